Source: an optimization exercise on an open RTL-to-GDS flow (aim: small area). Production flows keep margins and buffers that such runs may drop. Only simulation tests tie the RTL to the original design; equivalence was not proved. The runs stand in the order in which they began. Some may have run side by side, so a run need not build on the results above it, and the first need not be the original design. The series may have gaps, and a smaller design here may also do less where the tests do not look. Power and IR drop assume default switching activity. The flow treats the clock pin as an ideal source, which a real chip does not have.

<file path="config.mk">
export PLATFORM = sky130hd
export DESIGN_NAME = systolic_feeder
export DESIGN_NICKNAME = systolic_feeder
export VERILOG_FILES = /design/flow/design.v
export SDC_FILE = /design/flow/constraint.sdc
export NUM_CORES = 4
export LEC_CHECK = 0
export ABC_AREA = 1
export CAP_MARGIN = 20
export CORE_MARGIN = 2
export CORE_UTILIZATION = 40
export SLEW_MARGIN = 20
</file>
<file path="constraint.sdc">
create_clock -name core_clock -period 7.0 [get_ports {clk}]
set_input_delay 1.4000 -clock core_clock [delete_from_list [all_inputs] [get_ports {clk}]]
set_output_delay 1.4000 -clock core_clock [all_outputs]
set_load 0.01 [all_outputs]
</file>
<file path="design.v">
module systolic_feeder #(
  parameter int NUM_SIZE     = 16,
  parameter int GRID_SIZE    = 2,
  parameter int BUFFER_LEN   = 32,
  parameter int ADDRESS_LEN  = 5,
  parameter int DRAIN_CYCLES = 3,
  localparam int CHAN_W      = (GRID_SIZE > 1) ? $clog2(GRID_SIZE) : 1
) (
  input  logic                          clk,
  input  logic                          rst,
  input  logic                          wr_en,
  input  logic                          wr_sel,
  input  logic [CHAN_W-1:0]             wr_chan,
  input  logic [ADDRESS_LEN-1:0]        wr_addr,
  input  logic [NUM_SIZE-1:0]           wr_data,
  input  logic [ADDRESS_LEN:0]          len,
  input  logic                          start,
  output logic [NUM_SIZE*GRID_SIZE-1:0] north_input,
  output logic [NUM_SIZE*GRID_SIZE-1:0] west_input,
  output logic                          ce,
  output logic                          busy,
  output logic                          done
);
  localparam int LEN_W = ADDRESS_LEN + 1;
  logic             run_r, busy_r, done_r;
  logic             last_r;         
  logic [LEN_W-1:0] a_r;            
  logic [LEN_W-1:0] len_r;
  logic             mem_valid;      
  logic             idle, drain;
  logic [LEN_W-1:0] len_clamped;
  logic             go, go_run, eq_len;
  logic             en0, en1;
  logic             wr_ok;
  assign idle        = !busy_r && !done_r;
  assign drain       = busy_r && !run_r;
  assign len_clamped = len[LEN_W-1] ? LEN_W'(BUFFER_LEN) : len;
  assign go          = idle && start;
  assign go_run      = go && (len_clamped != '0);
  assign eq_len      = (a_r == len_r);
  assign wr_ok       = idle && wr_en;
  assign en0 = (go_run && mem_valid) || (run_r && !last_r && !eq_len);
  assign en1 = run_r && !last_r;
  always_ff @(posedge clk or posedge rst) begin
    if (rst) begin
      run_r     <= 1'b0;
      busy_r    <= 1'b0;
      done_r    <= 1'b0;
      last_r    <= 1'b0;
      a_r       <= '0;
      len_r     <= '0;
      mem_valid <= 1'b0;
    end else begin
      mem_valid <= 1'b1;
      done_r    <= 1'b0;
      if (idle) begin
        if (start) begin
          len_r <= len_clamped;
          if (len_clamped == '0) begin
            done_r <= 1'b1;
          end else begin
            run_r  <= 1'b1;
            busy_r <= 1'b1;
            last_r <= 1'b0;
            a_r    <= LEN_W'(1);
          end
        end
      end else if (run_r) begin
        if (last_r) begin
          run_r <= 1'b0;
          a_r   <= '0;
        end else begin
          last_r <= eq_len;
          a_r    <= a_r + 1'b1;
        end
      end else if (drain) begin
        if (a_r[1]) begin
          busy_r <= 1'b0;
          done_r <= 1'b1;
          a_r    <= '0;
        end else begin
          a_r <= a_r + 1'b1;
        end
      end
    end
  end
  logic [BUFFER_LEN:0]   dec;
  logic [BUFFER_LEN-1:0] sel0, sel1;
  always_comb begin
    for (int e = 0; e <= BUFFER_LEN; e++) dec[e] = (a_r == LEN_W'(e));
  end
  assign sel0 = {BUFFER_LEN{en0}} & dec[BUFFER_LEN-1:0];
  assign sel1 = {BUFFER_LEN{en1}} & dec[BUFFER_LEN:1];
  logic byp_n, byp_w;
  assign byp_n = go_run && wr_en && !wr_sel && (wr_chan == '0) && (wr_addr == '0);
  assign byp_w = go_run && wr_en &&  wr_sel && (wr_chan == '0) && (wr_addr == '0);
  logic [NUM_SIZE*GRID_SIZE-1:0] north_rd, west_rd;
  for (genvar bi = 0; bi < 2; bi++) begin : g_bus
    for (genvar gi = 0; gi < GRID_SIZE; gi++) begin : g_chan
      logic [NUM_SIZE-1:0]   mem [BUFFER_LEN];
      logic [BUFFER_LEN-1:0] we, hold, sel;
      logic                  byp;
      logic [NUM_SIZE-1:0]   rd;
      always_comb begin
        for (int e = 0; e < BUFFER_LEN; e++)
          we[e] = wr_ok && (wr_sel == bi[0]) && (wr_chan == CHAN_W'(gi)) &&
                  (wr_addr == ADDRESS_LEN'(e));
      end
      assign hold = ~we & {BUFFER_LEN{mem_valid}};
      always_ff @(posedge clk) begin
        for (int e = 0; e < BUFFER_LEN; e++)
          mem[e] <= ({NUM_SIZE{we[e]}} & wr_data) | ({NUM_SIZE{hold[e]}} & mem[e]);
      end
      assign byp = (gi == 0) ? ((bi == 0) ? byp_n : byp_w) : 1'b0;
      assign sel = ((gi == 0) ? sel0 : sel1) & ~{{(BUFFER_LEN-1){1'b0}}, byp};
      always_comb begin
        rd = {NUM_SIZE{byp}} & wr_data;
        for (int e = 0; e < BUFFER_LEN; e++)
          rd = rd | ({NUM_SIZE{sel[e]}} & mem[e]);
      end
      if (bi == 0) begin : g_n
        assign north_rd[gi*NUM_SIZE +: NUM_SIZE] = rd;
      end else begin : g_w
        assign west_rd[gi*NUM_SIZE +: NUM_SIZE] = rd;
      end
    end
  end
  logic [NUM_SIZE*GRID_SIZE-1:0] north_reg, west_reg;
  always_ff @(posedge clk or posedge rst) begin
    if (rst) begin
      north_reg <= '0;
      west_reg  <= '0;
    end else begin
      north_reg <= north_rd;
      west_reg  <= west_rd;
    end
  end
  assign north_input = north_reg;
  assign west_input  = west_reg;
  assign ce          = busy_r;
  assign busy        = busy_r;
  assign done        = done_r;
endmodule
</file>
<file path="run.sh">
#!/bin/bash
# synth_recipe.tcl (not shown) runs the flow's synth.tcl, then flattens the netlist and writes it again
# the make line also repeats each setting of config.mk as NAME=value (left out here)
make -C /OpenROAD-flow-scripts/flow DESIGN_CONFIG=/design/flow/config.mk WORK_HOME=/design/flow/orfs CLKGATE_MAP_FILE= SYNTH_SCRIPT=/design/flow/synth_recipe.tcl finish
</file>
==> results of run 1 <==
==> per-stage QoR <==
stage | area [sq um] | util (%)
final | 93100 | 45.0
after global routing | 93100 | 45.0
after CTS | 93100 | 45.0
after detailed placement | 85700 | 41.4
after global placement | 85600 | 41.4
after floorplan | 83200 | -
==> metal layers <==
metal / global-route usage, % / wire length (um)
met1: 40.2 / 133000
met2: 46.2 / 144000
met3: 6.09 / 36300
met4: 16.6 / 21000
met5: 0 / 29
==> placed cells by master, fill, tap and decap left out, drive strengths merged, types with 2 or more instances in the layout <==
master,instances
clkbuf,318
clkinvlp,4
o21ai,1271
and3,2
o221ai,4
nor2,530
a211oi,35
dfrtp,81
bufinv,15
nor4,14
o211ai,35
o22ai,1188
o2111ai,15
diode,9
nand2,1005
a22oi,2
a21oi,84
a31oi,3
clkinv,68
ha,4
dfxtp,2048
buf,217
clkdlybuf4s50,99
a221oi,18
nand3,2201
nand4,81
inv,921
or2,2
nor3,21
==> cells by family after synthesis <==
kind of cell               share of synthesized area [%]
adders and majority gates                         0.0601
other                                            0.00451
DFF                                                 51.7
and+or+nand+nor                                     21.1
buffers and inverters                               8.98
AOI/OAI and AO/OA                                   18.2
==> worst max-delay path, stage by stage <==
cell	delay, ns
clkdlybuf4s50_1	0.90
clkinv_1	0.64
nand4_1	0.32
nor2_1	0.07
nand3_1	0.77
inv_1	0.65
nand2_1	0.19
o211ai_1	0.11
nor2_1	0.24
nand3_1	0.11
==> cell type report <==
type                       count  area [sq um]  share of cell area, %
inverter                     918          3520                   3.78
clock buffer                 318          6390                   6.86
tap                         2704          3380                   3.63
clock inverter                90           976                   1.05
sequential                  2129         43000                   46.2
timing repair buffer         316          2790                   2.99
antenna                        9          22.5                 0.0242
multi-input combinational   6519         33000                   35.5
==> power by group through the flow <==
| stage | Combinational (mW) | Clock [mW] | Sequential (mW) |
|---|---|---|---|
| CTS | 3.61 | 12.1 | 12.3 |
| global placement | 3.60 | 0 | 12.6 |
| global route | 3.87 | 12.5 | 12.3 |
| finish | 3.76 | 12.0 | 12.3 |
| detailed placement | 3.60 | 0 | 12.6 |
| floorplan | 2.40 | 0 | 12.5 |
==> path summary, 6_finish.rpt <==
path,endpoint,slack [ns],depth (start not counted)
min,g_bus[1].g_chan[1].mem[5][14],0.47,2
max in group asynchronous,north_reg[16],4.59,3
min in group asynchronous,busy_r,0.96,2
max,west_reg[14],2.29,10
min reg2reg,g_bus[1].g_chan[1].mem[5][14],0.47,2
max reg2reg,west_reg[14],2.59,9
==> results.cfg, run 1 <==
[floorplan]
die_h_um = 460
core-area_sq_mm = 0.207
die-area_sq_mm = 0.212
fp.dieW_um = 460
initial_core_util_pct = 40.2
rows = 167
pin_count = 100

[worst_setup_path]
start_kind = input pin
reg2reg_from = busy_r
crit_required_ns = 7.74
worst_setup_path_end_kind = flip-flop
critPathMaxFanout = 17
worstPathArrival_ns = 5.44
crit_type = input pin to flip-flop
critical_path.startpoint = wr_addr[4]

[clocking]
ctsHoldBuffers = 0
cts_setup_buffers = 0
cts_root_buf = clkbuf_16
cts_htree_levels = 4
cts_buffers = 218
clk_pin_slew_worst_paths_ns = 0.06
clock_sinks = 2129
clockBufferDepth = 3
clk_latency_ns = 0.89
cts_resized = 0
cts_tree = done

[sta]
slew_headroom_pct = 22.2
holdWs_ns = 0.468
worst_slack_ns = 2.29
slew_violations = 0
fin_crit_ns = 4.71
skew_ns = 0.0414
setup_viol = 0
fin_setup_tns_ns = 0
finalHoldViolations = 0
period_share_pct = 67.2
rsz0062_at_grt = no
clock.fmax_mhz = 213
tightest_slew_ns = 1.16

[drt]
wl_mm = 334
drtIter0Drc = 11088
antenna_left = 0
vias_per_cell = 6.12
first_pass_iters = 7
avgRoutedWirePerCell_um = 25.7
num_vias = 79600
drcViolationCount = 0

[pwr]
power-per-cell-area_mw_per_mm2 = 301
switching_share_pct = 29.8
p_comb_share_pct = 13.4
switching_power_mw = 8.36
finalPower_mw = 28.0
ir_worst_vdd_mv = 0.379
p_leak_nw = 33.9
power_frac_seq_pct = 43.9
intPower_mw = 19.7
clockPowerShare_pct = 42.7

[synthesis]
post_synth_num_cell_types = 36
yosys_warnings = 5
synthFlopType = dfxtp_1
synth-edff-count = 0
synth_most_common_cell = nand3_1
async_flop_share_pct = 3.80
ys_ff_latch = 2129
yosysTopAreaCell = dfxtp_1
synth_top_area_share_pct = 49.3
synthCells = 10575
ys_seq_area_share_pct = 51.7
synth_area_leaders = dfxtp_1 (49%), nand3_1 (13%), o22ai_1 (8.9%)
syn_area_sq_mm = 0.0832
avgSynthCellArea_sq_um = 7.87
synth_commonest_cells = nand3_1 (2201), dfxtp_1 (2048), o21ai_0 (1270)

[cells_and_area]
drive_gt1_share_pct = 6.50
fill_cells = 20301
area_growth_pct = 11.9
final_nets = 10139
largest_register_ffs = 2048
fin_cells = 13003

[placed_design]
dp_cells = 12585
pre_cts_slack_ns = 1.51
port_buffers = 99
dp_hpwl_mm = 198
gp_congestion = 0.916

[global_route]
overflow = 0
grt_first_pass_wirelength_mm = 485
track_usage_pct = 30.3
grt_start_max_net_pins = 210
antenna_found_initial = 20
grt_pass1_vias = 72125

[job]
cap_viol_max_count = 0

[min_path]
min_from = g_bus[1].g_chan[1].mem[5][14]
hp-class = flip-flop to flip-flop

[outcome]
status = finished clean
==> inputs of run 2 (changes only) <==
--- a/design.v
+++ b/design.v
@@ -100,2 +100,3 @@
       logic [NUM_SIZE-1:0]   mem [BUFFER_LEN];
+      logic [NUM_SIZE-1:0]   mem_d [BUFFER_LEN];
       logic [BUFFER_LEN-1:0] we, hold, sel;
@@ -109,5 +110,9 @@
       assign hold = ~we & {BUFFER_LEN{mem_valid}};
+      for (genvar e = 0; e < BUFFER_LEN; e++) begin : g_ent
+        for (genvar b = 0; b < NUM_SIZE; b++) begin : g_bit
+          sf_wbit u_w (.we(we[e]), .hold(hold[e]), .wd(wr_data[b]), .q(mem[e][b]), .d(mem_d[e][b]));
+        end
+      end
       always_ff @(posedge clk) begin
-        for (int e = 0; e < BUFFER_LEN; e++)
-          mem[e] <= ({NUM_SIZE{we[e]}} & wr_data) | ({NUM_SIZE{hold[e]}} & mem[e]);
+        for (int e = 0; e < BUFFER_LEN; e++) mem[e] <= mem_d[e];
       end
@@ -115,6 +120,15 @@
       assign sel = ((gi == 0) ? sel0 : sel1) & ~{{(BUFFER_LEN-1){1'b0}}, byp};
-      always_comb begin
-        rd = {NUM_SIZE{byp}} & wr_data;
-        for (int e = 0; e < BUFFER_LEN; e++)
-          rd = rd | ({NUM_SIZE{sel[e]}} & mem[e]);
+      for (genvar b = 0; b < NUM_SIZE; b++) begin : g_rbit
+        logic [32:0] s, d;
+        logic [10:0] y_n;
+        assign s = {byp, sel};
+        for (genvar e = 0; e < BUFFER_LEN; e++) begin : g_d
+          assign d[e] = mem[e][b];
+        end
+        assign d[32] = wr_data[b];
+        for (genvar k = 0; k < 11; k++) begin : g_aoi
+          sf_aoi222 u_a (.s0(s[3*k]), .d0(d[3*k]), .s1(s[3*k+1]), .d1(d[3*k+1]),
+                         .s2(s[3*k+2]), .d2(d[3*k+2]), .y_n(y_n[k]));
+        end
+        sf_nand11 u_n (.a(y_n), .y(rd[b]));
       end
@@ -143 +157,22 @@
 endmodule
+module sf_wbit (
+  input  logic we,
+  input  logic hold,
+  input  logic wd,
+  input  logic q,
+  output logic d
+);
+  assign d = (we & wd) | (hold & q);
+endmodule
+module sf_aoi222 (
+  input  logic s0, d0, s1, d1, s2, d2,
+  output logic y_n
+);
+  assign y_n = ~((s0 & d0) | (s1 & d1) | (s2 & d2));
+endmodule
+module sf_nand11 (
+  input  logic [10:0] a,
+  output logic        y
+);
+  assign y = ~(&a);
+endmodule
--- a/config.mk
+++ b/config.mk
@@ -7,3 +7,2 @@
 export LEC_CHECK = 0
-export ABC_AREA = 1
 export CAP_MARGIN = 20
@@ -12 +11,2 @@
 export SLEW_MARGIN = 20
+export SYNTH_HIERARCHICAL = 1
==> run 2 against run 1 <==
  * Still clean
  * Synthesized cell count decreased by 46%
  * First-iteration DRC count increased by 3.0%
  * Routed wire length decreased by 15%
  * Clock skew decreased by 0.0045 ns
  * Cell count decreased by 32%
  * Count of clock-buffer cells in the layout decreased by 10
  * Flip-flop and latch count unchanged
  * Register-to-register slack got worse by 0.14 ns
  * Largest cell class unchanged
  * Largest power group unchanged
==> results.cfg, run 2 <==
[clocking]
cts_root_buf = clkbuf_16
clock_sinks = 2129
cts_buffers = 214
cts_tree = done
clockBufferDepth = 3
cts_setup_buffers = 0
clk_latency_ns = 0.88
ctsHoldBuffers = 0
cts_htree_levels = 4
clk_pin_slew_worst_paths_ns = 0.06
cts_resized = 0

[cells_and_area]
final_nets = 6287
area_growth_pct = 19.1
layout_common_cells = a22o_1 (2048), dfxtp_1 (2048), a222oi_1 (704)
largest_register_ffs = 2048
drive_gt1_share_pct = 12.3
fin_cells = 8782
final_util_pct = 48.0
final_area_sq_mm = 0.0859

[sta]
holdWs_ns = 0.467
slew_violations = 0
worst_slack_ns = 2.27
setup_viol = 0
fin_setup_tns_ns = 0
skew_ns = 0.0369
tightest_slew_ns = 1.17
fin_crit_ns = 4.73
period_share_pct = 67.5
clock.fmax_mhz = 212
rsz0062_at_grt = no
finalHoldViolations = 0
slew_headroom_pct = 22.1

[synthesis]
avgSynthCellArea_sq_um = 12.7
syn_area_sq_mm = 0.0721
ys_ff_latch = 2129
synth_area_leaders = dfxtp_1 (57%), a22o_1 (25%), a222oi_1 (9.8%)
yosysTopAreaCell = dfxtp_1
post_synth_num_cell_types = 51
synthCells = 5665
yosys_warnings = 19
synth-edff-count = 0
async_flop_share_pct = 3.80
synthFlopType = dfxtp_1
ys_seq_area_share_pct = 59.6
synth_top_area_share_pct = 56.8
synth_commonest_cells = a22o_1 (2048), dfxtp_1 (2048), a222oi_1 (704)

[worst_setup_path]
crit_type = input pin to flip-flop
worst-r2r-setup-slack_ns = 2.45
reg2reg_from = mem_valid
r2r_end = west_reg[4]
worst_setup_path_end_kind = flip-flop
worstPathArrival_ns = 5.47
critPathMaxFanout = 25
cp_cell_sequence = clkdlybuf4s50_1 > nor4_4 > a211oi_2 > a211oi_4 > buf_12 > nor3_2 > buf_4 > a222oi_1 > nand4_1 > or3_1
cp_slowest_stage_delay_ns = 0.67
crit_slowest_cell = a211oi_4
r2r_cells = 10
start_kind = input pin
crit_required_ns = 7.75

[min_path]
hp-class = flip-flop to flip-flop
holdPathStages = 1
min_from = g_bus[0].g_chan[1].mem[31][11]
min_to = g_bus[0].g_chan[1].mem[31][11]

[placed_design]
pre_cts_slack_ns = 1.43
gp_congestion = 0.960
place_area_sq_mm = 0.0785
dp_hpwl_mm = 175
dp_cells = 8386
port_buffers = 99

[floorplan]
die_h_um = 429
initial_core_util_pct = 40.3
fp.dieW_um = 429
die-area_sq_mm = 0.184
pin_count = 100
rows = 155
core-area_sq_mm = 0.179

[drt]
wl_mm = 283
avgRoutedWirePerCell_um = 32.3
first_pass_iters = 11
drcViolationCount = 0
antenna_left = 0
vias_per_cell = 6.99
drtIter0Drc = 11422
num_vias = 61401

[global_route]
grt_first_pass_wirelength_mm = 409
grt_pass1_vias = 57668
antenna_found_initial = 12
grt_start_max_net_pins = 86
track_usage_pct = 29.3
overflow = 0

[pwr]
power-per-cell-area_mw_per_mm2 = 302
ir_worst_vdd_mv = 0.221
finalPower_mw = 26.0
p_leak_nw = 32.3

[outcome]
status = finished clean

[job]
cap_viol_max_count = 0
-- run 2: cell types whose count changed after synthesis, moves of 51 or more --
| cell | delta |
|---|---|
| a22o_1 | +2048 |
| buf_2 | -171 |
| o21ai_0 | -1264 |
| o22ai_1 | -1186 |
| buf_1 | -98 |
| nand2_1 | -945 |
| inv_1 | -898 |
| clkbuf_1 | -694 |
| nor2_1 | -263 |
| a222oi_1 | +704 |
| nand4_1 | +51 |
| a21oi_1 | -78 |
| nand3_1 | -2133 |
| or3_1 | +65 |
-- run 2: layout make-up --
| cell class | count | area, sq um |
|---|---|---|
| antenna | 3 | 7.51 |
| clock inverter | 82 | 1050 |
| tap | 2355 | 2950 |
| sequential | 2129 | 43000 |
| inverter | 10 | 45.0 |
| timing repair buffer | 384 | 3210 |
| clock buffer | 308 | 6270 |
| fill | 15704 | 92900 |
| multi-input combinational | 3511 | 29400 |
-- run 2: per-layer routing --
metal,track usage [%],part of all wire [%],up-vias
met5,0,0.0028,-
met4,13.6,5.1,2
met3,6.31,11,699
met2,44.1,43,4147
met1,40.1,41,30639
li1,-,-,25914
-- run 2: kinds of logic after synthesis --
family / count (synthesis) / synth area share [%]
AO/OA/AOI/OAI: 2796 / 35.1
XOR/XNOR: 7 / 0.0850
adder cells (fa/ha/maj): 4 / 0.0694
buffers and inverters: 56 / 0.356
flip-flops: 2129 / 59.6
multiplexers: 2 / 0.0295
other: 2 / 0.0104
AND/OR/NAND/NOR: 669 / 4.74
-- run 2: Yosys stat by module (local to each module, per instance) --
module | area, sq um | times used
systolic_feeder | 45600 | 1
sf_wbit | 8.76 | 2048
sf_aoi222 | 10.0 | 704
sf_nand11 | 23.8 | 64
-- run 2: critical path: cells and delay by family --
kind	cells	cell delay [ns]
compound gates	3	1.43
buf+inv	3	1.06
simple gates	4	1.54
-- run 2: worst max path at each step --
stage                start            to  slack, ns  cells past startpoint
floorplan            start  north_reg[0]       2.39                      9
global placement    len[5]  west_reg[13]       1.43                     10
detailed placement  len[5]   west_reg[4]       1.43                     10
CTS                 len[5]   west_reg[4]       2.34                     10
global route        len[5]  west_reg[10]       2.26                     10
finish              len[5]   west_reg[4]       2.27                     10
-- run 2: report_power, final --
group	leakage [nW]	total [mW]	internal, mW	switching [mW]
Clock	3.61	11.9	6.89	5.03
Combinational	11.1	1.74	0.365	1.38
Sequential	17.6	12.3	12.2	0.0848
==> inputs of run 3 (changes only) <==
--- a/config.mk
+++ b/config.mk
@@ -9,3 +9,5 @@
 export CORE_MARGIN = 2
-export CORE_UTILIZATION = 40
+export CORE_UTILIZATION = 60
+export CTS_BUF_LIST = sky130_fd_sc_hd__clkbuf_4 sky130_fd_sc_hd__clkbuf_8
+export CTS_CLUSTER_SIZE = 20
 export SLEW_MARGIN = 20
==> run 3 against run 2 <==
  * Still clean
  * Routed wire length fell by 2.9%
  * Fmax rose by 3.6%
  * Flip-flop and latch count did not move
  * Synthesized area did not move
  * Die area fell by 33%
  * Register-to-register slack barely moved
  * Critical path type is now flip-flop to flip-flop
  * Highest routed layer unchanged
==> results.cfg, run 3 <==
[outcome]
status = finished clean

[placed_design]
port_buffers = 99
place_area_sq_mm = 0.0775
dp_hpwl_mm = 161
gp_congestion = 0.928

[sta]
tightest_slew_ns = 1.25
fin_setup_tns_ns = 0
slew_headroom_pct = 16.3
period_share_pct = 65.2
clock.fmax_mhz = 219
setup_viol = 0
rsz0062_at_grt = no
slew_violations = 0
skew_ns = 0.0315
finalHoldViolations = 0
fin_crit_ns = 4.56
holdWs_ns = 0.469

[clocking]
cts_setup_buffers = 0
cts_htree_levels = 5
cts_root_buf = clkbuf_8
clockBufferDepth = 4
cts_buffers = 343
cts_resized = 0
cts_tree = done
clk_pin_slew_worst_paths_ns = 0.07
clock_sinks = 2129
ctsHoldBuffers = 0
clk_latency_ns = 1.03

[worst_setup_path]
crit_required_ns = 7.89
worst_setup_path_end_kind = flip-flop
worstPathArrival_ns = 5.45
cp_cell_sequence = inv_4 > a211oi_2 > a211oi_4 > buf_4 > nor3_2 > buf_4 > a222oi_1 > nand4_1 > or3_1
critPathMaxFanout = 27
cp_top_family = buffers and inverters
crit_type = flip-flop to flip-flop
start_kind = flip-flop
cp_slowest_stage_delay_ns = 0.85
crit_slowest_cell = dfrtp_1
crit_top_cell = buf_4
crit_buf_inv = 3

[job]
cap_viol_max_count = 0

[synthesis]
avgSynthCellArea_sq_um = 12.7
yosysTopAreaCell = dfxtp_1
ys_seq_area_share_pct = 59.6
synth_compound_area_share_pct = 35.1
synth_commonest_cells = a22o_1 (2048), dfxtp_1 (2048), a222oi_1 (704)
yosys.area_share.simple_pct = 4.74
synth_mux_area_share_pct = 0.0295
synthAdderAreaFrac_pct = 0.0694
synth_area_leaders = dfxtp_1 (57%), a22o_1 (25%), a222oi_1 (9.8%)
synth_comb_area_leader = compound AO/OA/AOI/OAI gates
synth_top_area_share_pct = 56.8
synthFlopType = dfxtp_1
syn_area_sq_mm = 0.0721
post_synth_num_cell_types = 51
async_flop_share_pct = 3.80
synth-edff-count = 0
synthCells = 5665
ys_ff_latch = 2129
synth_xor_xnor_area_share_pct = 0.0850
yosys_warnings = 19

[drt]
drtIter0Drc = 11932
drcViolationCount = 0
first_pass_iters = 13
num_vias = 62984
antenna_left = 0
vias_per_cell = 7.65
avgRoutedWirePerCell_um = 33.4
wl_mm = 275

[cells_and_area]
drive_gt1_share_pct = 15.4
final_nets = 6412
final_util_pct = 70.7
final_area_sq_mm = 0.0846
largest_register_ffs = 2048
layout_common_cells = a22o_1 (2048), dfxtp_1 (2048), a222oi_1 (704)
area_growth_pct = 17.3

[pwr]
finalPower_mw = 25.1
power-per-cell-area_mw_per_mm2 = 296
p_leak_nw = 32.5
ir_worst_vdd_mv = 0.221

[min_path]
hp-class = flip-flop to flip-flop

[floorplan]
rows = 127
initial_core_util_pct = 60.3
die_h_um = 351
pin_count = 100
die-area_sq_mm = 0.123
core-area_sq_mm = 0.120
fp.dieW_um = 351

[global_route]
grt_first_pass_wirelength_mm = 400
grt_start_max_net_pins = 91
antenna_found_initial = 13
overflow = 0
grt_pass1_vias = 59466
track_usage_pct = 43.1
==> run 3: cell count changes in the layout (fill, tap and decap cells not counted), moves of 4 or more <==
cell       before  now
clkbuf_4        0  108
clkinv_16       4    0
inv_6           8    0
clkbuf_16     220    0
diode_2         3    9
clkinv_2       43   39
clkbuf_8       43  433
clkbuf_1       45    0
bufinv_16      18    2
nor2_1        178  185
nor2_2         77   71
==> run 3: stage by stage <==
| step | instances | setup slack (ns) |
|---|---|---|
| finish | 8234 | 2.44 |
| global route | 8228 | 2.37 |
| CTS | 8223 | 2.66 |
| detailed placement | 7640 | 1.59 |
| global placement | 7640 | 1.70 |
| floorplan | 5696 | 2.39 |
==> run 3: power breakdown <==
group	switching (mW)	leakage [nW]	internal, mW	total [mW]
clock network	4.88	3.79	6.17	11.1
logic	1.37	11.1	0.333	1.70
registers	0.0871	17.6	12.2	12.3
total	6.34	32.5	18.7	25.1
==> run 3: path summary, 6_finish.rpt <==
| kind | from | end | slack, ns | cells past startpoint |
|---|---|---|---|---|
| min in group asynchronous | rst | north_reg[19] | 0.83 | 2 |
| setup / recovery | mem_valid | north_reg[13] | 2.44 | 9 |
| max in group asynchronous | rst | len_r[5] | 4.77 | 3 |
| setup reg to reg | mem_valid | north_reg[13] | 2.44 | 9 |
| hold reg to reg | g_bus[0].g_chan[1].mem[16][11] | g_bus[0].g_chan[1].mem[16][11] | 0.47 | 1 |
| hold / removal | g_bus[0].g_chan[1].mem[16][11] | g_bus[0].g_chan[1].mem[16][11] | 0.47 | 1 |
==> run 3: Yosys stat by module, one instance, submodules excluded <==
module,copies in the design,cells inside
sf_nand11,64,4
systolic_feeder,1,2657
sf_wbit,2048,1
sf_aoi222,704,1
==> run 3: area by class of cell <==
cell class / count / area [sq um]
clock buffer: 541 / 6770
antenna: 9 / 22.5
inverter: 10 / 42.5
multi-input combinational: 3511 / 29400
tap: 1612 / 2020
clock inverter: 42 / 263
sequential: 2129 / 43000
fill: 8689 / 35000
timing repair buffer: 380 / 3150
==> run 3: kinds of logic after synthesis <==
| kind of cell | after synthesis |
|---|---|
| buffers and inverters | 56 |
| and+or+nand+nor | 669 |
| xor gates and xnor gates | 7 |
| adders and majority gates | 4 |
| DFF | 2129 |
| other | 2 |
| muxes | 2 |
| AOI/OAI and AO/OA | 2796 |
==> run 3: routing by layer <==
metal	GRT usage, %	up-vias	part of all wire [%]
met1	58.1	30882	38
li1	-	26176	-
met2	61.5	4887	42
met5	0	-	0.033
met3	11.1	1023	13
met4	27.7	16	7.0
==> inputs of run 4 (changes only) <==
--- a/design.v
+++ b/design.v
@@ -128,5 +128,11 @@
         assign d[32] = wr_data[b];
-        for (genvar k = 0; k < 11; k++) begin : g_aoi
+        for (genvar k = 0; k < 10; k++) begin : g_aoi
           sf_aoi222 u_a (.s0(s[3*k]), .d0(d[3*k]), .s1(s[3*k+1]), .d1(d[3*k+1]),
                          .s2(s[3*k+2]), .d2(d[3*k+2]), .y_n(y_n[k]));
+        end
+        if (gi == 0) begin : g_last3
+          sf_aoi222 u_a (.s0(s[30]), .d0(d[30]), .s1(s[31]), .d1(d[31]),
+                         .s2(s[32]), .d2(d[32]), .y_n(y_n[10]));
+        end else begin : g_last2
+          sf_aoi22 u_a (.s0(s[30]), .d0(d[30]), .s1(s[31]), .d1(d[31]), .y_n(y_n[10]));
         end
@@ -172,2 +178,8 @@
 endmodule
+module sf_aoi22 (
+  input  logic s0, d0, s1, d1,
+  output logic y_n
+);
+  assign y_n = ~((s0 & d0) | (s1 & d1));
+endmodule
 module sf_nand11 (
==> flow/run.sh (new file) <==
#!/bin/bash
set -o pipefail
export CTS_ARGS="-sink_clustering_enable -repair_clock_nets -dont_use_dummy_load"
bash standard.sh > standard_flow.log 2>&1
==> standard.sh (new file) <==
#!/bin/bash
# synth_recipe.tcl (not shown) runs the flow's synth.tcl, then flattens the netlist and writes it again
# the make line also repeats each setting of config.mk as NAME=value (left out here)
make -C /OpenROAD-flow-scripts/flow DESIGN_CONFIG=/design/flow/config.mk WORK_HOME=/design/flow/orfs CLKGATE_MAP_FILE= SYNTH_SCRIPT=/design/flow/synth_recipe.tcl "${@:-finish}"
--- a/config.mk
+++ b/config.mk
@@ -9,5 +9,3 @@
 export CORE_MARGIN = 2
-export CORE_UTILIZATION = 60
-export CTS_BUF_LIST = sky130_fd_sc_hd__clkbuf_4 sky130_fd_sc_hd__clkbuf_8
-export CTS_CLUSTER_SIZE = 20
+export CORE_UTILIZATION = 40
 export SLEW_MARGIN = 20
removed: run.sh
==> run 4 against run 3 <==
  * Final area is 0.82% lower
  * Count of clock-buffer cells in the layout shrank 330
  * Synthesized cell count about the same
  * Core utilization decreased by 24 points
  * Synthesized area grew 0.11%
  * Register-to-register slack better by 0.15 ns
  * Fmax decreased by 9.3%
==> results.cfg, run 4 <==
[outcome]
status = finished clean

[drt]
num_vias = 60896
antenna_left = 0
vias_per_cell = 7.10
avgRoutedWirePerCell_um = 33.6
first_pass_iters = 8
drtIter0Drc = 10933
drcViolationCount = 0
wl_mm = 288

[global_route]
antenna_found_initial = 17
grt_pass1_vias = 56563
track_usage_pct = 29.9
grt.met1_usage_pct = 42.6
grt.busiest_layer = met2
grt_first_pass_wirelength_mm = 414
grt_start_max_net_pins = 90
grtUsageMet3_pct = 6.27
overflow = 0
use_met2_pct = 43.0

[worst_setup_path]
r2r_cells = 9
worstPathArrival_ns = 5.70
crit_top_cell = buf_4
crit_type = input pin to flip-flop
start_kind = input pin
critPathMaxFanout = 17
crit_buf_inv = 3
crit_required_ns = 7.67
cp_slowest_stage_delay_ns = 0.96
cp_top_family = simple AND/OR/NAND/NOR gates
crit_slowest_cell = nor3_1
cp.depth = 10
cp_cell_sequence = clkdlybuf4s50_1 > nor3_1 > nand2_1 > nor3_2 > buf_4 > nor4_2 > buf_4 > a222oi_1 > nand4_1 > or3_1
worst_setup_path_end_kind = flip-flop

[sta]
clock.fmax_mhz = 199
period_share_pct = 71.8
setup_viol = 0
tightest_slew_ns = 1.19
fin_setup_tns_ns = 0
fin_crit_ns = 5.03
rsz0062_at_grt = no
finalHoldViolations = 0
worst_slack_ns = 1.97
slew_headroom_pct = 20.8
skew_ns = 0.0758
slew_violations = 0

[cells_and_area]
drive_gt1_share_pct = 11.2
layout_common_cells = a22o_1 (2048), dfxtp_1 (2048), a222oi_1 (672)
multi_input_area_sq_mm = 0.0294
final_nets = 6259
final_area_sq_mm = 0.0839
largest_register_ffs = 2048
register_area_sq_mm = 0.0430
fill_cells = 15866
area_growth_pct = 16.2

[floorplan]
core-area_sq_mm = 0.179
die-area_sq_mm = 0.184
die_h_um = 429
initial_core_util_pct = 40.3
fp.dieW_um = 429
rows = 155
pin_count = 100

[min_path]
hp-class = flip-flop to flip-flop
holdPathStages = 1

[synthesis]
syn_area_sq_mm = 0.0722
synthFlopType = dfxtp_1
synth_commonest_cells = a22o_1 (2048), dfxtp_1 (2048), a222oi_1 (672)
synth-edff-count = 0
post_synth_num_cell_types = 52
yosys_warnings = 19
synth_area_leaders = dfxtp_1 (57%), a22o_1 (25%), a222oi_1 (9.3%)
synthCells = 5664
avgSynthCellArea_sq_um = 12.8
synth_top_area_share_pct = 56.8
ys_ff_latch = 2129
yosysTopAreaCell = dfxtp_1
async_flop_share_pct = 3.80
ys_seq_area_share_pct = 59.6

[clocking]
cts_htree_levels = 4
cts_tree = done
cts_buffers = 211
clock_sinks = 2129
clockBufferDepth = 3
cts_setup_buffers = 0
ctsHoldBuffers = 0
clk_pin_slew_worst_paths_ns = 0.05
cts_root_buf = clkbuf_16
clk_latency_ns = 0.85
cts_resized = 0

[placed_design]
port_buffers = 99
dp_hpwl_mm = 182
place_area_sq_mm = 0.0785
gp_congestion = 0.946
pre_cts_slack_ns = 1.33

[pwr]
power-per-cell-area_mw_per_mm2 = 282
p_leak_nw = 31.3
ir_worst_vdd_mv = 0.237

[job]
cap_viol_max_count = 0
==> run 4: cell count changes after synthesis, sizes merged <==
| cell | before | now |
|---|---|---|
| conb | 2 | 1 |
| a22oi | 2 | 34 |
| a222oi | 704 | 672 |
==> run 4: final timing paths <==
kind                                               from                            to  slack [ns]
hold reg to reg            g_bus[1].g_chan[1].mem[4][5]  g_bus[1].g_chan[1].mem[4][5]        0.47
max in group asynchronous                           rst                 north_reg[16]        4.81
min in group asynchronous                           rst                        done_r        0.95
hold / removal             g_bus[1].g_chan[1].mem[4][5]  g_bus[1].g_chan[1].mem[4][5]        0.47
setup / recovery                             wr_addr[2]                   west_reg[9]        1.97
setup reg to reg                                 a_r[1]                   west_reg[0]        2.59
==> run 4: final cells by class <==
class / instances / area share (%)
well taps: 2355 / 3.51
repair buffers: 391 / 3.91
flip-flops and latches: 2129 / 51.3
diodes: 7 / 0.0209
inverters: 10 / 0.0537
clock buffers: 211 / 6.29
multi-input cells: 3479 / 35.0
==> run 4: cell families (layout without fill, tap and decap cells) <==
| family | Yosys count | count (layout) | synth area share, % |
|---|---|---|---|
| AOI/OAI and AO/OA | 2796 | 2796 | 35.1 |
| xor gates and xnor gates | 7 | 7 | 0.0849 |
| adders and majority gates | 4 | 4 | 0.0693 |
| buffers and inverters | 56 | 612 | 0.355 |
| DFF | 2129 | 2129 | 59.6 |
| muxes | 2 | 2 | 0.0295 |
| other | 1 | 8 | 0.00519 |
| and+or+nand+nor | 669 | 669 | 4.73 |
==> run 4: per-stage QoR <==
step	power (mW)	std cells	hold WS, ns	utilization [%]
after floorplan	13.2	5664	0.438	-
after global placement	14.2	8356	0.451	43.8
after detailed placement	14.2	8360	0.451	43.9
after CTS	23.7	8571	0.470	46.8
after global routing	24.3	8576	0.476	46.9
final	23.7	8582	0.466	46.9
==> run 4: metal layers <==
layer,vias to the layer above,share of wire [%]
met1,30601,42
met2,4083,42
li1,25645,-
met5,-,0.028
met4,12,5.0
met3,555,11
==> run 4: modules after synthesis, one instance, submodules excluded <==
module | copies in the design | flip-flops and latches
sf_aoi222 | 672 | 0
sf_nand11 | 64 | 0
sf_wbit | 2048 | 0
systolic_feeder | 1 | 2129
sf_aoi22 | 32 | 0
==> run 4: power breakdown <==
part | switching, mW | internal [mW]
clock network | 4.44 | 5.24
registers | 0.123 | 12.2
logic | 1.37 | 0.313
total | 5.93 | 17.8
==> inputs of run 5 (changes only) <==
==> run.sh (new file) <==
#!/bin/bash
# synth_recipe.tcl (not shown) runs the flow's synth.tcl, then flattens the netlist and writes it again
# the make line also repeats each setting of config.mk as NAME=value (left out here)
make -C /OpenROAD-flow-scripts/flow DESIGN_CONFIG=/design/flow/config.mk WORK_HOME=/design/flow/orfs CLKGATE_MAP_FILE= SYNTH_SCRIPT=/design/flow/synth_recipe.tcl finish
--- a/config.mk
+++ b/config.mk
@@ -9,3 +9,6 @@
 export CORE_MARGIN = 2
-export CORE_UTILIZATION = 40
+export CORE_UTILIZATION = 60
+export CTS_BUF_LIST = sky130_fd_sc_hd__clkbuf_16
+export CTS_CLUSTER_DIAMETER = 70
+export CTS_CLUSTER_SIZE = 24
 export SLEW_MARGIN = 20
removed: flow/run.sh
removed: standard.sh
==> run 5 against run 4 <==
  * Still clean
  * Synthesized area unchanged
  * Final area decreased by 3.6%
  * Sequential share of layout area increased by 1.9 points
  * Die area decreased by 33%
  * Core utilization increased by 21 points
  * Critical endpoint unchanged
  * Highest routed layer unchanged
==> results.cfg, run 5 <==
[worst_setup_path]
start_kind = input pin
cp_top_family = simple AND/OR/NAND/NOR gates
cp_slowest_stage_delay_ns = 0.64
cp_cell_sequence = clkdlybuf4s50_1 > nor4_4 > a211oi_2 > a211oi_4 > buf_4 > nor4_2 > buf_4 > a222oi_1 > nand4_1 > or3_1
crit_buf_inv = 3
crit_top_cell = buf_4
crit_required_ns = 7.66
critPathMaxFanout = 26
crit_slowest_cell = buf_4
worst_setup_path_end_kind = flip-flop
crit_type = input pin to flip-flop
worstPathArrival_ns = 5.60
r2r_cells = 10
cp.depth = 10

[sta]
tightest_slew_ns = 1.19
slew_headroom_pct = 20.5
fin_crit_ns = 4.94
finalHoldViolations = 0
fin_setup_tns_ns = 0
slew_violations = 0
clock.fmax_mhz = 202
period_share_pct = 70.6
skew_ns = 0.0237
setup_viol = 0
rsz0062_at_grt = no

[floorplan]
die_h_um = 351
initial_core_util_pct = 60.4
die-area_sq_mm = 0.123
rows = 127
fp.dieW_um = 351
pin_count = 100
core-area_sq_mm = 0.120

[clocking]
cts_root_buf = clkbuf_16
cts_resized = 0
cts_htree_levels = 3
clockBufferDepth = 3
clock_sinks = 2129
cts_tree = done
cts_setup_buffers = 0
cts_buffers = 112
clk_pin_slew_worst_paths_ns = 0.10
clk_latency_ns = 0.78
ctsHoldBuffers = 0

[cells_and_area]
layout_common_cells = a22o_1 (2048), dfxtp_1 (2048), a222oi_1 (672)
largest_register_ffs = 2048
final_nets = 6133
drive_gt1_share_pct = 10.3
area_growth_pct = 12.1

[synthesis]
ys_ff_latch = 2129
yosysTopAreaCell = dfxtp_1
synthFlopType = dfxtp_1
synth-edff-count = 0
synth_top_area_share_pct = 56.8
async_flop_share_pct = 3.80
yosys_warnings = 19
syn_area_sq_mm = 0.0722
avgSynthCellArea_sq_um = 12.8
synthCells = 5664
synth_commonest_cells = a22o_1 (2048), dfxtp_1 (2048), a222oi_1 (672)
ys_seq_area_share_pct = 59.6
synth_area_leaders = dfxtp_1 (57%), a22o_1 (25%), a222oi_1 (9.3%)
post_synth_num_cell_types = 52

[job]
cap_viol_max_count = 0

[min_path]
hp-class = flip-flop to flip-flop
holdPathStages = 1

[drt]
avgRoutedWirePerCell_um = 33.3
vias_per_cell = 7.77
wl_mm = 259
drtIter0Drc = 12324
first_pass_iters = 9
drcViolationCount = 0
num_vias = 60411
antenna_left = 0

[pwr]
ir_worst_vdd_mv = 0.248
p_leak_nw = 30.3
power-per-cell-area_mw_per_mm2 = 263
finalPower_mw = 21.3

[outcome]
status = finished clean

[global_route]
grt_pass1_vias = 55229
grt_first_pass_wirelength_mm = 378
antenna_found_initial = 14
overflow = 0
grt_start_max_net_pins = 89
track_usage_pct = 40.4

[placed_design]
port_buffers = 99
gp_congestion = 0.926
dp_hpwl_mm = 157
## run 5: worst register-to-register path, stage by stage (launching register included)
cell      delay, ns
dfrtp_1        0.38
buf_4          0.25
inv_6          0.37
a211oi_2       0.12
a211oi_4       0.55
buf_4          0.64
nor4_2         0.24
buf_4          0.27
a222oi_1       0.38
nand4_1        0.49
or3_1          0.53
## run 5: where the power goes
group,internal [mW],leakage [nW],switching (mW)
logic,0.303,11.0,1.30
clock network,3.23,1.75,4.18
registers,12.2,17.6,0.0788
total,15.7,30.3,5.56
## run 5: final timing paths
check                                                      to                           from  slack, ns
worst min-delay path            g_bus[0].g_chan[1].mem[4][10]  g_bus[0].g_chan[1].mem[4][10]       0.47
min in group asynchronous                        west_reg[30]                            rst       0.98
worst min register to register  g_bus[0].g_chan[1].mem[4][10]  g_bus[0].g_chan[1].mem[4][10]       0.47
worst max-delay path                              west_reg[9]                         len[5]       2.06
max in group asynchronous                         west_reg[3]                            rst       4.78
worst max register to register                    west_reg[9]                      mem_valid       2.67
## run 5: per-stage QoR
step | worst slack (ns) | util (%) | hold slack, ns | area [sq um] | instances
after floorplan | 1.51 | - | 0.438 | 72200 | 5664
after global placement | 1.52 | 64.6 | 0.450 | 77300 | 7586
after detailed placement | 1.50 | 64.7 | 0.451 | 77400 | 7590
after CTS | 2.30 | 67.6 | 0.478 | 80900 | 7770
after global routing | 1.97 | 67.7 | 0.484 | 81000 | 7774
final | 2.06 | 67.7 | 0.473 | 81000 | 7779
## run 5: cell type report
cell class / count / area [sq um]
clock inverter: 66 / 638
antenna: 5 / 12.5
timing repair buffer: 364 / 3010
fill: 8968 / 38700
sequential: 2129 / 43000
clock buffer: 114 / 2850
inverter: 10 / 45.0
multi-input combinational: 3479 / 29400
tap: 1612 / 2020
## run 5: Yosys stat by module (local to each module, per instance)
module / cells / cell area, sq um / times used / flip-flops and latches
sf_wbit: 1 / 8.76 / 2048 / 0
sf_aoi22: 1 / 12.5 / 32 / 0
systolic_feeder: 2656 / 45600 / 1 / 2129
sf_nand11: 4 / 23.8 / 64 / 0
sf_aoi222: 1 / 10.0 / 672 / 0
## run 5: per-layer routing
metal  track usage [%]  wire, um  vias to the layer above
met4              13.9     10400                        2
met1              59.1    105000                    30008
li1                  -         -                    25450
met5                 0        15                        -
met3              10.6     34800                      539
met2              57.6    109000                     4412
## run 5: cells by family after synthesis
family,synth area share (%)
compound gates,35.1
flops,59.6
simple gates,4.73
buf+inv,0.355
xor+xnor,0.0849
fa+ha+maj,0.0693
mux,0.0295
other cells,0.00519
==> inputs of run 6 (changes only) <==
==> flow/run.sh (new file) <==
#!/bin/bash
set -o pipefail
export CTS_ARGS="-sink_clustering_enable -repair_clock_nets -dont_use_dummy_load -buf_list sky130_fd_sc_hd__clkbuf_16 -sink_clustering_size 24 -sink_clustering_max_diameter 70"
export BUFFER_PORTS_ARGS="-buffer_cell sky130_fd_sc_hd__buf_1"
bash standard.sh > standard_flow.log 2>&1
==> standard.sh (new file) <==
#!/bin/bash
# synth_recipe.tcl (not shown) runs the flow's synth.tcl, then flattens the netlist and writes it again
# the make line also repeats each setting of config.mk as NAME=value (left out here)
make -C /OpenROAD-flow-scripts/flow DESIGN_CONFIG=/design/flow/config.mk WORK_HOME=/design/flow/orfs CLKGATE_MAP_FILE= SYNTH_SCRIPT=/design/flow/synth_recipe.tcl "${@:-finish}"
removed: run.sh
==> run 6 against run 5 <==
  * Highest routed layer unchanged
  * Still clean on timing, DRC and antenna
  * Via count rose by 0.18%
  * Cell count down 0.63%
  * Critical path depth down 1
  * First-iteration DRC count is 5.0% lower
  * Sequential share of layout area is 0.70 points higher
==> results.cfg, run 6 <==
[outcome]
status = finished clean

[min_path]
min_to = g_bus[0].g_chan[1].mem[12][10]
hp-class = flip-flop to flip-flop
min_from = g_bus[0].g_chan[1].mem[12][10]
holdPathStages = 1

[cells_and_area]
area_growth_pct = 10.7
multi_input_area_sq_mm = 0.0293
final_nets = 6152
register_area_sq_mm = 0.0430
layout_common_cells = a22o_1 (2048), dfxtp_1 (2048), a222oi_1 (672)
drive_gt1_share_pct = 9.77
largest_register_ffs = 2048
fill_cells = 9041
final_util_pct = 66.8

[clocking]
clock_sinks = 2129
ctsHoldBuffers = 0
cts_resized = 0
clockBufferDepth = 3
clk_pin_slew_worst_paths_ns = 0.09
cts_tree = done
cts_htree_levels = 3
cts_root_buf = clkbuf_16
clk_latency_ns = 0.75
cts_buffers = 114
cts_setup_buffers = 0

[worst_setup_path]
reg2reg_from = mem_valid
critPathMaxFanout = 76
crit_required_ns = 7.61
worst-r2r-setup-slack_ns = 2.03
r2r_cells = 9
worstPathArrival_ns = 5.58
worst_setup_path_end_kind = flip-flop
r2r_end = west_reg[8]
start_kind = flip-flop
crit_type = flip-flop to flip-flop

[drt]
vias_per_cell = 7.83
wl_mm = 259
num_vias = 60520
avgRoutedWirePerCell_um = 33.6
drtIter0Drc = 11710
antenna_left = 0
first_pass_iters = 8
drcViolationCount = 0

[floorplan]
die_h_um = 351
pin_count = 100
die-area_sq_mm = 0.123
fp.dieW_um = 351
core-area_sq_mm = 0.120
initial_core_util_pct = 60.4
rows = 127

[global_route]
grt_pass1_vias = 55437
antenna_found_initial = 23
track_usage_pct = 40.3
grt_first_pass_wirelength_mm = 378
overflow = 0
grt_start_max_net_pins = 104

[sta]
rsz0062_at_grt = no
slew_violations = 0
tightest_slew_ns = 1.16
period_share_pct = 71.0
slew_headroom_pct = 22.3
fin_setup_tns_ns = 0
fin_crit_ns = 4.97
setup_viol = 0
clock.fmax_mhz = 201
finalHoldViolations = 0
skew_ns = 0.0531

[pwr]
p_leak_nw = 29.9
switching_power_mw = 5.22
ir_worst_vdd_mv = 0.241
power_frac_seq_pct = 59.5
clockPowerShare_pct = 32.6
intPower_mw = 15.4
finalPower_mw = 20.6
p_comb_share_pct = 7.8
power-per-cell-area_mw_per_mm2 = 258
switching_share_pct = 25.3

[synthesis]
synth-edff-count = 0
post_synth_num_cell_types = 52
synthCells = 5664
synth_top_area_share_pct = 56.8
synthFlopType = dfxtp_1
synth_area_leaders = dfxtp_1 (57%), a22o_1 (25%), a222oi_1 (9.3%)
avgSynthCellArea_sq_um = 12.8
ys_seq_area_share_pct = 59.6
yosysTopAreaCell = dfxtp_1
synth_commonest_cells = a22o_1 (2048), dfxtp_1 (2048), a222oi_1 (672)
yosys_warnings = 19
ys_ff_latch = 2129
async_flop_share_pct = 3.80
syn_area_sq_mm = 0.0722

[placed_design]
port_buffers = 99
gp_congestion = 0.911
dp_hpwl_mm = 162

[job]
cap_viol_max_count = 0
## run 6: cell counts after synthesis
Identical to the previous run, type by type.
## run 6: final cells by class
| cell class | instances | share of cell area, % |
|---|---|---|
| diodes | 5 | 0.0157 |
| multi-input cells | 3479 | 36.7 |
| inverters | 10 | 0.0564 |
| clock buffers | 114 | 3.57 |
| repair buffers | 381 | 3.26 |
| flip-flops and latches | 2129 | 53.8 |
| well taps | 1612 | 2.52 |
## run 6: kinds of logic (layout without fill, tap and decap cells)
kind of cell,Yosys count,in the layout,synth area share (%)
compound gates,2796,2796,35.1
xor+xnor,7,7,0.0849
fa+ha+maj,4,4,0.0693
buf+inv,56,505,0.355
flops,2129,2129,59.6
mux,2,2,0.0295
other cells,1,6,0.00519
simple gates,669,669,4.73
## run 6: layer usage
layer  vias to the layer above  part of all wire, %  GRT usage (%)
met5                         -                0.041              0
met4                        18                  3.9           14.3
met2                      4277                   42           57.7
li1                      25415                    -              -
met1                     30253                   41           59.1
met3                       557                   13           9.91
## run 6: critical path, stage by stage (launching register included)
cell	delay (ns)
dfrtp_1	0.75
inv_6	1.00
a211oi_2	0.11
a211oi_4	0.30
buf_4	0.39
nor3_2	0.06
buf_4	0.30
a222oi_1	0.91
nand4_1	0.49
or3_1	0.49
## run 6: worst max-delay path by stage
stage / from / to / slack (ns) / cells past startpoint
global route: mem_valid / west_reg[10] / 2.02 / 10
global placement: len[5] / west_reg[12] / 2.03 / 11
floorplan: a_r[1] / north_reg[16] / 1.51 / 8
CTS: mem_valid / west_reg[8] / 2.28 / 9
detailed placement: len[5] / west_reg[8] / 1.96 / 10
finish: mem_valid / west_reg[8] / 2.03 / 9
## run 6: through the flow
| stage | hold WS (ns) | cell area, sq um | setup slack [ns] | cells |
|---|---|---|---|---|
| floorplan | 0.438 | 72200 | 1.51 | 5664 |
| global placement | 0.450 | 76800 | 2.03 | 7602 |
| detailed placement | 0.451 | 77000 | 1.96 | 7610 |
| CTS | 0.472 | 79800 | 2.28 | 7724 |
| global route | 0.482 | 79900 | 2.02 | 7725 |
| finish | 0.473 | 79900 | 2.03 | 7730 |
## run 6: per-module statistics from Yosys, one instance, submodules excluded
module           cells inside  cell area (sq um)  flip-flops and latches
sf_nand11                   4               23.8                       0
systolic_feeder          2656              45600                    2129
sf_wbit                     1               8.76                       0
sf_aoi222                   1               10.0                       0
sf_aoi22                    1               12.5                       0
## run 6: power groups by stage
| stage | Combinational (mW) | Clock [mW] | Sequential [mW] |
|---|---|---|---|
| 5_1_grt | 1.65 | 7.16 | 12.3 |
| 2_1_floorplan | 0.666 | 0 | 12.5 |
| 4_1_cts | 1.53 | 6.74 | 12.3 |
| 3_3_place_gp | 1.51 | 0 | 12.5 |
| 3_5_place_dp | 1.53 | 0 | 12.5 |
| 6_report | 1.61 | 6.73 | 12.3 |
==> inputs of run 7 (changes only) <==
--- a/design.v
+++ b/design.v
@@ -91,4 +91,10 @@
   end
-  assign sel0 = {BUFFER_LEN{en0}} & dec[BUFFER_LEN-1:0];
-  assign sel1 = {BUFFER_LEN{en1}} & dec[BUFFER_LEN:1];
+  for (genvar e = 0; e < BUFFER_LEN; e++) begin : g_sel
+    sf_and2 u_s0 (.a(en0), .b(dec[e]),   .y(sel0[e]));
+    sf_and2 u_s1 (.a(en1), .b(dec[e+1]), .y(sel1[e]));
+  end
+  logic [BUFFER_LEN-1:0] wdec;
+  always_comb begin
+    for (int e = 0; e < BUFFER_LEN; e++) wdec[e] = (wr_addr == ADDRESS_LEN'(e));
+  end
   logic byp_n, byp_w;
@@ -104,8 +110,8 @@
       logic [NUM_SIZE-1:0]   rd;
-      always_comb begin
-        for (int e = 0; e < BUFFER_LEN; e++)
-          we[e] = wr_ok && (wr_sel == bi[0]) && (wr_chan == CHAN_W'(gi)) &&
-                  (wr_addr == ADDRESS_LEN'(e));
-      end
-      assign hold = ~we & {BUFFER_LEN{mem_valid}};
+      logic wsel;
+      assign wsel = wr_ok && (wr_sel == bi[0]) && (wr_chan == CHAN_W'(gi));
+      for (genvar e = 0; e < BUFFER_LEN; e++) begin : g_row
+        sf_and2  u_we   (.a(wsel), .b(wdec[e]), .y(we[e]));
+        sf_and2  u_hold (.a(mem_valid), .b(~(wsel & wdec[e])), .y(hold[e]));
+      end
       for (genvar e = 0; e < BUFFER_LEN; e++) begin : g_ent
@@ -178,2 +184,8 @@
 endmodule
+module sf_and2 (
+  input  logic a, b,
+  output logic y
+);
+  assign y = a & b;
+endmodule
 module sf_aoi22 (
==> run 7 against run 6 <==
  * Final area shrank 0.67%
  * Combinational power is 11% lower
  * Routed wire length grew 5.7%
  * Synthesized area grew 1.5%
  * Register-to-register slack better by 0.52 ns
  * Total power fell by 0.70%
  * Count of clock-buffer cells in the layout is 1 higher
  * Global-route usage is 1.5 points higher
  * Critical endpoint is now north_reg[0]
==> results.cfg, run 7 <==
[outcome]
status = finished clean

[sta]
period_share_pct = 66.6
fin_crit_ns = 4.66
finalHoldViolations = 0
slew_headroom_pct = 11.7
slew_violations = 0
worst_slack_ns = 2.34
rsz0062_at_grt = no
setup_viol = 0
tightest_slew_ns = 1.32
clock.fmax_mhz = 214
skew_ns = 0.0673
fin_setup_tns_ns = 0

[worst_setup_path]
crit_slowest_cell = and2_2
cp_slowest_stage_delay_ns = 0.69
cp_cell_sequence = buf_1 > or4_4 > o311a_4 > a21o_1 > and2_2 > a222oi_1 > nand4_1 > or3_1
crit_required_ns = 7.63
worst-r2r-setup-slack_ns = 2.55
critPathMaxFanout = 32
worstPathArrival_ns = 5.30
crit_type = input pin to flip-flop
start_kind = input pin
worst_setup_path_end_kind = flip-flop

[cells_and_area]
final_nets = 6132
layout_common_cells = a22o_1 (2048), dfxtp_1 (2048), a222oi_1 (672)
area_growth_pct = 8.32
largest_register_ffs = 2048
drive_gt1_share_pct = 5.07
final_area_sq_mm = 0.0794

[synthesis]
yosys.area_share.simple_pct = 6.42
yosysTopAreaCell = dfxtp_1
synth_comb_area_leader = compound AO/OA/AOI/OAI gates
synthCells = 5806
syn_area_sq_mm = 0.0733
post_synth_num_cell_types = 44
synth_mux_area_share_pct = 0.0461
synthFlopType = dfxtp_1
synth_commonest_cells = a22o_1 (2048), dfxtp_1 (2048), a222oi_1 (672)
synth_compound_area_share_pct = 34.5
yosys_warnings = 19
avgSynthCellArea_sq_um = 12.6
ys_ff_latch = 2129
async_flop_share_pct = 3.80
synth_area_leaders = dfxtp_1 (56%), a22o_1 (24%), a222oi_1 (9.2%)
synth-edff-count = 0
ys_seq_area_share_pct = 58.7
synth_top_area_share_pct = 56.0
synthAdderAreaFrac_pct = 0.0683
synth_xor_xnor_area_share_pct = 0.0717

[clocking]
cts_root_buf = clkbuf_16
clk_latency_ns = 0.79
cts_buffers = 115
clk_pin_slew_worst_paths_ns = 0.09
cts_tree = done
cts_htree_levels = 3
clockBufferDepth = 3
clock_sinks = 2129
cts_resized = 0
ctsHoldBuffers = 0
cts_setup_buffers = 0

[drt]
num_vias = 61157
vias_per_cell = 7.92
drcViolationCount = 0
first_pass_iters = 14
met1_length_mm = 104
wl_met3_mm = 34.9
antenna_left = 0
wl_mm = 274
drtIter0Drc = 11609
avgRoutedWirePerCell_um = 35.5
top_layer = met5
route.met2.wl_mm = 115

[placed_design]
place_area_sq_mm = 0.0765
pre_cts_slack_ns = 1.71
gp_congestion = 0.937
dp_hpwl_mm = 167
port_buffers = 99

[min_path]
hp-class = flip-flop to flip-flop

[floorplan]
rows = 128
pin_count = 100
fp.dieW_um = 353
initial_core_util_pct = 60.3
die_h_um = 353
die-area_sq_mm = 0.125
core-area_sq_mm = 0.122

[pwr]
p_leak_nw = 29.5
power-per-cell-area_mw_per_mm2 = 258
ir_worst_vdd_mv = 0.246

[global_route]
overflow = 0
grt_pass1_vias = 56995
antenna_found_initial = 11
grt_start_max_net_pins = 95
grt_first_pass_wirelength_mm = 397
track_usage_pct = 41.8

[job]
cap_viol_max_count = 0
run 7: per-module statistics from Yosys, one instance, submodules excluded:
module | flops+latches | times used | cells inside | cell area [sq um]
sf_wbit | 0 | 2048 | 1 | 8.76
sf_aoi22 | 0 | 32 | 1 | 12.5
sf_nand11 | 0 | 64 | 4 | 23.8
sf_and2 | 0 | 320 | 1 | 6.26
sf_aoi222 | 0 | 672 | 1 | 10.0
systolic_feeder | 2129 | 1 | 2478 | 44700
run 7: final cells by class:
class | count | area (sq um)
inverters | 8 | 32.5
diodes | 7 | 17.5
repair buffers | 198 | 1220
well taps | 1625 | 2030
fillers | 9250 | 42200
clock buffers | 115 | 2880
flip-flops and latches | 2129 | 43000
multi-input cells | 3643 | 30200
run 7: worst paths after layout:
kind                                                  to                          start  cells after the start
min reg2reg                g_bus[0].g_chan[1].mem[15][6]  g_bus[0].g_chan[1].mem[15][6]                      1
max in group asynchronous                       len_r[3]                            rst                      3
max                                         north_reg[0]                         len[5]                      8
min                        g_bus[0].g_chan[1].mem[15][6]  g_bus[0].g_chan[1].mem[15][6]                      1
min in group asynchronous                  north_reg[18]                            rst                      2
max reg2reg                                 north_reg[0]                         a_r[4]                      8
run 7: per-stage QoR:
stage	total power [mW]	utilization (%)	std cells	hold slack [ns]
2_1_floorplan	13.1	-	5806	0.438
3_3_place_gp	13.9	62.9	7602	0.451
3_5_place_dp	13.9	62.9	7602	0.451
4_1_cts	20.4	65.3	7717	0.470
5_1_grt	20.9	65.3	7718	0.475
6_report	20.5	65.3	7725	0.473
run 7: logic make-up after synthesis:
logic type	after synthesis
AO/OA/AOI/OAI	2779
flip-flops	2129
buffers and inverters	34
adder cells (fa/ha/maj)	4
other	1
XOR/XNOR	6
AND/OR/NAND/NOR	850
multiplexers	3
run 7: layer usage:
| metal | up-vias | global-route usage, % |
|---|---|---|
| li1 | 25487 | - |
| met1 | 30102 | 57.4 |
| met2 | 4773 | 60.5 |
| met3 | 789 | 9.12 |
| met4 | 6 | 25.6 |
| met5 | - | 0 |
run 7: report_power, final:
group,switching (mW),internal (mW)
clock,3.84,2.90
combinational,1.21,0.226
sequential,0.0956,12.2
total,5.15,15.3
run 7: worst max-delay path: cells and delay by family:
family	cells	cell delay (ns)
buf+inv	1	0.13
simple gates	4	2.22
compound gates	3	1.51
==> inputs of run 8 (changes only) <==
--- a/design.v
+++ b/design.v
@@ -91,10 +91,4 @@
   end
-  for (genvar e = 0; e < BUFFER_LEN; e++) begin : g_sel
-    sf_and2 u_s0 (.a(en0), .b(dec[e]),   .y(sel0[e]));
-    sf_and2 u_s1 (.a(en1), .b(dec[e+1]), .y(sel1[e]));
-  end
-  logic [BUFFER_LEN-1:0] wdec;
-  always_comb begin
-    for (int e = 0; e < BUFFER_LEN; e++) wdec[e] = (wr_addr == ADDRESS_LEN'(e));
-  end
+  assign sel0 = {BUFFER_LEN{en0}} & dec[BUFFER_LEN-1:0];
+  assign sel1 = {BUFFER_LEN{en1}} & dec[BUFFER_LEN:1];
   logic byp_n, byp_w;
@@ -110,8 +104,8 @@
       logic [NUM_SIZE-1:0]   rd;
-      logic wsel;
-      assign wsel = wr_ok && (wr_sel == bi[0]) && (wr_chan == CHAN_W'(gi));
-      for (genvar e = 0; e < BUFFER_LEN; e++) begin : g_row
-        sf_and2  u_we   (.a(wsel), .b(wdec[e]), .y(we[e]));
-        sf_and2  u_hold (.a(mem_valid), .b(~(wsel & wdec[e])), .y(hold[e]));
+      always_comb begin
+        for (int e = 0; e < BUFFER_LEN; e++)
+          we[e] = wr_ok && (wr_sel == bi[0]) && (wr_chan == CHAN_W'(gi)) &&
+                  (wr_addr == ADDRESS_LEN'(e));
       end
+      assign hold = ~we & {BUFFER_LEN{mem_valid}};
       for (genvar e = 0; e < BUFFER_LEN; e++) begin : g_ent
@@ -184,8 +178,2 @@
 endmodule
-module sf_and2 (
-  input  logic a, b,
-  output logic y
-);
-  assign y = a & b;
-endmodule
 module sf_aoi22 (
==> flow/run.sh (replaced) <==
#!/bin/bash
set -o pipefail
export CTS_ARGS="-sink_clustering_enable -repair_clock_nets -dont_use_dummy_load -buf_list sky130_fd_sc_hd__clkbuf_16 -sink_clustering_size 26 -sink_clustering_max_diameter 75"
export BUFFER_PORTS_ARGS="-buffer_cell sky130_fd_sc_hd__buf_1"
bash standard.sh > standard_flow.log 2>&1
==> config.mk (replaced) <==
export PLATFORM = sky130hd
export DESIGN_NAME = systolic_feeder
export DESIGN_NICKNAME = systolic_feeder
export VERILOG_FILES = /design/flow/design.v
export SDC_FILE = /design/flow/constraint.sdc
export NUM_CORES = 4
export LEC_CHECK = 0
export CAP_MARGIN = 5
export CORE_MARGIN = 2
export CORE_UTILIZATION = 60
export SLEW_MARGIN = 5
export SYNTH_HIERARCHICAL = 1
==> run 8 against run 7 <==
  * Cell count shrank 0.21%
  * First-iteration DRC count shrank 1.0%
  * Die area shrank 1.4%
  * Final area is essentially flat
  * Clock power shrank 6.4%
  * Register-to-register slack lost 0.54 ns
  * Clock skew shrank 0.019 ns
  * Worst hold slack is essentially flat
==> results.cfg, run 8 <==
[worst_setup_path]
cp_cell_sequence = inv_6 > a211oi_2 > a211oi_4 > buf_4 > buf_4 > nor3_2 > buf_4 > a222oi_1 > nand4_1 > or3_1
crit_type = flip-flop to flip-flop
worst_setup_path_end_kind = flip-flop
crit_required_ns = 7.61
cp_slowest_stage_delay_ns = 0.91
crit_top_cell = buf_4
worst-r2r-setup-slack_ns = 2.01
worstPathArrival_ns = 5.60
crit_slowest_cell = inv_6
start_kind = flip-flop
critPathMaxFanout = 76

[drt]
first_pass_iters = 10
antenna_left = 0
drtIter0Drc = 11492
num_vias = 60108
drcViolationCount = 0
wl_mm = 259
vias_per_cell = 7.80
avgRoutedWirePerCell_um = 33.6

[global_route]
grt_start_max_net_pins = 104
grt_first_pass_wirelength_mm = 377
antenna_found_initial = 20
overflow = 0
track_usage_pct = 40.3
grt_pass1_vias = 54970

[synthesis]
ys_seq_area_share_pct = 59.6
yosysTopAreaCell = dfxtp_1
synthCells = 5664
avgSynthCellArea_sq_um = 12.8
yosys_warnings = 19
ys_ff_latch = 2129
synth_top_area_share_pct = 56.8
synth_commonest_cells = a22o_1 (2048), dfxtp_1 (2048), a222oi_1 (672)
synth_area_leaders = dfxtp_1 (57%), a22o_1 (25%), a222oi_1 (9.3%)
post_synth_num_cell_types = 52
synth-edff-count = 0
async_flop_share_pct = 3.80
syn_area_sq_mm = 0.0722
synthFlopType = dfxtp_1

[job]
cap_viol_max_count = 0

[pwr]
switching_power_mw = 5.14
ir_worst_vdd_mv = 0.248
power-per-cell-area_mw_per_mm2 = 254
power_frac_seq_pct = 60.8
intPower_mw = 15.0
clockPowerShare_pct = 31.3
p_comb_share_pct = 7.9
switching_share_pct = 25.4
p_leak_nw = 29.7

[clocking]
cts_tree = done
clock_sinks = 2129
clk_pin_slew_worst_paths_ns = 0.10
cts_root_buf = clkbuf_16
clockBufferDepth = 3
cts_buffers = 100
cts_setup_buffers = 0
cts_resized = 0
ctsHoldBuffers = 0
cts_htree_levels = 3
clk_latency_ns = 0.74

[sta]
fin_crit_ns = 4.99
setup_viol = 0
tightest_slew_ns = 1.37
period_share_pct = 71.3
rsz0062_at_grt = no
fin_setup_tns_ns = 0
finalHoldViolations = 0
skew_ns = 0.0486
slew_violations = 0
slew_headroom_pct = 8.20
clock.fmax_mhz = 200

[floorplan]
die_h_um = 351
fp.dieW_um = 351
core-area_sq_mm = 0.120
die-area_sq_mm = 0.123
rows = 127
initial_core_util_pct = 60.4
pin_count = 100

[placed_design]
gp_congestion = 0.911
dp_cells = 7602
dp_hpwl_mm = 161
port_buffers = 99

[cells_and_area]
final_util_pct = 66.3
final_nets = 6132
largest_register_ffs = 2048
fin_cells = 7709
area_growth_pct = 9.89
drive_gt1_share_pct = 8.58
layout_common_cells = a22o_1 (2048), dfxtp_1 (2048), a222oi_1 (672)

[min_path]
hp-class = flip-flop to flip-flop

[outcome]
status = finished clean
run 8: changes by cell type after synthesis, moves of 9 or more:
| cell | before | now |
|---|---|---|
| and2_1 | 320 | 2 |
| nor2_4 | 1 | 22 |
| nand2_1 | 153 | 59 |
| nor2_1 | 67 | 256 |
| clkbuf_1 | 11 | 34 |
| buf_2 | 13 | 4 |
| nor3_1 | 11 | 35 |
| o21a_1 | 2 | 16 |
run 8: final cells by class:
type	count	area, sq um
Tap cell	1612	2020
Clock buffer	100	2500
Sequential cell	2129	43000
Timing Repair Buffer	375	2540
Inverter	10	45.0
Multi-Input combinational cell	3479	29200
Antenna cell	4	10.0
Fill cell	9077	40300
run 8: kinds of logic (layout without fill, tap and decap cells):
logic type               Yosys count  count (layout)  synth area share [%]
AO/OA/AOI/OAI                   2796            2796                  35.1
XOR/XNOR                           7               7                0.0849
adder cells (fa/ha/maj)            4               4                0.0693
buffers and inverters             56             485                 0.355
flip-flops                      2129            2129                  59.6
multiplexers                       2               2                0.0295
other                              1               5               0.00519
AND/OR/NAND/NOR                  669             669                  4.73
run 8: modules after synthesis, one instance, submodules excluded:
| module | cells | area [sq um] | times used |
|---|---|---|---|
| sf_nand11 | 4 | 23.8 | 64 |
| sf_wbit | 1 | 8.76 | 2048 |
| sf_aoi222 | 1 | 10.0 | 672 |
| sf_aoi22 | 1 | 12.5 | 32 |
| systolic_feeder | 2656 | 45600 | 1 |
run 8: through the flow:
stage / power (mW) / hold WS [ns] / cell area [sq um] / worst slack, ns
floorplan: 13.2 / 0.438 / 72200 / 1.51
global placement: 14.1 / 0.450 / 76800 / 2.03
detailed placement: 14.1 / 0.451 / 76800 / 1.95
CTS: 20.1 / 0.474 / 79300 / 2.33
global route: 20.7 / 0.484 / 79300 / 2.06
finish: 20.2 / 0.473 / 79400 / 2.01
run 8: path summary, 6_finish.rpt:
kind,endpoint,start,cells after the start
max reg2reg,west_reg[12],mem_valid,10
min,g_bus[1].g_chan[1].mem[16][9],g_bus[1].g_chan[1].mem[16][9],1
min in group asynchronous,west_reg[31],rst,2
min reg2reg,g_bus[1].g_chan[1].mem[16][9],g_bus[1].g_chan[1].mem[16][9],1
max in group asynchronous,west_reg[11],rst,3
max,west_reg[12],mem_valid,10
run 8: worst max-delay path, delay by kind of cell, from the launching register on:
kind            cells  cell delay, ns
compound gates      3            1.02
buf+inv             4            1.84
simple gates        3            1.17
flops               1            0.77
run 8: routing by layer:
layer	GRT usage (%)	up-vias	wire length (um)
met3	10.8	522	34200
met1	58.9	30030	105000
li1	-	25358	-
met5	0	-	82
met2	57.1	4184	109000
met4	14.3	14	10300
run 8: power by group through the flow:
stage / clock network (mW) / registers (mW) / logic, mW
final: 6.31 / 12.3 / 1.60
after global placement: 0 / 12.5 / 1.51
after CTS: 6.33 / 12.3 / 1.52
after global routing: 6.75 / 12.3 / 1.64
after floorplan: 0 / 12.5 / 0.666
after detailed placement: 0 / 12.5 / 1.52
==> inputs of run 9 (changes only) <==
--- a/design.v
+++ b/design.v
@@ -91,4 +91,10 @@
   end
-  assign sel0 = {BUFFER_LEN{en0}} & dec[BUFFER_LEN-1:0];
-  assign sel1 = {BUFFER_LEN{en1}} & dec[BUFFER_LEN:1];
+  for (genvar e = 0; e < BUFFER_LEN; e++) begin : g_sel
+    sf_and2 u_s0 (.a(en0), .b(dec[e]),   .y(sel0[e]));
+    sf_and2 u_s1 (.a(en1), .b(dec[e+1]), .y(sel1[e]));
+  end
+  logic [BUFFER_LEN-1:0] wdec;
+  always_comb begin
+    for (int e = 0; e < BUFFER_LEN; e++) wdec[e] = (wr_addr == ADDRESS_LEN'(e));
+  end
   logic byp_n, byp_w;
@@ -104,8 +110,8 @@
       logic [NUM_SIZE-1:0]   rd;
-      always_comb begin
-        for (int e = 0; e < BUFFER_LEN; e++)
-          we[e] = wr_ok && (wr_sel == bi[0]) && (wr_chan == CHAN_W'(gi)) &&
-                  (wr_addr == ADDRESS_LEN'(e));
-      end
-      assign hold = ~we & {BUFFER_LEN{mem_valid}};
+      logic wsel;
+      assign wsel = wr_ok && (wr_sel == bi[0]) && (wr_chan == CHAN_W'(gi));
+      for (genvar e = 0; e < BUFFER_LEN; e++) begin : g_row
+        sf_and2  u_we   (.a(wsel), .b(wdec[e]), .y(we[e]));
+        sf_and2  u_hold (.a(mem_valid), .b(~(wsel & wdec[e])), .y(hold[e]));
+      end
       for (genvar e = 0; e < BUFFER_LEN; e++) begin : g_ent
@@ -178,2 +184,8 @@
 endmodule
+module sf_and2 (
+  input  logic a, b,
+  output logic y
+);
+  assign y = a & b;
+endmodule
 module sf_aoi22 (
==> run 9 against run 8 <==
  * Fmax up 7.2%
  * Synthesized cell count up 2.5%
  * Die area up 1.4%
  * Synthesized area up 1.5%
  * Still clean
  * Worst hold slack worse by 0.00092 ns
  * Critical path type is now input pin to flip-flop
  * Core utilization down 1.3 points
  * Clock skew up 0.016 ns
  * First-iteration DRC count down 0.26%
==> results.cfg, run 9 <==
[cells_and_area]
largest_register_ffs = 2048
layout_common_cells = a22o_1 (2048), dfxtp_1 (2048), a222oi_1 (672)
fill_cells = 9290
area_growth_pct = 7.82
final_nets = 6117
final_util_pct = 65.0
drive_gt1_share_pct = 4.75
final_area_sq_mm = 0.0790

[worst_setup_path]
crit_path_end = north_reg[6]
critical_path.startpoint = len[5]
crit_required_ns = 7.58
worst-r2r-setup-slack_ns = 2.54
r2r_cells = 9
r2r_end = north_reg[6]
critPathMaxFanout = 32
worstPathArrival_ns = 5.24
crit_type = input pin to flip-flop
worst_setup_path_end_kind = flip-flop
reg2reg_from = a_r[4]
start_kind = input pin

[synthesis]
avgSynthCellArea_sq_um = 12.6
yosys_warnings = 19
post_synth_num_cell_types = 44
ys_seq_area_share_pct = 58.7
synthFlopType = dfxtp_1
yosysTopAreaCell = dfxtp_1
synth-edff-count = 0
synth_top_area_share_pct = 56.0
syn_area_sq_mm = 0.0733
synthCells = 5806
async_flop_share_pct = 3.80
ys_ff_latch = 2129
synth_area_leaders = dfxtp_1 (56%), a22o_1 (24%), a222oi_1 (9.2%)
synth_commonest_cells = a22o_1 (2048), dfxtp_1 (2048), a222oi_1 (672)

[drt]
antenna_left = 0
vias_per_cell = 7.92
first_pass_iters = 13
drtIter0Drc = 11462
num_vias = 61038
avgRoutedWirePerCell_um = 35.5
wl_mm = 273
drcViolationCount = 0

[sta]
worst_slack_ns = 2.34
tightest_slew_ns = 1.42
skew_ns = 0.0643
fin_setup_tns_ns = 0
slew_violations = 0
setup_viol = 0
rsz0062_at_grt = no
finalHoldViolations = 0
fin_crit_ns = 4.66
clock.fmax_mhz = 215
holdWs_ns = 0.473
period_share_pct = 66.5
slew_headroom_pct = 4.92

[placed_design]
dp_hpwl_mm = 167
place_area_sq_mm = 0.0765
gp_congestion = 0.937
port_buffers = 99
pre_cts_slack_ns = 1.71

[pwr]
p_leak_nw = 29.4
power-per-cell-area_mw_per_mm2 = 254
ir_worst_vdd_mv = 0.258

[min_path]
hp-class = flip-flop to flip-flop

[clocking]
cts_root_buf = clkbuf_16
cts_resized = 0
cts_htree_levels = 3
clockBufferDepth = 3
ctsHoldBuffers = 0
cts_tree = done
cts_buffers = 101
clock_sinks = 2129
clk_latency_ns = 0.76
clk_pin_slew_worst_paths_ns = 0.06
cts_setup_buffers = 0

[floorplan]
die_h_um = 353
fp.dieW_um = 353
pin_count = 100
core-area_sq_mm = 0.122
initial_core_util_pct = 60.3
die-area_sq_mm = 0.125
rows = 128

[global_route]
overflow = 0
grt_first_pass_wirelength_mm = 397
antenna_found_initial = 7
track_usage_pct = 41.8
grt_pass1_vias = 56689
grt_start_max_net_pins = 95

[job]
cap_viol_max_count = 0

[outcome]
status = finished clean
[run 9: cell types whose count changed after synthesis, sizes merged, moves of 6 or more]
cell,previous run,this run
o21a,16,2
nor2,278,69
clkbuf,34,11
nand2b,7,14
and2,3,320
xnor2,6,0
nand2,59,153
nor3,36,13
[run 9: logic make-up after synthesis]
group,after synthesis,synth area share [%]
AO/OA/AOI/OAI,2779,34.5
XOR/XNOR,6,0.0717
adder cells (fa/ha/maj),4,0.0683
buffers and inverters,34,0.207
flip-flops,2129,58.7
multiplexers,3,0.0461
other,1,0.00512
AND/OR/NAND/NOR,850,6.42
[run 9: routing by layer]
layer	global-route usage, %	routed length (um)
met5	0	19
met4	24.9	19500
met3	9.48	34200
met2	60.4	115000
met1	57.3	105000
[run 9: final cells by class]
class,count,area [sq um],area share (%)
clock buffer,101,2530,3.20
antenna,8,20.0,0.0253
inverter,8,32.5,0.0412
multi-input combinational,3643,30100,38.2
timing repair buffer,197,1220,1.54
sequential,2129,43000,54.5
tap,1625,2030,2.57
[run 9: modules after synthesis (local to each module, per instance)]
module | times used | cells
sf_wbit | 2048 | 1
systolic_feeder | 1 | 2478
sf_and2 | 320 | 1
sf_aoi222 | 672 | 1
sf_nand11 | 64 | 4
sf_aoi22 | 32 | 1
[run 9: stage by stage]
| stage | cells | power, mW |
|---|---|---|
| after floorplan | 5806 | 13.1 |
| after global placement | 7602 | 13.9 |
| after detailed placement | 7602 | 13.9 |
| after CTS | 7703 | 20.0 |
| final | 7711 | 20.1 |
| after global routing | 7703 | 20.5 |
[run 9: report_power, final]
part / internal [mW] / switching (mW)
clock: 2.58 / 3.78
sequential: 12.2 / 0.0948
combinational: 0.226 / 1.22
total: 15.0 / 5.09
[run 9: how the worst min path moves through the flow]
stage,start,to,cells past startpoint
2_1_floorplan,g_bus[0].g_chan[0].mem[0][0],g_bus[0].g_chan[0].mem[0][0],1
3_3_place_gp,g_bus[0].g_chan[1].mem[18][2],g_bus[0].g_chan[1].mem[18][2],1
3_5_place_dp,g_bus[1].g_chan[1].mem[3][2],g_bus[1].g_chan[1].mem[3][2],1
4_1_cts,g_bus[1].g_chan[0].mem[11][15],g_bus[1].g_chan[0].mem[11][15],1
5_1_grt,g_bus[1].g_chan[0].mem[22][4],g_bus[1].g_chan[0].mem[22][4],1
6_report,g_bus[0].g_chan[0].mem[10][11],g_bus[0].g_chan[0].mem[10][11],1
[run 9: critical path, cell delays in order]
cell	delay, ns
buf_1	0.13
or4_4	0.58
o311a_4	0.39
a21o_1	0.54
and2_1	0.36
o21a_1	0.41
a222oi_1	0.49
nand4_1	0.41
or3_1	0.47
==> inputs of run 10 (changes only) <==
==> flow/run.sh (replaced) <==
#!/bin/bash
set -o pipefail
export CTS_ARGS="-sink_clustering_enable -repair_clock_nets -dont_use_dummy_load -buf_list sky130_fd_sc_hd__clkbuf_16 -sink_clustering_size 30 -sink_clustering_max_diameter 85"
export BUFFER_PORTS_ARGS="-buffer_cell sky130_fd_sc_hd__buf_1"
bash standard.sh > standard_flow.log 2>&1
==> run 10 against run 9 <==
  * Flip-flop and latch count unchanged
  * Clock power shrank 8.8%
  * Core utilization decreased by 0.42 points
  * Final area down 0.64%
  * Synthesized area stayed put
  * Worst setup slack better by 0.0028 ns
  * Routed wire length shrank 0.26%
  * Fmax about the same
  * Largest cell class unchanged
==> results.cfg, run 10 <==
[synthesis]
synthCells = 5806
synth_commonest_cells = a22o_1 (2048), dfxtp_1 (2048), a222oi_1 (672)
synth_top_area_share_pct = 56.0
synth-edff-count = 0
synth_compound_area_share_pct = 34.5
yosys_warnings = 19
synthAdderAreaFrac_pct = 0.0683
synth_comb_area_leader = compound AO/OA/AOI/OAI gates
synth_mux_area_share_pct = 0.0461
async_flop_share_pct = 3.80
synth_area_leaders = dfxtp_1 (56%), a22o_1 (24%), a222oi_1 (9.2%)
post_synth_num_cell_types = 44
ys_ff_latch = 2129
synth_xor_xnor_area_share_pct = 0.0717
avgSynthCellArea_sq_um = 12.6
ys_seq_area_share_pct = 58.7
syn_area_sq_mm = 0.0733
yosysTopAreaCell = dfxtp_1
yosys.area_share.simple_pct = 6.42
synthFlopType = dfxtp_1

[global_route]
overflow = 0
grt_start_max_net_pins = 95
grt_pass1_vias = 56394
grt_first_pass_wirelength_mm = 395
antenna_found_initial = 9
track_usage_pct = 41.6

[floorplan]
pin_count = 100
fp.dieW_um = 353
initial_core_util_pct = 60.3
rows = 128
core-area_sq_mm = 0.122
die_h_um = 353
die-area_sq_mm = 0.125

[sta]
clock.fmax_mhz = 215
fin_setup_tns_ns = 0
period_share_pct = 66.5
rsz0062_at_grt = no
setup_viol = 0
slew_headroom_pct = 9.72
skew_ns = 0.0445
tightest_slew_ns = 1.35
finalHoldViolations = 0
fin_crit_ns = 4.65
slew_violations = 0

[placed_design]
dp_hpwl_mm = 167
port_buffers = 99
dp_cells = 7602
gp_congestion = 0.937

[clocking]
clock_sinks = 2129
clk_pin_slew_worst_paths_ns = 0.11
clockBufferDepth = 3
cts_resized = 0
clk_latency_ns = 0.72
ctsHoldBuffers = 0
cts_tree = done
cts_setup_buffers = 0
cts_root_buf = clkbuf_16
cts_htree_levels = 3
cts_buffers = 81

[cells_and_area]
fill_cells = 9353
largest_register_ffs = 2048
drive_gt1_share_pct = 4.44
fin_cells = 7689
final_nets = 6097
layout_common_cells = a22o_1 (2048), dfxtp_1 (2048), a222oi_1 (672)
area_growth_pct = 7.13
final_util_pct = 64.6

[min_path]
min_from = g_bus[1].g_chan[1].mem[10][15]
hp-class = flip-flop to flip-flop
holdPathStages = 1
min_to = g_bus[1].g_chan[1].mem[10][15]

[drt]
first_pass_iters = 10
wl_mm = 273
drcViolationCount = 0
antenna_left = 0
num_vias = 60666
avgRoutedWirePerCell_um = 35.5
vias_per_cell = 7.89
drtIter0Drc = 12066

[worst_setup_path]
worstPathArrival_ns = 5.24
r2r_cells = 9
crit_type = input pin to flip-flop
worst-r2r-setup-slack_ns = 2.60
worst_setup_path_end_kind = flip-flop
start_kind = input pin
critPathMaxFanout = 32
crit_required_ns = 7.58
reg2reg_from = a_r[4]
r2r_end = north_reg[6]

[job]
cap_viol_max_count = 0

[pwr]
power-per-cell-area_mw_per_mm2 = 249
p_leak_nw = 29.1
ir_worst_vdd_mv = 0.238

[outcome]
status = finished clean
run 10: final cells by class:
| type | instances | area (sq um) | area share (%) |
|---|---|---|---|
| clock buffers | 81 | 2030 | 2.58 |
| inverters | 8 | 32.5 | 0.0414 |
| well taps | 1625 | 2030 | 2.59 |
| diodes | 6 | 15.0 | 0.0191 |
| flip-flops and latches | 2129 | 43000 | 54.8 |
| multi-input cells | 3643 | 30100 | 38.4 |
| repair buffers | 197 | 1220 | 1.55 |
run 10: worst max-delay path, stage by stage:
cell	delay, ns
buf_1	0.13
or4_4	0.58
o311a_4	0.39
a21o_1	0.55
and2_1	0.37
o21a_1	0.41
a222oi_1	0.50
nand4_1	0.40
or3_1	0.47
run 10: power by group:
group          switching (mW)  total [mW]  internal, mW  leakage [nW]
Combinational            1.21        1.44         0.226          10.5
Sequential             0.0957        12.3          12.2          17.6
Clock                    3.70        5.80          2.10         0.998
Total                    5.00        19.5          14.5          29.1
run 10: per-layer routing:
metal / global-route usage, % / part of all wire (%) / up-vias
li1: - / - / 25400
met1: 57.3 / 38 / 29840
met2: 60.1 / 42 / 4698
met3: 8.64 / 13 / 726
met4: 25.7 / 7.2 / 2
met5: 0 / 0.0026 / -
run 10: modules after synthesis, one instance, submodules excluded:
module	cell area (sq um)	flip-flops and latches	cells inside	times used
sf_aoi22	12.5	0	1	32
sf_and2	6.26	0	1	320
systolic_feeder	44700	2129	2478	1
sf_wbit	8.76	0	1	2048
sf_aoi222	10.0	0	1	672
sf_nand11	23.8	0	4	64
run 10: cell families (layout without fill, tap and decap cells):
| logic type | after synthesis | after routing |
|---|---|---|
| other | 1 | 7 |
| muxes | 3 | 3 |
| and+or+nand+nor | 850 | 850 |
| buffers and inverters | 34 | 286 |
| xor gates and xnor gates | 6 | 6 |
| AOI/OAI and AO/OA | 2779 | 2779 |
| adders and majority gates | 4 | 4 |
| DFF | 2129 | 2129 |
run 10: per-stage QoR:
step           cell area, sq um  power (mW)  setup WS [ns]  hold slack (ns)
5_1_grt                   78500        19.9           2.34            0.489
3_3_place_gp              76500        13.9           1.84            0.451
6_report                  78500        19.5           2.35            0.477
4_1_cts                   78500        19.4           2.48            0.481
2_1_floorplan             73300        13.1           2.89            0.438
3_5_place_dp              76500        13.9           1.71            0.451
run 10: worst max path at each step:
stage	startpoint	endpoint	slack, ns	depth (start not counted)
CTS	len[5]	north_reg[0]	2.48	8
finish	len[5]	north_reg[6]	2.35	9
global placement	len[5]	north_reg[0]	1.84	8
detailed placement	len[5]	north_reg[0]	1.71	8
global route	len[5]	north_reg[6]	2.34	9
floorplan	len[4]	north_reg[0]	2.89	7
==> inputs of run 11 (changes only) <==
==> flow/run.sh (replaced) <==
#!/bin/bash
set -o pipefail
export CTS_ARGS="-sink_clustering_enable -repair_clock_nets -dont_use_dummy_load -buf_list sky130_fd_sc_hd__clkbuf_16 -sink_clustering_size 26 -sink_clustering_max_diameter 75"
export BUFFER_PORTS_ARGS="-buffer_cell sky130_fd_sc_hd__buf_1"
bash standard.sh > standard_flow.log 2>&1
--- a/config.mk
+++ b/config.mk
@@ -9,3 +9,3 @@
 export CORE_MARGIN = 2
-export CORE_UTILIZATION = 60
+export CORE_UTILIZATION = 70
 export SLEW_MARGIN = 5
==> run 11 against run 10 <==
  * Worst setup slack improved by 0.043 ns
  * Still clean
  * Die area fell by 14%
  * Synthesized area did not move
  * Core utilization is 11 points higher
  * Count of clock-buffer cells in the layout is 12 higher
  * Fmax rose by 0.93%
  * Via count increased by 2.6%
  * Total power up 1.1%
  * Sequential power barely moved
  * Cell count down 3.0%
  * Synthesized cell count stayed put
  * Routed wire length fell by 2.7%
  * Highest routed layer unchanged
  * Largest cell class unchanged
==> results.cfg, run 11 <==
[outcome]
status = finished clean

[synthesis]
synth_mux_area_share_pct = 0.0461
yosysTopAreaCell = dfxtp_1
synth_area_leaders = dfxtp_1 (56%), a22o_1 (24%), a222oi_1 (9.2%)
ys_ff_latch = 2129
synthAdderAreaFrac_pct = 0.0683
yosys_warnings = 19
synth_commonest_cells = a22o_1 (2048), dfxtp_1 (2048), a222oi_1 (672)
ys_seq_area_share_pct = 58.7
synth_top_area_share_pct = 56.0
synth_comb_area_leader = compound AO/OA/AOI/OAI gates
syn_area_sq_mm = 0.0733
synth_xor_xnor_area_share_pct = 0.0717
synthCells = 5806
synth_compound_area_share_pct = 34.5
avgSynthCellArea_sq_um = 12.6
yosys.area_share.simple_pct = 6.42
post_synth_num_cell_types = 44
synth-edff-count = 0
synthFlopType = dfxtp_1
async_flop_share_pct = 3.80

[floorplan]
die_h_um = 328
core-area_sq_mm = 0.104
initial_core_util_pct = 70.7
die-area_sq_mm = 0.107
pin_count = 100
rows = 118
fp.dieW_um = 328

[worst_setup_path]
crit_slowest_cell = or4_4
cp_top_family = simple AND/OR/NAND/NOR gates
critPathMaxFanout = 32
crit_buf_inv = 1
worstPathArrival_ns = 5.24
crit_type = input pin to flip-flop
crit_required_ns = 7.63
cp_cell_sequence = buf_1 > or4_4 > o311a_4 > a21o_1 > and2_1 > o21a_1 > a222oi_1 > nand4_1 > or3_1
worst_setup_path_end_kind = flip-flop
cp_slowest_stage_delay_ns = 0.62
start_kind = input pin

[cells_and_area]
fin_cells = 7459
fill_cells = 7008
final_area_sq_mm = 0.0785
final_nets = 6117
drive_gt1_share_pct = 4.49
final_util_pct = 75.8
multi_input_area_sq_mm = 0.0301
area_growth_pct = 7.15
register_area_sq_mm = 0.0430
largest_register_ffs = 2048
layout_common_cells = a22o_1 (2048), dfxtp_1 (2048), a222oi_1 (672)

[clocking]
clk_pin_slew_worst_paths_ns = 0.10
ctsHoldBuffers = 0
clockBufferDepth = 3
cts_htree_levels = 3
clock_sinks = 2129
cts_tree = done
cts_resized = 0
cts_setup_buffers = 0
clk_latency_ns = 0.72
cts_root_buf = clkbuf_16
cts_buffers = 93

[sta]
worst_slack_ns = 2.39
period_share_pct = 65.9
tightest_slew_ns = 1.39
setup_viol = 0
holdWs_ns = 0.479
clock.fmax_mhz = 217
skew_ns = 0.0457
slew_headroom_pct = 6.91
fin_crit_ns = 4.61
rsz0062_at_grt = no
fin_setup_tns_ns = 0
finalHoldViolations = 0
slew_violations = 0

[drt]
first_pass_iters = 13
drtIter0Drc = 13487
wl_mm = 265
vias_per_cell = 8.35
num_vias = 62252
avgRoutedWirePerCell_um = 35.6
drcViolationCount = 0
antenna_left = 0

[global_route]
grt_first_pass_wirelength_mm = 388
overflow = 0
grt_pass1_vias = 57467
track_usage_pct = 47.4
grt_start_max_net_pins = 131
antenna_found_initial = 14

[placed_design]
place_area_sq_mm = 0.0762
gp_congestion = 0.971
dp_cells = 7363
dp_hpwl_mm = 160
port_buffers = 99
pre_cts_slack_ns = 1.85

[pwr]
finalPower_mw = 19.7
p_leak_nw = 29.3
power-per-cell-area_mw_per_mm2 = 251
ir_worst_vdd_mv = 0.261

[min_path]
hp-class = flip-flop to flip-flop

[job]
cap_viol_max_count = 0
==> run 11: cell counts after synthesis <==
No cell type changed its count.
==> run 11: per-layer routing <==
metal  GRT usage [%]  wire length, um  up-vias
li1                -                -    25439
met1            63.5            94300    30258
met2            68.1           110000     5499
met3            11.5            37800     1040
met4            32.2            23200       16
met5               0              113        -
==> run 11: per-module statistics from Yosys (local to each module, per instance) <==
module           copies in the design  flops+latches
sf_aoi222                         672              0
sf_wbit                          2048              0
sf_nand11                          64              0
systolic_feeder                     1           2129
sf_and2                           320              0
sf_aoi22                           32              0
==> run 11: cell type report <==
cell class,instances,share of cell area (%)
flip-flops and latches,2129,54.8
diodes,1,0.00319
repair buffers,205,1.62
clock buffers,93,2.96
inverters,8,0.0414
well taps,1380,2.20
multi-input cells,3643,38.4
==> run 11: report_power, final <==
part	leakage (nW)	total, mW	internal, mW	switching, mW
registers	17.6	12.3	12.2	0.0938
clock network	1.15	6.08	2.38	3.70
logic	10.6	1.38	0.218	1.16
==> run 11: cell families (layout without fill, tap and decap cells) <==
kind of cell	count (synthesis)	in the layout
AO/OA/AOI/OAI	2779	2779
XOR/XNOR	6	6
adder cells (fa/ha/maj)	4	4
buffers and inverters	34	306
flip-flops	2129	2129
multiplexers	3	3
other	1	2
AND/OR/NAND/NOR	850	850
==> run 11: final timing paths <==
| check | slack (ns) | startpoint | to | depth (start not counted) |
|---|---|---|---|---|
| min in group asynchronous | 0.81 | rst | west_reg[18] | 2 |
| min reg2reg | 0.48 | g_bus[1].g_chan[1].mem[17][11] | g_bus[1].g_chan[1].mem[17][11] | 1 |
| max in group asynchronous | 4.88 | rst | mem_valid | 3 |
| max reg2reg | 2.87 | busy_r | west_reg[1] | 8 |
| max | 2.39 | len[4] | west_reg[1] | 9 |
| min | 0.48 | g_bus[1].g_chan[1].mem[17][11] | g_bus[1].g_chan[1].mem[17][11] | 1 |
==> inputs of run 12 (changes only) <==
==> flow/run.sh (replaced) <==
#!/bin/bash
set -o pipefail
export CTS_ARGS="-sink_clustering_enable -repair_clock_nets -dont_use_dummy_load -buf_list sky130_fd_sc_hd__clkbuf_16 -sink_clustering_size 30 -sink_clustering_max_diameter 85"
export BUFFER_PORTS_ARGS="-buffer_cell sky130_fd_sc_hd__buf_1"
bash standard.sh > standard_flow.log 2>&1
==> run 12 against run 11 <==
  * The layout now fails its checks (max-capacitance violations, max-slew violations)
  * Critical path depth did not move
  * Clock power down 6.1%
  * Via count grew 0.11%
  * Die area unchanged
  * Highest routed layer unchanged
  * Core utilization shrank 0.28 points
  * Critical endpoint is now west_reg[7]
==> results.cfg, run 12 <==
[cells_and_area]
final_nets = 6104
fill_cells = 7060
largest_register_ffs = 2048
area_growth_pct = 6.76
layout_common_cells = a22o_1 (2048), dfxtp_1 (2048), a222oi_1 (672)
drive_gt1_share_pct = 4.30

[worst_setup_path]
worst-r2r-setup-slack_ns = 2.80
cp_slowest_stage_delay_ns = 0.62
reg2reg_from = busy_r
r2r_cells = 8
cp_cell_sequence = buf_1 > or4_4 > o311a_4 > a21o_1 > and2_1 > o21a_1 > a222oi_1 > nand4_1 > or3_1
cp_top_family = simple AND/OR/NAND/NOR gates
crit_required_ns = 7.61
worstPathArrival_ns = 5.30
crit_type = input pin to flip-flop
start_kind = input pin
critPathMaxFanout = 32
worst_setup_path_end_kind = flip-flop
r2r_end = west_reg[7]
crit_slowest_cell = or4_4
crit_buf_inv = 1

[sta]
tightest_slew_ns = 1.51
clock.fmax_mhz = 213
holdWs_ns = 0.480
setup_viol = 0
rsz0062_at_grt = no
slew_headroom_pct = -0.983
fin_crit_ns = 4.69
skew_ns = 0.0584
slew_violations = 9
finalHoldViolations = 0
period_share_pct = 66.9
fin_setup_tns_ns = 0

[floorplan]
initial_core_util_pct = 70.7
fp.dieW_um = 328
die-area_sq_mm = 0.107
core-area_sq_mm = 0.104
rows = 118
pin_count = 100
die_h_um = 328

[pwr]
finalPower_mw = 19.4
p_comb_share_pct = 7.1
switching_power_mw = 4.87
ir_worst_vdd_mv = 0.271
intPower_mw = 14.5
p_leak_nw = 29.1
clockPowerShare_pct = 29.5
power-per-cell-area_mw_per_mm2 = 248
switching_share_pct = 25.1
power_frac_seq_pct = 63.4

[drt]
antenna_left = 0
num_vias = 62320
drcViolationCount = 0
vias_per_cell = 8.36
first_pass_iters = 11
wl_mm = 264
drtIter0Drc = 13926
avgRoutedWirePerCell_um = 35.5

[synthesis]
async_flop_share_pct = 3.80
synth_area_leaders = dfxtp_1 (56%), a22o_1 (24%), a222oi_1 (9.2%)
yosys_warnings = 19
synth_top_area_share_pct = 56.0
avgSynthCellArea_sq_um = 12.6
synthFlopType = dfxtp_1
ys_seq_area_share_pct = 58.7
ys_ff_latch = 2129
synth_commonest_cells = a22o_1 (2048), dfxtp_1 (2048), a222oi_1 (672)
yosysTopAreaCell = dfxtp_1
synthCells = 5806
post_synth_num_cell_types = 44
synth-edff-count = 0
syn_area_sq_mm = 0.0733

[clocking]
cts_buffers = 81
clk_latency_ns = 0.73
cts_resized = 0
clock_sinks = 2129
cts_setup_buffers = 0
cts_tree = done
cts_root_buf = clkbuf_16
ctsHoldBuffers = 0
clk_pin_slew_worst_paths_ns = 0.11
cts_htree_levels = 3
clockBufferDepth = 3

[job]
cap_viol_max_count = 1

[global_route]
grt_pass1_vias = 57077
grt_start_max_net_pins = 131
track_usage_pct = 47.2
grt_first_pass_wirelength_mm = 386
antenna_found_initial = 14
overflow = 0

[placed_design]
gp_congestion = 0.971
port_buffers = 99
dp_hpwl_mm = 160

[outcome]
check-failures = max-capacitance violations, max-slew violations
status = complete, but fails checks

[min_path]
min_to = g_bus[0].g_chan[0].mem[12][10]
holdPathStages = 1
hp-class = flip-flop to flip-flop
min_from = g_bus[0].g_chan[0].mem[12][10]
==> run 12: cell counts after synthesis <==
Identical to the previous run, type by type.
==> run 12: area by class of cell <==
type,count,area (sq um),area share [%]
Antenna cell,9,22.5,0.0288
Clock buffer,81,2030,2.59
Inverter,8,32.5,0.0416
Multi-Input combinational cell,3643,30100,38.5
Sequential cell,2129,43000,55.0
Tap cell,1380,1730,2.21
Timing Repair Buffer,204,1260,1.61
==> run 12: power groups by stage <==
| stage | registers [mW] | logic (mW) | clock network (mW) |
|---|---|---|---|
| global placement | 12.5 | 1.28 | 0 |
| global route | 12.3 | 1.39 | 6.08 |
| finish | 12.3 | 1.38 | 5.71 |
| CTS | 12.3 | 1.30 | 5.67 |
| floorplan | 12.5 | 0.603 | 0 |
| detailed placement | 12.5 | 1.29 | 0 |
==> run 12: metrics by stage <==
step | utilization [%] | setup slack, ns | area (sq um) | instances
6_report | 75.5 | 2.31 | 78200 | 7454
5_1_grt | 75.5 | 2.34 | 78200 | 7445
4_1_cts | 75.4 | 2.59 | 78200 | 7444
3_5_place_dp | 73.5 | 1.85 | 76200 | 7363
3_3_place_gp | 73.5 | 1.93 | 76200 | 7363
2_1_floorplan | - | 2.89 | 73300 | 5806
==> run 12: worst max path at each step <==
stage	start	end	slack (ns)	cells after the start
after floorplan	len[4]	north_reg[0]	2.89	7
after detailed placement	len[4]	north_reg[12]	1.85	9
after CTS	len[4]	north_reg[12]	2.59	9
after global placement	len[4]	west_reg[10]	1.93	9
final	len[4]	west_reg[7]	2.31	9
after global routing	len[4]	north_reg[12]	2.34	9
==> run 12: modules after synthesis (local to each module, per instance) <==
| module | copies in the design | flip-flops and latches |
|---|---|---|
| systolic_feeder | 1 | 2129 |
| sf_and2 | 320 | 0 |
| sf_wbit | 2048 | 0 |
| sf_aoi22 | 32 | 0 |
| sf_nand11 | 64 | 0 |
| sf_aoi222 | 672 | 0 |
==> run 12: per-layer routing <==
layer	routed length, um	global-route usage [%]
met5	164	0
met3	38100	11.7
met2	110000	68.1
met4	22100	30.9
met1	93700	63.3
==> run 12: kinds of logic (layout without fill, tap and decap cells) <==
kind of cell               count (synthesis)  after routing  synth area share (%)
AOI/OAI and AO/OA                       2779           2779                  34.5
xor gates and xnor gates                   6              6                0.0717
adders and majority gates                  4              4                0.0683
buffers and inverters                     34            293                 0.207
DFF                                     2129           2129                  58.7
muxes                                      3              3                0.0461
other                                      1             10               0.00512
and+or+nand+nor                          850            850                  6.42
==> run 12: worst reg2reg max path, delay by kind of cell, from the launching register on <==
family | cells | cell delay [ns]
AOI/OAI and AO/OA | 4 | 2.09
and+or+nand+nor | 4 | 1.51
DFF | 1 | 0.59

## re-timing with driven ports
The results above use ideal ports. As a check the final layouts listed here were re-extracted and re-timed, cells and wires unchanged.
Step 1, drivers: a clkbuf_16 drives clk and a buf_2 each remaining input, both assumed.
Step 2 moves the port delays by t, midway between the first and last clock arrival at a register: inputs arrive t later, outputs are due t later. That takes back most of the time a late clock gives input paths.
Slacks: ideal ports / drivers / drivers and shift; pairs: ideal ports / drivers.
run | t (ns) | setup slack, ns | worst setup path after step 2 | pins driven straight from the clock port
run 1 | 0.949 | 2.294 / 2.210 / 1.261 | input to register | 1
run 2 | 0.938 | 2.275 / 2.332 / 1.394 | input to register | 1
run 3 | 1.099 | 2.438 / 2.438 / 1.412 | input to register | 1
run 4 | 0.900 | 1.972 / 2.029 / 1.129 | input to register | 1
run 5 | 0.840 | 2.060 / 2.108 / 1.268 | input to register | 1
run 6 | 0.807 | 2.033 / 2.033 / 1.779 | input to register | 1
run 7 | 0.837 | 2.338 / 2.395 / 1.558 | input to register | 1
run 8 | 0.797 | 2.007 / 2.007 / 1.699 | input to register | 1
run 9 | 0.819 | 2.344 / 2.403 / 1.584 | input to register | 1
run 10 | 0.785 | 2.347 / 2.407 / 1.621 | input to register | 1
run 11 | 0.794 | 2.389 / 2.410 / 1.616 | input to register | 1
run 12 | 0.784 | 2.315 / 2.333 / 1.549 | input to register | 1
The setup slack of run 1, which loses most, moves by -0.084 ns with the drivers and by -1.033 ns with both steps.
